What follows belongs to an exercise in optimizing a design on an open flow for small area, a short achievable clock period and few clock cycles per item; a production flow would make more cautious choices. In this exercise RTL edits were held to simulation tests only and were not proved equivalent to the original. The runs stand in the order in which they began. Some may have run side by side, so a run need not build on the results above it, and the first need not be the original design. Not every run is shown, and edits may drop behaviour that the tests do not exercise. Power is estimated from default activity; no workload was simulated.

### design/flow/design.v
package seq_datapath_pkg;
  typedef enum logic [3:0] {
    OP_ADD  = 4'd0,
    OP_SUB  = 4'd1,
    OP_AND  = 4'd2,
    OP_OR   = 4'd3,
    OP_SHR  = 4'd4,
    OP_SHL  = 4'd5,
    OP_ROR  = 4'd6,
    OP_ROL  = 4'd7,
    OP_NEG  = 4'd8,
    OP_NOT  = 4'd9,
    OP_MUL  = 4'd10,
    OP_DIV  = 4'd11,
    OP_MFHI = 4'd12,
    OP_MFLO = 4'd13,
    OP_IN   = 4'd14,
    OP_ILL  = 4'd15
  } op_e;
  typedef enum logic [2:0] {
    S_IDLE = 3'd0,
    S_LDY  = 3'd1,
    S_EXEC = 3'd2,
    S_WB   = 3'd3,
    S_ITER = 3'd4,
    S_DONE = 3'd5
  } state_e;
  function automatic int clog2(input int value);
    clog2 = $clog2(value);
  endfunction
endpackage
import seq_datapath_pkg::*;
module seq_datapath_alu
#(
  parameter int DATA_W = 32
) (
  input  seq_datapath_pkg::op_e op,
  input  logic [DATA_W-1:0] a,
  input  logic [DATA_W-1:0] b,
  input  logic [DATA_W-1:0] hi,
  input  logic [DATA_W-1:0] lo,
  input  logic [DATA_W-1:0] in_port,
  output logic [DATA_W-1:0] y
);
  localparam int SH_W = $clog2(DATA_W);
  logic [SH_W-1:0] sh_s;
  logic [SH_W:0]   sh_inv_s;
  assign sh_s     = b[SH_W-1:0];
  assign sh_inv_s = (SH_W+1)'(DATA_W) - {1'b0, sh_s};
  always_comb begin
    y = {DATA_W{1'b0}};
    case (op)
      OP_ADD:  y = a + b;
      OP_SUB:  y = a - b;
      OP_AND:  y = a & b;
      OP_OR:   y = a | b;
      OP_SHR:  y = a >> sh_s;
      OP_SHL:  y = a << sh_s;
      OP_ROR:  y = (a >> sh_s) | (a << sh_inv_s);
      OP_ROL:  y = (a << sh_s) | (a >> sh_inv_s);
      OP_NEG:  y = -b;
      OP_NOT:  y = ~b;
      OP_MFHI: y = hi;
      OP_MFLO: y = lo;
      OP_IN:   y = in_port;
      default: y = {DATA_W{1'b0}};
    endcase
  end
endmodule
import seq_datapath_pkg::*;
module seq_datapath
#(
  parameter  int DATA_W   = 32,
  parameter  int NUM_REGS = 16,
  localparam int REG_AW   = $clog2(NUM_REGS)
) (
  input  logic              clk,
  input  logic              clr,
  input  logic              start,
  input  logic [3:0]        op,
  input  logic [REG_AW-1:0] ra,
  input  logic [REG_AW-1:0] rb,
  input  logic [REG_AW-1:0] rc,
  input  logic [DATA_W-1:0] in_port,
  input  logic              ext_wr_en,
  input  logic [REG_AW-1:0] ext_wr_addr,
  input  logic [DATA_W-1:0] ext_wr_data,
  input  logic [REG_AW-1:0] dbg_rd_addr,
  output logic [DATA_W-1:0] dbg_rd_data,
  output logic              busy,
  output logic              done,
  output logic              err,
  output logic [DATA_W-1:0] hi_out,
  output logic [DATA_W-1:0] lo_out
);
  localparam int Z_W  = 2 * DATA_W;
  localparam int SH_W = $clog2(DATA_W);
  seq_datapath_pkg::state_e          state_r, state_nx_s;
  seq_datapath_pkg::op_e           op_r;
  logic [REG_AW-1:0] ra_r, rb_r, rc_r;
  logic              err_pend_r, done_r, err_r, illegal_s;
  logic [DATA_W-1:0] regs_r [NUM_REGS];
  logic [DATA_W-1:0] y_r, hi_r, lo_r;
  logic [Z_W-1:0]    z_r;
  logic [DATA_W-1:0] bus_s, rb_data_s, alu_y_s;
  assign rb_data_s   = regs_r[rb_r];
  assign dbg_rd_data = regs_r[dbg_rd_addr];
  assign busy        = (state_r != S_IDLE);
  assign done        = done_r;
  assign err         = err_r;
  assign hi_out      = hi_r;
  assign lo_out      = lo_r;
  assign illegal_s = (op == OP_ILL);
  logic [SH_W-1:0]   cnt_r;
  logic [DATA_W-1:0] mcand_r, opa_mag_s, opb_mag_s, quot_s, rem_s;
  logic              neg_q_r, neg_r_r, muldiv_s, div_zero_s, last_s;
  logic [DATA_W:0]   mul_sum_s, div_sh_s, div_diff_s;
  logic [Z_W-1:0]    mul_nx_s, div_nx_s, iter_nx_s, prod_s;
  assign muldiv_s   = (op_r == OP_MUL) || (op_r == OP_DIV);
  assign div_zero_s = (op_r == OP_DIV) && (rb_data_s == {DATA_W{1'b0}});
  assign last_s     = (cnt_r == SH_W'(DATA_W - 1));
  assign opa_mag_s  = bus_s[DATA_W-1] ? -bus_s : bus_s;
  assign opb_mag_s  = rb_data_s[DATA_W-1] ? -rb_data_s : rb_data_s;
  assign mul_sum_s  = {1'b0, z_r[Z_W-1:DATA_W]} +
                      (z_r[0] ? {1'b0, mcand_r} : {(DATA_W+1){1'b0}});
  assign mul_nx_s   = {mul_sum_s, z_r[DATA_W-1:1]};
  assign div_sh_s   = {z_r[Z_W-1:DATA_W], z_r[DATA_W-1]};
  assign div_diff_s = div_sh_s - {1'b0, mcand_r};
  assign div_nx_s   = div_diff_s[DATA_W] ? {div_sh_s[DATA_W-1:0], z_r[DATA_W-2:0], 1'b0}
                                         : {div_diff_s[DATA_W-1:0], z_r[DATA_W-2:0], 1'b1};
  assign iter_nx_s  = (op_r == OP_MUL) ? mul_nx_s : div_nx_s;
  assign prod_s     = neg_q_r ? -iter_nx_s : iter_nx_s;
  assign quot_s     = neg_q_r ? -iter_nx_s[DATA_W-1:0] : iter_nx_s[DATA_W-1:0];
  assign rem_s      = neg_r_r ? -iter_nx_s[Z_W-1:DATA_W] : iter_nx_s[Z_W-1:DATA_W];
  always_comb begin
    bus_s = {DATA_W{1'b0}};
    case (state_r)
      S_LDY:   bus_s = regs_r[ra_r];
      S_EXEC:  bus_s = rb_data_s;
      S_WB:    bus_s = z_r[DATA_W-1:0];
      default: bus_s = {DATA_W{1'b0}};
    endcase
  end
  seq_datapath_alu #(.DATA_W(DATA_W)) u_alu (
    .op      (op_r),
    .a       (y_r),
    .b       (bus_s),
    .hi      (hi_r),
    .lo      (lo_r),
    .in_port (in_port),
    .y       (alu_y_s)
  );
  always_ff @(posedge clk) begin
    if (clr) begin
      state_r <= S_IDLE;
    end else begin
      state_r <= state_nx_s;
    end
  end
  always_comb begin
    state_nx_s = state_r;
    case (state_r)
      S_IDLE: begin
        if (start) begin
          state_nx_s = illegal_s ? S_DONE : S_LDY;
        end else begin
          state_nx_s = S_IDLE;
        end
      end
      S_LDY: begin
        if (muldiv_s) begin
          state_nx_s = div_zero_s ? S_DONE : S_ITER;
        end else begin
          state_nx_s = S_EXEC;
        end
      end
      S_EXEC:  state_nx_s = S_WB;
      S_WB:    state_nx_s = S_DONE;
      S_ITER:  state_nx_s = last_s ? S_DONE : S_ITER;
      S_DONE:  state_nx_s = S_IDLE;
      default: state_nx_s = S_IDLE;
    endcase
  end
  always_ff @(posedge clk) begin
    if (clr) begin
      for (int i = 0; i < NUM_REGS; i++) begin
        regs_r[i] <= {DATA_W{1'b0}};
      end
      op_r       <= OP_ADD;
      ra_r       <= {REG_AW{1'b0}};
      rb_r       <= {REG_AW{1'b0}};
      rc_r       <= {REG_AW{1'b0}};
      y_r        <= {DATA_W{1'b0}};
      z_r        <= {Z_W{1'b0}};
      hi_r       <= {DATA_W{1'b0}};
      lo_r       <= {DATA_W{1'b0}};
      err_pend_r <= 1'b0;
      done_r     <= 1'b0;
      err_r      <= 1'b0;
      cnt_r      <= {SH_W{1'b0}};
      mcand_r    <= {DATA_W{1'b0}};
      neg_q_r    <= 1'b0;
      neg_r_r    <= 1'b0;
    end else begin
      case (state_r)
        S_IDLE: begin
          if (ext_wr_en) begin
            regs_r[ext_wr_addr] <= ext_wr_data;
          end
          if (start) begin
            op_r       <= seq_datapath_pkg::op_e'(op);
            ra_r       <= ra;
            rb_r       <= rb;
            rc_r       <= rc;
            err_pend_r <= illegal_s;
          end
        end
        S_LDY: begin
          y_r <= bus_s;
          err_pend_r <= div_zero_s;
          cnt_r      <= {SH_W{1'b0}};
          mcand_r    <= (op_r == OP_MUL) ? opa_mag_s : opb_mag_s;
          z_r        <= {{DATA_W{1'b0}}, (op_r == OP_MUL) ? opb_mag_s : opa_mag_s};
          neg_q_r    <= bus_s[DATA_W-1] ^ rb_data_s[DATA_W-1];
          neg_r_r    <= bus_s[DATA_W-1];
        end
        S_EXEC: z_r <= Z_W'(alu_y_s);
        S_WB:   regs_r[rc_r] <= bus_s;
        S_ITER: begin
          cnt_r <= cnt_r + SH_W'(1);
          z_r   <= iter_nx_s;
          if (last_s) begin
            if (op_r == OP_MUL) begin
              hi_r <= prod_s[Z_W-1:DATA_W];
              lo_r <= prod_s[DATA_W-1:0];
            end else begin
              hi_r <= rem_s;
              lo_r <= quot_s;
            end
          end
        end
        default: ;
      endcase
      done_r <= (state_r == S_DONE);
      err_r  <= (state_r == S_DONE) && err_pend_r;
    end
  end
endmodule
### design/flow/run.sh
#!/bin/bash
# synth_recipe.tcl (not shown) runs the flow's synth.tcl, then flattens the netlist and writes it again
# the make line also repeats each setting of config.mk as NAME=value (left out here)
make -C /OpenROAD-flow-scripts/flow DESIGN_CONFIG=/design/flow/config.mk WORK_HOME=/design/flow/orfs CLKGATE_MAP_FILE= SYNTH_SCRIPT=/design/flow/synth_recipe.tcl finish
### design/flow/config.mk
export PLATFORM = sky130hd
export DESIGN_NAME = seq_datapath
export DESIGN_NICKNAME = seq_datapath
export VERILOG_FILES = /design/flow/design.v
export SDC_FILE = /design/flow/constraint.sdc
export NUM_CORES = 4
export LEC_CHECK = 0
export CAP_MARGIN = 20
export CORE_MARGIN = 2
export CORE_UTILIZATION = 40
export SLEW_MARGIN = 20
### design/flow/constraint.sdc
create_clock -name core_clock -period 6.5 [get_ports {clk}]
set_input_delay 1.3000 -clock core_clock [delete_from_list [all_inputs] [get_ports {clk}]]
set_output_delay 1.3000 -clock core_clock [all_outputs]
set_load 0.01 [all_outputs]
==> impl_metrics.env, run 1 <==
export IMPL_max_stage_delay_ps=600
export IMPL_final_area_um2=67050
export IMPL_hold_class="flip-flop to flip-flop"
export IMPL_reg2reg_setup_slack_ps=220
export IMPL_syn_instance_count=6022
export IMPL_grt_pass1_vias=52450
export IMPL_r2r_cells=23
export IMPL_ir_drop_uv=228.3
export IMPL_ys_ff_latch=740
export IMPL_area_growth_pct=15.97
export IMPL_route_vias_total=56160
export IMPL_status="timing/DRC/antenna clean"
export IMPL_dpl_instance_area_um2=63940
export IMPL_drc_errors=0
export IMPL_synthTopCellsByArea="edfxtp_1 27%, mux4_2 20%, dfxtp_1 7.9%"
export IMPL_worstMarginPinSlew_ps=1294
export IMPL_synth_top_area_share_pct=26.59
export IMPL_avgRoutedWirePerCell_um=36.22
export IMPL_wl_um=297900
export IMPL_antenna_found_initial=12
export IMPL_ys_flop_type="edfxtp_1"
export IMPL_holdWs_ps=458.4
export IMPL_cap_violations=0
export IMPL_synth_common_cells="958 x nor2_1, 756 x nand2_1, 512 x edfxtp_1"
export IMPL_power_density_nw_per_um2=301.8
export IMPL_syn_avg_cell_area_um2=9.601
export IMPL_r2r_end="z_r[24]$_SDFFE_PP0P_"
export IMPL_yosysSeqAreaShare_pct=34.49
export IMPL_port_buffers=190
export IMPL_final_antenna_net_count=0
export IMPL_path_cells="buf_16 -> mux4_2 -> mux4_2 -> and2_1 -> a221o_1 -> nor3_2 -> nand3b_1 -> buf_4 -> nor3_2 -> nor2_1 -> xnor2_1 -> ha_1 -> a22o_1 -> o31a_1 -> a41oi_2 -> o31ai_4 -> a221oi_2 -> nor2b_1 -> or4b_2 -> o21ai_0 -> a221oi_1 -> a31oi_1 -> o221a_1"
export IMPL_core_rowCount=139
export IMPL_cpMaxStageDelayCell="or4b_2"
export IMPL_ys_types=108
export IMPL_start_util_pct=40.30
export IMPL_hpwl_um=215900
export IMPL_firstDrtPassIters=8
export IMPL_worstPathRequired_ps=7150
export IMPL_post_synth_top_count_cell="nor2_1"
export IMPL_cts_max_path_buffers=3
export IMPL_wl_met2_um=126800
export IMPL_grt_pass1_wl_um=410800
export IMPL_cts_sinks=740
export IMPL_clk_pin_slew_ps=60
export IMPL_wl_met3_um=38030
export IMPL_hold_buffers=0
export IMPL_crit_fanout=15
export IMPL_layout_setup_ws_ps=216.4
export IMPL_io_pins=191
export IMPL_ys_warn_count=2
export IMPL_path_class="flip-flop to flip-flop"
export IMPL_utilization_pct=46.73
export IMPL_start_kind="flip-flop"
export IMPL_syn_area_um2=57820
export IMPL_die_y_um=384.2
export IMPL_rsz0062_at_grt="true"
export IMPL_grt_ovfl_total=0
export IMPL_max_slew_margin_pct=13.72
export IMPL_final_hold_violation_count=0
export IMPL_die_w_um=384.2
export IMPL_yosys_area_top_type="edfxtp_1"
export IMPL_drive_gt1_share_pct=20.32
export IMPL_wirelength_met1_um=112200
export IMPL_cts_root_buf="clkbuf_16"
export IMPL_coreArea_um2=143500
export IMPL_leakage_nw=24.55
export IMPL_dieArea_um2=147600
export IMPL_end_kind="flip-flop"
export IMPL_finalCritPeriodShare_pct=96.67
export IMPL_pre_cts_ws_ps=87.04
export IMPL_grt_max_degree=108
export IMPL_holdPathEnd="y_r[21]$_SDFFE_PP0N_"
export IMPL_fmax_mhz=159.1
export IMPL_synth_edf_count=512
export IMPL_min_from="y_r[21]$_SDFFE_PP0N_"
export IMPL_finClkSkew_ps=30.79
export IMPL_syn_nets=6222
export IMPL_min_path_cells=2
export IMPL_setup_viol=0
export IMPL_fill_cells=13520
export IMPL_grt_usage_pct=39.29
export IMPL_gp_congestion=1.087
export IMPL_cts_tree="built"
export IMPL_synthArstFlopShare_pct=0
export IMPL_vias_per_cell=6.829
export IMPL_cts_buffers=85
export IMPL_post_route_min_period_ps=6284
export IMPL_initialDrtViolationCount=8829
export IMPL_final_nets=6447
export IMPL_report_final_slew_viol_count=0
export IMPL_h_tree_depth=3
export IMPL_cp_arrival_ps=6940
export IMPL_clk_latency_ps=730
export IMPL_finalSetupTns_ps=0
export IMPL_top_layer="met5"
==> area by class of cell <==
class	count	area (um^2)	area share, %
antenna	6	15.01	0.02239
clock buffer	103	2225	3.318
clock inverter	52	521.8	0.7781
inverter	90	340.3	0.5075
multi-input combinational	4661	35650	53.16
sequential	740	19960	29.77
tap	1903	2381	3.551
timing repair buffer	669	5963	8.893
==> cells in the final DEF, fill, tap and decap left out, types with 18 or more instances in the layout <==
master           instances
o22ai_1                 41
and3_1                  30
nor2_1                 951
dfxtp_1                222
a21oi_1                409
a222oi_1                30
a31oi_1                 51
mux2i_1                179
inv_1                   81
nor4_1                  18
o211ai_1                76
a21o_1                  60
clkdlybuf4s50_1        185
nor3_1                  92
edfxtp_1               512
nor2b_1                 18
mux4_2                 501
nand3_1                130
nand2_2                 39
clkbuf_16               90
or3_1                   41
buf_12                  20
o21ai_0                275
nand2_1                721
a221oi_1                27
nand4_1                 28
nand2b_1                19
buf_4                  445
o21a_1                  21
a211oi_1                75
o221ai_1                31
clkinv_2                18
ha_1                   104
xnor2_1                129
a22oi_1                 63
xor2_1                 106
o2111ai_1               19
and2_1                  61
==> critical path: cells and delay by family, from the launching register on <==
family / cells / cell delay (ps)
AOI/OAI and AO/OA: 10 / 2110
xor gates and xnor gates: 1 / 140
adders and majority gates: 1 / 330
buffers and inverters: 2 / 470
DFF: 1 / 460
muxes: 2 / 1090
and+or+nand+nor: 7 / 1590
==> what timing repair did <==
item / 4_1_cts / 5_1_grt
resized for setup: 0 / 29
endpoints found under the setup margin: 0 / 11
hold endpoints to repair: 0 / 0
setup buffers: 0 / 7
==> stage by stage <==
stage	std cells	power, mW
2_1_floorplan	6022	10.88
3_3_place_gp	8049	14.93
3_5_place_dp	8051	14.90
4_1_cts	8206	19.76
5_1_grt	8218	20.70
6_report	8224	20.23
==> sequential cells by signal, indices dropped and copies added, names as in the netlist, named ones only <==
signal      count
err_pend_r      1
lo_r           32
mcand_r        32
y_r            31
done_r          1
neg_r_r         1
z_r            64
cnt_r           5
rb_r            4
neg_q_r         1
regs_r        512
op_r            4
ra_r            4
state_r         3
hi_r           32
rc_r            4
err_r           1
==> cells by family after synthesis <==
kind of cell / synth area share, %
AO/OA/AOI/OAI: 15.32
AND/OR/NAND/NOR: 16.61
XOR/XNOR: 3.590
buffers and inverters: 4.557
flip-flops: 34.49
adder cells (fa/ha/maj): 2.376
multiplexers: 23.06
==> worst max path at each step <==
stage | startpoint | to | slack (ps) | depth (start not counted)
floorplan | flip-flop | z_r[29]$_SDFFE_PP0P_ | 5 | 33
global placement | flip-flop | z_r[30]$_SDFFE_PP0P_ | 210 | 26
detailed placement | flip-flop | z_r[29]$_SDFFE_PP0P_ | 90 | 26
CTS | flip-flop | z_r[30]$_SDFFE_PP0P_ | 40 | 26
global route | flip-flop | z_r[24]$_SDFFE_PP0P_ | -20 | 25
finish | flip-flop | z_r[24]$_SDFFE_PP0P_ | 220 | 23
==> per-layer routing <==
metal | global-route usage (%) | vias up
li1 | - | 23120
met1 | 51.82 | 27770
met2 | 58.53 | 4368
met3 | 10.24 | 898
met4 | 22.20 | 4
met5 | 0 | -
==> report_power, final <==
| group | internal, mW | switching (mW) |
|---|---|---|
| logic | 3.43 | 6.20 |
| registers | 5.28 | 0.416 |
| clock network | 2.70 | 2.20 |
Testbench counts, summed over its fixed seeds: cycles 41,110, ops 4,800.
==> run 2, diff against run 1 <==
==> design/flow/design.v (replaced) <==
package seq_datapath_pkg;
  typedef enum logic [3:0] {
    OP_ADD  = 4'd0,
    OP_SUB  = 4'd1,
    OP_AND  = 4'd2,
    OP_OR   = 4'd3,
    OP_SHR  = 4'd4,
    OP_SHL  = 4'd5,
    OP_ROR  = 4'd6,
    OP_ROL  = 4'd7,
    OP_NEG  = 4'd8,
    OP_NOT  = 4'd9,
    OP_MUL  = 4'd10,
    OP_DIV  = 4'd11,
    OP_MFHI = 4'd12,
    OP_MFLO = 4'd13,
    OP_IN   = 4'd14,
    OP_ILL  = 4'd15
  } op_e;
  typedef enum logic [2:0] {
    S_IDLE = 3'd0,
    S_LNCH = 3'd1,
    S_MUL  = 3'd2,
    S_DIV  = 3'd3,
    S_FIX  = 3'd4,
    S_DALN = 3'd5
  } state_e;
  function automatic int clog2(input int value);
    clog2 = $clog2(value);
  endfunction
endpackage
import seq_datapath_pkg::*;
module seq_datapath_alu
#(
  parameter int DATA_W = 32
) (
  input  logic [3:0]        op,
  input  logic [DATA_W-1:0] a,
  input  logic [DATA_W-1:0] b,
  input  logic [DATA_W-1:0] hi,
  input  logic [DATA_W-1:0] lo,
  input  logic [DATA_W-1:0] in_port,
  input  logic              div_sel,    
  input  logic [5:0]        div_amt,    
  output logic [DATA_W-1:0] rot,        
  output logic [DATA_W-1:0] rmask,      
  output logic [DATA_W-1:0] y
);
  localparam int SH_W = $clog2(DATA_W);
  logic [SH_W-1:0]   sh_s, ramt_s;
  logic              left_s, inv_s, zx_s;
  logic [5:0]        mamt_s;
  logic [DATA_W-1:0] lmask_s, x_s, yb_s, sum_s;
  logic [DATA_W:0]   sum1_s;
  assign sh_s   = b[SH_W-1:0];
  assign left_s = (op == OP_SHL) || (op == OP_ROL);
  assign ramt_s = div_sel ? div_amt[SH_W-1:0] : (left_s ? -sh_s : sh_s);
  assign mamt_s = div_sel ? div_amt : {1'b0, sh_s};
  always_comb begin
    rot = a;
    for (int k = 0; k < SH_W; k++) begin
      if (ramt_s[k]) rot = (rot >> (1 << k)) | (rot << (DATA_W - (1 << k)));
    end
  end
  always_comb begin
    for (int i = 0; i < DATA_W; i++) begin
      rmask[i] = (mamt_s <= 6'(DATA_W - 1 - i));
    end
  end
  always_comb begin
    for (int i = 0; i < DATA_W; i++) lmask_s[i] = rmask[DATA_W-1-i];
  end
  assign inv_s  = (op == OP_SUB) || (op == OP_NEG);
  assign zx_s   = (op == OP_NEG);
  assign x_s    = zx_s ? {DATA_W{1'b0}} : a;
  assign yb_s   = b ^ {DATA_W{inv_s}};
  assign sum1_s = {x_s, 1'b1} + {yb_s, inv_s};
  assign sum_s  = sum1_s[DATA_W:1];
  always_comb begin
    y = {DATA_W{1'b0}};
    case (op)
      OP_ADD, OP_SUB, OP_NEG: y = sum_s;
      OP_AND:  y = a & b;
      OP_OR:   y = a | b;
      OP_SHR:  y = rot & rmask;
      OP_SHL:  y = rot & lmask_s;
      OP_ROR, OP_ROL: y = rot;
      OP_NOT:  y = ~b;
      OP_MFHI: y = hi;
      OP_MFLO: y = lo;
      OP_IN:   y = in_port;
      default: y = {DATA_W{1'b0}};
    endcase
  end
endmodule
import seq_datapath_pkg::*;
module seq_datapath
#(
  parameter  int DATA_W   = 32,
  parameter  int NUM_REGS = 16,
  localparam int REG_AW   = $clog2(NUM_REGS)
) (
  input  logic              clk,
  input  logic              clr,
  input  logic              start,
  input  logic [3:0]        op,
  input  logic [REG_AW-1:0] ra,
  input  logic [REG_AW-1:0] rb,
  input  logic [REG_AW-1:0] rc,
  input  logic [DATA_W-1:0] in_port,
  input  logic              ext_wr_en,
  input  logic [REG_AW-1:0] ext_wr_addr,
  input  logic [DATA_W-1:0] ext_wr_data,
  input  logic [REG_AW-1:0] dbg_rd_addr,
  output logic [DATA_W-1:0] dbg_rd_data,
  output logic              busy,
  output logic              done,
  output logic              err,
  output logic [DATA_W-1:0] hi_out,
  output logic [DATA_W-1:0] lo_out
);
  seq_datapath_pkg::state_e state_r;
  logic [3:0]        op_r;
  logic [REG_AW-1:0] pa_r, pb_r, rc_r;
  logic [5:0]        cnt_r;
  logic              neg_a_r, neg_q_r, bpos_r, swap_r, done_r, err_r;
  logic              busy_r, usepa_r;    
  logic [7:0]        mstep_r;            
  logic [NUM_REGS-1:0][DATA_W-1:0] regs_r;
  logic [DATA_W-1:0] hi_r, lo_r, m_r, y_r;
  logic              idle_s, launch_s;
  logic [3:0]        cop_s;
  logic [REG_AW-1:0] addr_a_s, crc_s;
  logic [DATA_W-1:0] a_s, b_s;
  assign idle_s   = !busy_r;
  assign busy     = busy_r;
  assign done     = done_r;
  assign err      = err_r;
  assign hi_out   = hi_r;
  assign lo_out   = lo_r;
  assign launch_s = idle_s ? (start && !ext_wr_en) : (state_r == S_LNCH);
  assign cop_s    = idle_s ? op : op_r;
  assign crc_s    = idle_s ? rc : rc_r;
  assign addr_a_s = idle_s ? ra : pa_r;
  logic [NUM_REGS-1:0] sel_a_s, sel_b_s, sel_d_s;
  always_comb begin
    for (int i = 0; i < NUM_REGS; i++) begin
      sel_a_s[i] = (idle_s && (ra == REG_AW'(i))) || (usepa_r && (pa_r == REG_AW'(i)));
      sel_b_s[i] = (idle_s && (rb == REG_AW'(i))) || (usepa_r && (pb_r == REG_AW'(i)));
      sel_d_s[i] = (dbg_rd_addr == REG_AW'(i));
    end
  end
  always_comb begin
    a_s         = '0;
    b_s         = '0;
    dbg_rd_data = '0;
    for (int i = 0; i < NUM_REGS; i++) begin
      a_s         |= {DATA_W{sel_a_s[i]}} & regs_r[i];
      b_s         |= {DATA_W{sel_b_s[i]}} & regs_r[i];
      dbg_rd_data |= {DATA_W{sel_d_s[i]}} & regs_r[i];
    end
  end
  logic [DATA_W-1:0] za_s, zb_s, sma_s, smb_s, smin_s;
  assign za_s = a_s ^ {DATA_W{a_s[DATA_W-1]}};
  assign zb_s = b_s ^ {DATA_W{b_s[DATA_W-1]}};
  always_comb begin
    sma_s = za_s;
    smb_s = zb_s;
    for (int k = 1; k < DATA_W; k = k * 2) begin
      sma_s = sma_s | (sma_s >> k);
      smb_s = smb_s | (smb_s >> k);
    end
  end
  assign smin_s = sma_s & smb_s;
  function automatic logic [4:0] clz32(input logic [31:0] v);
    logic [15:0] z1;  logic [15:0] c1;
    logic [7:0]  z2;  logic [7:0][1:0] c2;
    logic [3:0]  z3;  logic [3:0][2:0] c3;
    logic [1:0]  z4;  logic [1:0][3:0] c4;
    for (int g = 0; g < 16; g++) begin
      z1[g] = !(v[2*g+1] | v[2*g]);
      c1[g] = !v[2*g+1];
    end
    for (int g = 0; g < 8; g++) begin
      z2[g] = z1[2*g+1] & z1[2*g];
      c2[g] = z1[2*g+1] ? {1'b1, c1[2*g]} : {1'b0, c1[2*g+1]};
    end
    for (int g = 0; g < 4; g++) begin
      z3[g] = z2[2*g+1] & z2[2*g];
      c3[g] = z2[2*g+1] ? {1'b1, c2[2*g]} : {1'b0, c2[2*g+1]};
    end
    for (int g = 0; g < 2; g++) begin
      z4[g] = z3[2*g+1] & z3[2*g];
      c4[g] = z3[2*g+1] ? {1'b1, c3[2*g]} : {1'b0, c3[2*g+1]};
    end
    clz32 = z4[1] ? {1'b1, c4[0]} : {1'b0, c4[1]};
  endfunction
  logic       swap_s, mzero_s;
  logic [7:0] mfirst_s;                   
  assign swap_s  = |(smb_s & ~sma_s);
  assign mzero_s = (a_s == '0) || (b_s == '0);
  always_comb begin
    for (int k = 0; k < 8; k++) begin
      mfirst_s[k] = (k == 0 || smin_s[4*k-1]) && (k == 7 || !smin_s[4*k+3]);
    end
  end
  logic       bzero_s, dquick_s;
  logic [4:0] clz_a_s, clz_b_s;
  logic [5:0] nit_s, nite_s, dnit_s;
  assign bzero_s  = (b_s == '0);
  assign dquick_s = a_s[DATA_W-1] ? (({za_s[DATA_W-2:0], 1'b1} & ~(smb_s >> 1)) == '0)
                                  : ((za_s & ~(smb_s >> 1)) == '0);
  assign clz_a_s  = clz32({za_s[DATA_W-2:0], 1'b1});
  assign clz_b_s  = clz32({zb_s[DATA_W-2:0], 1'b1});
  assign nit_s    = {1'b0, y_r[9:5]} - {1'b0, y_r[4:0]} + 6'd1;
  assign nite_s   = (nit_s + 6'd1) & 6'b111110;
  assign dnit_s   = nite_s;
  logic              div_sel_s;
  logic [DATA_W-1:0] rot_s, rmask_s, alu_y_s, fun_s;
  assign div_sel_s = (state_r == S_DALN);
  seq_datapath_alu #(.DATA_W(DATA_W)) u_alu (
    .op      (cop_s),
    .a       (a_s),
    .b       (b_s),
    .hi      (hi_r),
    .lo      (lo_r),
    .in_port (in_port),
    .div_sel (div_sel_s),
    .div_amt (dnit_s),
    .rot     (rot_s),
    .rmask   (rmask_s),
    .y       (alu_y_s)
  );
  assign fun_s = rot_s ^ {DATA_W{neg_a_r}};
  logic [DATA_W-1:0]   mc_s;
  logic [DATA_W:0]     ywm_s, ywy_s;
  logic [4:0]          win_s, winm_s, winy_s;
  logic [DATA_W+1:0]   pp1_s, pp0_s;
  logic                neg1_s, neg0_s;
  logic [2*DATA_W-1:0] acc16_s, mul_nx_s;
  function automatic logic [DATA_W+1:0] booth_pp(input logic [2:0] w,
                                                  input logic [DATA_W-1:0] m);
    logic one, two;
    one = w[0] ^ w[1];
    two = (w == 3'b011) || (w == 3'b100);
    booth_pp = (one ? {{2{m[DATA_W-1]}}, m} :
                two ? {m[DATA_W-1], m, 1'b0} : '0) ^ {(DATA_W+2){w[2]}};
  endfunction
  assign ywm_s  = {m_r, 1'b0};
  assign ywy_s  = {y_r, 1'b0};
  always_comb begin
    winm_s = '0;
    winy_s = '0;
    for (int k = 0; k < 8; k++) begin
      winm_s |= {5{mstep_r[k]}} & ywm_s[4*k +: 5];
      winy_s |= {5{mstep_r[k]}} & ywy_s[4*k +: 5];
    end
  end
  assign win_s  = swap_r ? winm_s : winy_s;
  assign mc_s   = swap_r ? y_r : m_r;
  assign pp1_s  = booth_pp(win_s[4:2], mc_s);
  assign pp0_s  = booth_pp(win_s[2:0], mc_s);
  assign neg1_s = win_s[4];
  assign neg0_s = win_s[2];
  assign acc16_s  = {hi_r[DATA_W-5:0], lo_r, 1'b0, neg1_s, 1'b0, neg0_s};
  assign mul_nx_s = acc16_s + {{(DATA_W-4){pp1_s[DATA_W+1]}}, pp1_s, 2'b00}
                            + {{(DATA_W-2){pp0_s[DATA_W+1]}}, pp0_s};
  logic [DATA_W-1:0] r1_s, r2_s, rq1_s;
  logic [DATA_W:0]   t1_s, t2_s;
  logic [DATA_W+1:0] t1x_s, t2x_s;
  logic              q1_s, q2_s, wrap_s, fix_c_s;
  assign r1_s  = (state_r == S_FIX) ? hi_r : {hi_r[DATA_W-2:0], lo_r[DATA_W-1]};
  assign t1x_s = {1'b0, r1_s, 1'b1} + {1'b1, m_r, bpos_r};
  assign t1_s  = t1x_s[DATA_W+1:1];
  assign q1_s  = !t1_s[DATA_W];
  assign rq1_s = q1_s ? t1_s[DATA_W-1:0] : r1_s;
  assign r2_s  = {rq1_s[DATA_W-2:0], lo_r[DATA_W-2]};
  assign t2x_s = {1'b0, r2_s, 1'b1} + {1'b1, m_r, bpos_r};
  assign t2_s  = t2x_s[DATA_W+1:1];
  assign q2_s  = !t2_s[DATA_W];
  assign wrap_s  = neg_a_r && (t1_s == '1);
  assign fix_c_s = neg_q_r ^ wrap_s;
  logic              wr_res_s, wr_pre_s;
  logic [DATA_W-1:0] wdata_s;
  always_comb begin
    wr_res_s = 1'b0;
    if (launch_s) begin
      case (cop_s)
        OP_MUL, OP_DIV, OP_ILL: wr_res_s = 1'b0;
        default:                wr_res_s = 1'b1;
      endcase
    end
  end
  assign wr_pre_s = idle_s && ext_wr_en;
  assign wdata_s  = wr_pre_s ? ext_wr_data : alu_y_s;
  logic [NUM_REGS-1:0] we_s;
  logic [DATA_W-1:0]   wd_s;
  always_comb begin
    for (int i = 0; i < NUM_REGS; i++) begin
      we_s[i] = clr || (wr_pre_s && (ext_wr_addr == REG_AW'(i))) ||
                (wr_res_s && (crc_s == REG_AW'(i)));
    end
  end
  assign wd_s = clr ? '0 : wdata_s;
  always_ff @(posedge clk) begin
    for (int i = 0; i < NUM_REGS; i++) begin
      if (we_s[i]) regs_r[i] <= wd_s;
    end
  end
  seq_datapath_pkg::state_e state_nx_s;
  logic mul_last_s, div_last_s;
  assign mul_last_s = mstep_r[0];
  assign div_last_s = (cnt_r[3:0] == 4'd0);
  always_comb begin
    state_nx_s = state_r;
    if (idle_s) begin
      state_nx_s = S_IDLE;
      if (start && ext_wr_en) state_nx_s = S_LNCH;
    end
    if (launch_s) begin
      state_nx_s = S_IDLE;
      if ((cop_s == OP_MUL) && !mzero_s) state_nx_s = S_MUL;
      if ((cop_s == OP_DIV) && !bzero_s && !dquick_s) state_nx_s = S_DALN;
    end else begin
      case (state_r)
        S_MUL:  if (mul_last_s) state_nx_s = S_IDLE;
        S_DALN: state_nx_s = (dnit_s == 6'd0) ? S_FIX : S_DIV;
        S_DIV:  if (div_last_s) state_nx_s = (neg_a_r || neg_q_r) ? S_FIX : S_IDLE;
        S_FIX:  state_nx_s = S_IDLE;
        default: ;
      endcase
    end
  end
  always_ff @(posedge clk) begin
    if (clr) begin
      state_r <= S_IDLE;
      busy_r  <= 1'b0;
      usepa_r <= 1'b0;
      done_r  <= 1'b0;
      err_r   <= 1'b0;
    end else begin
      state_r <= state_nx_s;
      busy_r  <= (state_nx_s != S_IDLE);
      usepa_r <= (state_nx_s == S_LNCH) || (state_nx_s == S_DALN);
      done_r  <= (launch_s || (state_r != S_IDLE && state_r != S_LNCH)) &&
                 (state_nx_s == S_IDLE);
      err_r   <= launch_s && ((cop_s == OP_ILL) || ((cop_s == OP_DIV) && bzero_s));
    end
  end
  always_ff @(posedge clk) begin
    if (clr) begin
      op_r    <= '0;
      pa_r    <= '0;
      pb_r    <= '0;
      rc_r    <= '0;
      cnt_r   <= '0;
      mstep_r <= '0;
      neg_a_r <= 1'b0;
      neg_q_r <= 1'b0;
      bpos_r  <= 1'b0;
      swap_r  <= 1'b0;
      hi_r    <= '0;
      lo_r    <= '0;
      m_r     <= '0;
      y_r     <= '0;
    end else begin
      if (idle_s && start && ext_wr_en) begin
        op_r <= op;
        pa_r <= ra;
        pb_r <= rb;
        rc_r <= rc;
      end else if (launch_s) begin
        pa_r <= addr_a_s;
        case (cop_s)
          OP_MUL: begin
            hi_r    <= '0;
            lo_r    <= '0;
            m_r     <= a_s;
            y_r     <= b_s;
            swap_r  <= swap_s;
            mstep_r <= mfirst_s;
          end
          OP_DIV: begin
            neg_a_r <= a_s[DATA_W-1];
            neg_q_r <= a_s[DATA_W-1] ^ b_s[DATA_W-1];
            bpos_r  <= !b_s[DATA_W-1];
            m_r     <= b_s[DATA_W-1] ? b_s : ~b_s;
            y_r     <= {{(DATA_W-10){1'b0}}, clz_b_s, clz_a_s};
            if (!bzero_s) begin
              hi_r <= a_s;
              lo_r <= '0;
            end
          end
          default: ;
        endcase
      end else begin
        case (state_r)
          S_MUL: begin
            hi_r    <= mul_nx_s[2*DATA_W-1:DATA_W];
            lo_r    <= mul_nx_s[DATA_W-1:0];
            mstep_r <= mstep_r >> 1;
          end
          S_DALN: begin
            hi_r  <= fun_s & rmask_s;
            lo_r  <= fun_s & ~rmask_s;
            cnt_r <= {1'b0, dnit_s[5:1]} - 6'd1;
          end
          S_DIV: begin
            hi_r  <= q2_s ? t2_s[DATA_W-1:0] : r2_s;
            lo_r  <= {lo_r[DATA_W-3:0], q1_s, q2_s};
            cnt_r <= cnt_r - 6'd1;
          end
          S_FIX: begin
            hi_r <= neg_a_r ? (wrap_s ? '0 : ~hi_r) : hi_r;
            lo_r <= (lo_r ^ {DATA_W{neg_q_r}}) + DATA_W'(fix_c_s);
          end
          default: ;
        endcase
      end
    end
  end
endmodule
==> impl_metrics.env, run 2 <==
export IMPL_ys_flop_type="edfxtp_1"
export IMPL_initialDrtViolationCount=11040
export IMPL_die_w_um=381.3
export IMPL_gp_congestion=1.107
export IMPL_grt_usage_pct=47.82
export IMPL_yosys_area_top_type="edfxtp_1"
export IMPL_p_int_mw=11.54
export IMPL_die_y_um=381.3
export IMPL_pwr_share_seq_pct=29.6
export IMPL_area_growth_pct=36.43
export IMPL_hpwl_um=264900
export IMPL_clk_latency_ps=770
export IMPL_pre_cts_ws_ps=-921.2
export IMPL_rsz0062_at_grt="true"
export IMPL_drive_gt1_share_pct=28.53
export IMPL_reg2reg_setup_slack_ps=-160
export IMPL_so_violations="setup timing"
export IMPL_largest_reg_flops=512
export IMPL_critPathMostFrequentCell="buf_6"
export IMPL_crit_fanout=9
export IMPL_cts_sinks=679
export IMPL_pwr_share_clk_pct=25.5
export IMPL_post_route_min_period_ps=6665
export IMPL_layout_common_cells="1413 x buf_4, 528 x nand2_1, 512 x edfxtp_1"
export IMPL_cts_tree="built"
export IMPL_synth_common_cells="538 x nand2_1, 512 x edfxtp_1, 430 x a21oi_1"
export IMPL_total_power_mw=19.53
export IMPL_antenna_found_initial=17
export IMPL_regMostFlops="regs_r"
export IMPL_max_stage_delay_ps=350
export IMPL_hold_buffers=0
export IMPL_met3_usage_pct=14.00
export IMPL_start_kind="flip-flop"
export IMPL_hold_class="flip-flop to flip-flop"
export IMPL_ys_warn_count=3
export IMPL_status="failed layout checks"
export IMPL_clk_pin_slew_ps=60
export IMPL_worstMarginPinSlew_ps=1264
export IMPL_firstDrtPassIters=10
export IMPL_cts_max_path_buffers=3
export IMPL_vias_per_cell=6.939
export IMPL_max_slew_margin_pct=15.41
export IMPL_synthTopCellsByArea="edfxtp_1 27%, dfxtp_1 5.9%, a221oi_1 5.5%"
export IMPL_p_switching_mw=7.995
export IMPL_cpMaxStageDelayCell="o311ai_4"
export IMPL_final_common_cell="buf_4"
export IMPL_holdWs_ps=475.9
export IMPL_final_area_um2=77670
export IMPL_swShare_pct=40.93
export IMPL_finClkSkew_ps=58.73
export IMPL_fill_cells=12700
export IMPL_p_comb_share_pct=44.9
export IMPL_h_tree_depth=3
export IMPL_setup_viol=24
export IMPL_core_rowCount=138
export IMPL_fmax_mhz=150.0
export IMPL_ir_drop_uv=233.8
export IMPL_syn_nets=6624
export IMPL_wl_um=361900
export IMPL_port_buffers=190
export IMPL_ys_ff_latch=679
export IMPL_multi_input_area_um2=38030
export IMPL_grt_util_met2_pct=72.51
export IMPL_drc_errors=0
export IMPL_cts_buffers=80
export IMPL_grt_busiest_layer="met2"
export IMPL_final_hold_violation_count=0
export IMPL_report_final_slew_viol_count=0
export IMPL_leakage_nw=31.13
export IMPL_path_class="flip-flop to flip-flop"
export IMPL_syn_area_um2=56930
export IMPL_synthArstFlopShare_pct=0
export IMPL_start_util_pct=40.26
export IMPL_power_density_nw_per_um2=251.5
export IMPL_coreArea_um2=141400
export IMPL_grt_max_degree=88
export IMPL_grt_pass1_vias=63190
export IMPL_final_antenna_net_count=0
export IMPL_dieArea_um2=145400
export IMPL_route_vias_total=66390
export IMPL_seq_area_um2=18720
export IMPL_syn_instance_count=6292
export IMPL_layout_setup_ws_ps=-164.8
export IMPL_synth_top_area_share_pct=27.01
export IMPL_grt_pass1_wl_um=495200
export IMPL_synth_edf_count=512
export IMPL_yosysSeqAreaShare_pct=32.88
export IMPL_gr_usage_met1_pct=55.59
export IMPL_end_kind="flip-flop"
export IMPL_cap_violations=0
export IMPL_post_synth_top_count_cell="nand2_1"
export IMPL_cp_arrival_ps=7270
export IMPL_syn_avg_cell_area_um2=9.048
export IMPL_worstPathRequired_ps=7100
export IMPL_cts_root_buf="clkbuf_16"
export IMPL_finalCritPeriodShare_pct=102.5
export IMPL_grt_ovfl_total=0
export IMPL_ys_types=119
export IMPL_final_nets=7937
export IMPL_dpl_instance_area_um2=72120
export IMPL_avgRoutedWirePerCell_um=37.83
export IMPL_io_pins=191
## run 2: cell count changes after synthesis, moves of 191 or more
cell | previous run | this run
a221oi_1 | 28 | 356
nand2_1 | 756 | 538
a22oi_1 | 64 | 255
mux4_2 | 501 | 1
a22o_1 | 6 | 315
nor2_1 | 958 | 411
## run 2: area by class of cell
cell class	count	area share, %
well taps	1890	3.045
multi-input cells	4979	48.96
repair buffers	1758	19.65
diodes	5	0.01611
clock buffers	86	2.606
flip-flops and latches	679	24.11
clock inverters	63	1.089
inverters	107	0.5300
## run 2: critical path: cells and delay by family, from the launching register on
| family | cells | cell delay [ps] |
|---|---|---|
| buffers and inverters | 9 | 1340 |
| AOI/OAI and AO/OA | 15 | 2800 |
| DFF | 1 | 330 |
| adders and majority gates | 2 | 510 |
| and+or+nand+nor | 6 | 970 |
| muxes | 2 | 570 |
## run 2: metrics by stage
stage	instances	utilization, %	TNS [ps]
after floorplan	6292	-	0
after global placement	9322	51.00	-232120
after detailed placement	9322	51.00	-240620
after CTS	9526	54.14	-1048
after global routing	9563	54.92	-9337
final	9567	54.93	-1590
## run 2: repair_timing
| item | CTS | global route |
|---|---|---|
| gates resized for setup | 231 | 155 |
| pin swaps | 82 | 61 |
| setup buffers | 57 | 34 |
| endpoints found under the setup margin | 109 | 267 |
| cloned | 1 | 2 |
## run 2: cell families (layout without fill, tap and decap cells)
family / after synthesis / in the layout / synth area share, %
AO/OA/AOI/OAI: 2395 / 2396 / 30.69
XOR/XNOR: 345 / 345 / 5.308
adder cells (fa/ha/maj): 270 / 270 / 6.620
multiplexers: 287 / 287 / 5.200
buffers and inverters: 635 / 2014 / 4.905
other: 0 / 5 / 0
flip-flops: 679 / 679 / 32.88
AND/OR/NAND/NOR: 1681 / 1681 / 14.40
## run 2: final timing paths
kind / startpoint / end / cells past startpoint
max: state_r[1]$_SDFF_PP0_ / hi_r[17]$_SDFFE_PP0P_ / 34
min: cnt_r[0]$_SDFFE_PP0P_ / cnt_r[0]$_SDFFE_PP0P_ / 2
max reg2reg: state_r[1]$_SDFF_PP0_ / hi_r[17]$_SDFFE_PP0P_ / 34
min reg2reg: cnt_r[0]$_SDFFE_PP0P_ / cnt_r[0]$_SDFFE_PP0P_ / 2
## run 2: power by group through the flow
stage	sequential (mW)	combinational (mW)	clock [mW]
final	5.78	8.77	4.99
after global routing	5.78	8.97	5.16
after CTS	5.73	8.29	4.98
after detailed placement	5.81	8.21	0
after global placement	5.84	8.21	0
after floorplan	5.59	3.71	0
## run 2: per-layer routing
metal | share of wire, % | wire length, um
met1 | 35 | 125300
met2 | 43 | 153900
met3 | 12 | 43190
met4 | 11 | 39370
met5 | 0.019 | 70
Testbench counts for the RTL of run 2, summed over its fixed seeds: cycles 8,030, ops 4,800.
==> run 3, diff against run 2 <==
==> design/flow/design.v (replaced) <==
package seq_datapath_pkg;
  typedef enum logic [3:0] {
    OP_ADD  = 4'd0,
    OP_SUB  = 4'd1,
    OP_AND  = 4'd2,
    OP_OR   = 4'd3,
    OP_SHR  = 4'd4,
    OP_SHL  = 4'd5,
    OP_ROR  = 4'd6,
    OP_ROL  = 4'd7,
    OP_NEG  = 4'd8,
    OP_NOT  = 4'd9,
    OP_MUL  = 4'd10,
    OP_DIV  = 4'd11,
    OP_MFHI = 4'd12,
    OP_MFLO = 4'd13,
    OP_IN   = 4'd14,
    OP_ILL  = 4'd15
  } op_e;
  typedef enum logic [2:0] {
    S_IDLE = 3'd0,
    S_LNCH = 3'd1,
    S_MSET = 3'd2,
    S_MUL  = 3'd3,
    S_DALN = 3'd4,
    S_DIV  = 3'd5,
    S_FIX  = 3'd6,
    S_DSET = 3'd7
  } state_e;
  function automatic int clog2(input int value);
    clog2 = $clog2(value);
  endfunction
endpackage
import seq_datapath_pkg::*;
module seq_datapath_alu
#(
  parameter int DATA_W = 32
) (
  input  logic [3:0]        op,
  input  logic [DATA_W-1:0] a,
  input  logic [DATA_W-1:0] b,
  input  logic [DATA_W-1:0] hi,
  input  logic [DATA_W-1:0] lo,
  input  logic [DATA_W-1:0] in_port,
  input  logic              div_sel,    
  input  logic [5:0]        div_amt,    
  input  logic              div_inv,    
  output logic [DATA_W-1:0] rot,        
  output logic [DATA_W-1:0] rmask,      
  output logic [DATA_W-1:0] sum,        
  output logic              use_sum,    
  output logic [DATA_W-1:0] y           
);
  localparam int SH_W = $clog2(DATA_W);
  logic [SH_W-1:0]   sh_s, ramt_s;
  logic              left_s, inv_s, zx_s;
  logic [5:0]        mamt_s;
  logic [DATA_W-1:0] lmask_s, x_s, yb_s;
  logic [DATA_W:0]   sum1_s;
  assign sh_s   = b[SH_W-1:0];
  assign left_s = (op == OP_SHL) || (op == OP_ROL);
  assign ramt_s = div_sel ? div_amt[SH_W-1:0] : (left_s ? -sh_s : sh_s);
  assign mamt_s = div_sel ? div_amt : {1'b0, sh_s};
  always_comb begin
    rot = a;
    for (int k = 0; k < SH_W; k++) begin
      if (ramt_s[k]) rot = (rot >> (1 << k)) | (rot << (DATA_W - (1 << k)));
    end
  end
  always_comb begin
    for (int i = 0; i < DATA_W; i++) begin
      rmask[i] = (mamt_s <= 6'(DATA_W - 1 - i));
    end
  end
  always_comb begin
    for (int i = 0; i < DATA_W; i++) lmask_s[i] = rmask[DATA_W-1-i];
  end
  assign inv_s  = div_sel ? div_inv : ((op == OP_SUB) || (op == OP_NEG));
  assign zx_s   = div_sel || (op == OP_NEG);
  assign x_s    = zx_s ? {DATA_W{1'b0}} : a;
  assign yb_s   = b ^ {DATA_W{inv_s}};
  assign sum1_s = {x_s, 1'b1} + {yb_s, inv_s};
  assign sum    = sum1_s[DATA_W:1];
  assign use_sum = (op == OP_ADD) || (op == OP_SUB) || (op == OP_NEG);
  always_comb begin
    y = {DATA_W{1'b0}};
    case (op)
      OP_AND:  y = a & b;
      OP_OR:   y = a | b;
      OP_SHR:  y = rot & rmask;
      OP_SHL:  y = rot & lmask_s;
      OP_ROR, OP_ROL: y = rot;
      OP_NOT:  y = ~b;
      OP_MFHI: y = hi;
      OP_MFLO: y = lo;
      OP_IN:   y = in_port;
      default: y = {DATA_W{1'b0}};
    endcase
  end
endmodule
import seq_datapath_pkg::*;
module seq_datapath
#(
  parameter  int DATA_W   = 32,
  parameter  int NUM_REGS = 16,
  localparam int REG_AW   = $clog2(NUM_REGS)
) (
  input  logic              clk,
  input  logic              clr,
  input  logic              start,
  input  logic [3:0]        op,
  input  logic [REG_AW-1:0] ra,
  input  logic [REG_AW-1:0] rb,
  input  logic [REG_AW-1:0] rc,
  input  logic [DATA_W-1:0] in_port,
  input  logic              ext_wr_en,
  input  logic [REG_AW-1:0] ext_wr_addr,
  input  logic [DATA_W-1:0] ext_wr_data,
  input  logic [REG_AW-1:0] dbg_rd_addr,
  output logic [DATA_W-1:0] dbg_rd_data,
  output logic              busy,
  output logic              done,
  output logic              err,
  output logic [DATA_W-1:0] hi_out,
  output logic [DATA_W-1:0] lo_out
);
  seq_datapath_pkg::state_e state_r, state_nx_s;
  logic [3:0]        op_r;
  logic [REG_AW-1:0] pa_r, pb_r, rc_r;
  logic [3:0]        cnt_r;              
  logic [5:0]        nite_r;             
  logic [7:0]        mstep_r;            
  logic              neg_a_r, neg_q_r, bpos_r, done_r, err_r;
  logic              busy_r, usep_r;     
  logic [NUM_REGS-1:0][DATA_W-1:0] regs_r;
  logic [DATA_W-1:0] hi_r, lo_r, m_r, y_r;
  logic              idle_s, launch_s;
  logic [3:0]        cop_s;
  logic [REG_AW-1:0] crc_s;
  logic [DATA_W-1:0] a_s, b_s;
  assign idle_s = !busy_r;
  assign busy   = busy_r;
  assign done   = done_r;
  assign err    = err_r;
  assign hi_out = hi_r;
  assign lo_out = lo_r;
  logic res_op_s, wconf_s, acc_defer_s;
  assign res_op_s    = !((op == OP_MUL) || (op == OP_DIV) || (op == OP_ILL));
  assign wconf_s     = ext_wr_en && res_op_s && (ext_wr_addr[1:0] == rc[1:0]) &&
                       (ext_wr_addr[REG_AW-1:2] != rc[REG_AW-1:2]);
  assign acc_defer_s = idle_s && start && wconf_s;
  assign launch_s    = idle_s ? (start && !wconf_s) : (state_r == S_LNCH);
  assign cop_s       = idle_s ? op : op_r;
  assign crc_s       = idle_s ? rc : rc_r;
  logic [NUM_REGS-1:0] sel_a_s, sel_b_s, sel_d_s;
  logic                byp_a_s, byp_b_s;
  assign byp_a_s = idle_s && ext_wr_en && (ext_wr_addr == ra);
  assign byp_b_s = idle_s && ext_wr_en && (ext_wr_addr == rb);
  always_comb begin
    for (int i = 0; i < NUM_REGS; i++) begin
      sel_a_s[i] = (idle_s && !byp_a_s && (ra == REG_AW'(i))) ||
                   (usep_r && (pa_r == REG_AW'(i)));
      sel_b_s[i] = (idle_s && !byp_b_s && (rb == REG_AW'(i))) ||
                   (usep_r && (pb_r == REG_AW'(i)));
      sel_d_s[i] = (dbg_rd_addr == REG_AW'(i));
    end
  end
  always_comb begin
    a_s         = {DATA_W{byp_a_s}} & ext_wr_data;
    b_s         = {DATA_W{byp_b_s}} & ext_wr_data;
    dbg_rd_data = '0;
    for (int i = 0; i < NUM_REGS; i++) begin
      a_s         |= {DATA_W{sel_a_s[i]}} & regs_r[i];
      b_s         |= {DATA_W{sel_b_s[i]}} & regs_r[i];
      dbg_rd_data |= {DATA_W{sel_d_s[i]}} & regs_r[i];
    end
  end
  logic              div_sel_s, alu_use_sum_s;
  logic [5:0]        nite_s;
  logic [DATA_W-1:0] rot_s, rmask_s, alu_y_s, alu_sum_s, fun_s;
  assign div_sel_s = (state_r == S_DALN) || (state_r == S_DSET);
  seq_datapath_alu #(.DATA_W(DATA_W)) u_alu (
    .op      (cop_s),
    .a       (a_s),
    .b       (b_s),
    .hi      (hi_r),
    .lo      (lo_r),
    .in_port (in_port),
    .div_sel (div_sel_s),
    .div_amt (nite_r),
    .div_inv (bpos_r),
    .rot     (rot_s),
    .rmask   (rmask_s),
    .sum     (alu_sum_s),
    .use_sum (alu_use_sum_s),
    .y       (alu_y_s)
  );
  logic [DATA_W-1:0] zy_s, zm_s, smy_s, smm_s, smin_s;
  assign zy_s = y_r ^ {DATA_W{y_r[DATA_W-1]}};
  assign zm_s = m_r ^ {DATA_W{m_r[DATA_W-1]}};
  always_comb begin
    smy_s = zy_s;
    smm_s = zm_s;
    for (int k = 1; k < DATA_W; k = k * 2) begin
      smy_s = smy_s | (smy_s >> k);
      smm_s = smm_s | (smm_s >> k);
    end
  end
  assign smin_s = smy_s & smm_s;
  function automatic logic [4:0] th2bin(input logic [DATA_W-1:0] t);
    th2bin = '0;
    for (int i = 0; i < DATA_W - 1; i++) begin
      if (t[i] && !t[i+1]) th2bin = 5'(i + 1);
    end
  endfunction
  logic       mswap_s, mzero_s;
  logic [7:0] mfirst_s;
  assign mswap_s = |(smy_s & ~smm_s);
  assign mzero_s = (a_s == '0) || (b_s == '0);
  always_comb begin
    for (int k = 0; k < 8; k++) begin
      mfirst_s[k] = (k == 0 || smin_s[4*k-1]) && (k == 7 || !smin_s[4*k+3]);
    end
  end
  logic       bzero_s, azero_s, dquick_s;
  logic [4:0] len_a_s, len_b_s;
  logic [6:0] nit_s;
  assign bzero_s  = (b_s == '0);
  assign azero_s  = (a_s == '0);
  assign len_a_s  = th2bin(smy_s);
  assign len_b_s  = th2bin(smm_s);
  assign nit_s    = {2'b00, len_a_s} - {2'b00, len_b_s} + 7'd1;    
  assign nite_s   = 6'((nit_s + 7'd1) & 7'b1111110);
  assign dquick_s = nit_s[6] || ((nit_s == 7'd0) && !neg_a_r);
  assign fun_s = rot_s ^ {DATA_W{neg_a_r}};
  logic [DATA_W:0]     ywy_s;
  logic [4:0]          win_s;
  logic [DATA_W+1:0]   pp1_s, pp0_s;
  logic                neg1_s, neg0_s;
  logic [2*DATA_W-1:0] acc16_s, mul_nx_s;
  function automatic logic [DATA_W+1:0] booth_pp(input logic [2:0] w,
                                                  input logic [DATA_W-1:0] m);
    logic one, two;
    one = w[0] ^ w[1];
    two = (w == 3'b011) || (w == 3'b100);
    booth_pp = (one ? {{2{m[DATA_W-1]}}, m} :
                two ? {m[DATA_W-1], m, 1'b0} : '0) ^ {(DATA_W+2){w[2]}};
  endfunction
  assign ywy_s = {y_r, 1'b0};
  always_comb begin
    win_s = '0;
    for (int k = 0; k < 8; k++) win_s |= {5{mstep_r[k]}} & ywy_s[4*k +: 5];
  end
  assign pp1_s  = booth_pp(win_s[4:2], m_r);
  assign pp0_s  = booth_pp(win_s[2:0], m_r);
  assign neg1_s = win_s[4];
  assign neg0_s = win_s[2];
  assign acc16_s  = {hi_r[DATA_W-5:0], lo_r, 1'b0, neg1_s, 1'b0, neg0_s};
  assign mul_nx_s = acc16_s + {{(DATA_W-4){pp1_s[DATA_W+1]}}, pp1_s, 2'b00}
                            + {{(DATA_W-2){pp0_s[DATA_W+1]}}, pp0_s};
  logic [DATA_W+2:0] r4_s, nb1_s, nb2_s, d1_s, d2_s, d3_s;
  logic [1:0]        dq_s;
  logic [DATA_W-1:0] drem_s;
  logic              wrap_s, fix_c_s;
  assign r4_s  = {1'b0, hi_r, lo_r[DATA_W-1:DATA_W-2]};
  assign nb1_s = {{3{y_r[DATA_W-1]}}, y_r};
  assign nb2_s = {{2{y_r[DATA_W-1]}}, y_r, 1'b0};
  assign d1_s  = r4_s + nb1_s;
  assign d2_s  = r4_s + nb2_s;
  assign d3_s  = r4_s + nb1_s + nb2_s;
  always_comb begin
    if (!d3_s[DATA_W+2]) begin
      dq_s = 2'd3; drem_s = d3_s[DATA_W-1:0];
    end else if (!d2_s[DATA_W+2]) begin
      dq_s = 2'd2; drem_s = d2_s[DATA_W-1:0];
    end else if (!d1_s[DATA_W+2]) begin
      dq_s = 2'd1; drem_s = d1_s[DATA_W-1:0];
    end else begin
      dq_s = 2'd0; drem_s = r4_s[DATA_W-1:0];
    end
  end
  assign wrap_s  = neg_a_r && ((hi_r ^ y_r) == '1);
  assign fix_c_s = neg_q_r ^ wrap_s;
  logic wr_res_s, wr_pre_s;
  always_comb begin
    wr_res_s = 1'b0;
    if (launch_s) begin
      case (cop_s)
        OP_MUL, OP_DIV, OP_ILL: wr_res_s = 1'b0;
        default:                wr_res_s = 1'b1;
      endcase
    end
  end
  assign wr_pre_s = idle_s && ext_wr_en;
  localparam int NBANK = 4;
  logic [NUM_REGS-1:0]            we_s;
  logic [NBANK-1:0][DATA_W-1:0]   wd_s;
  logic [NBANK-1:0]               bres_s, bpre_s;
  logic [DATA_W-1:0]              res_s;
  always_comb begin
    for (int i = 0; i < NUM_REGS; i++) begin
      we_s[i] = clr || (wr_pre_s && (ext_wr_addr == REG_AW'(i))) ||
                (wr_res_s && (crc_s == REG_AW'(i)));
    end
  end
  assign res_s = alu_use_sum_s ? alu_sum_s : alu_y_s;
  always_comb begin
    for (int k = 0; k < NBANK; k++) begin
      bres_s[k] = !clr && wr_res_s && (crc_s[1:0] == 2'(k));
      bpre_s[k] = !clr && !bres_s[k];
      wd_s[k]   = ({DATA_W{bres_s[k]}} & res_s) | ({DATA_W{bpre_s[k]}} & ext_wr_data);
    end
  end
  always_ff @(posedge clk) begin
    for (int i = 0; i < NUM_REGS; i++) begin
      if (we_s[i]) regs_r[i] <= wd_s[i % NBANK];
    end
  end
  always_comb begin
    state_nx_s = state_r;
    if (idle_s) begin
      state_nx_s = S_IDLE;
      if (acc_defer_s) state_nx_s = S_LNCH;
    end
    if (launch_s) begin
      state_nx_s = S_IDLE;
      if ((cop_s == OP_MUL) && !mzero_s)              state_nx_s = S_MSET;
      if ((cop_s == OP_DIV) && !bzero_s && !azero_s) state_nx_s = S_DSET;
    end else begin
      case (state_r)
        S_MSET: state_nx_s = S_MUL;
        S_MUL:  if (mstep_r[0]) state_nx_s = S_IDLE;
        S_DSET: state_nx_s = dquick_s ? S_IDLE : S_DALN;
        S_DALN: state_nx_s = (nite_r == '0) ? S_FIX : S_DIV;
        S_DIV:  if (cnt_r == '0) state_nx_s = (neg_a_r || neg_q_r) ? S_FIX : S_IDLE;
        S_FIX:  state_nx_s = S_IDLE;
        default: ;
      endcase
    end
  end
  always_ff @(posedge clk) begin
    if (clr) begin
      state_r <= S_IDLE;
      busy_r  <= 1'b0;
      usep_r  <= 1'b0;
      done_r  <= 1'b0;
      err_r   <= 1'b0;
    end else begin
      state_r <= state_nx_s;
      busy_r  <= (state_nx_s != S_IDLE);
      usep_r  <= (state_nx_s == S_LNCH) || (state_nx_s == S_DSET) ||
                 (state_nx_s == S_DALN);
      done_r  <= (launch_s || (state_r != S_IDLE && state_r != S_LNCH)) &&
                 (state_nx_s == S_IDLE);
      err_r   <= launch_s && ((cop_s == OP_ILL) || ((cop_s == OP_DIV) && bzero_s));
    end
  end
  always_ff @(posedge clk) begin
    if (clr) begin
      op_r    <= '0;
      pa_r    <= '0;
      pb_r    <= '0;
      rc_r    <= '0;
      cnt_r   <= '0;
      nite_r  <= '0;
      mstep_r <= '0;
      neg_a_r <= 1'b0;
      neg_q_r <= 1'b0;
      bpos_r  <= 1'b0;
      hi_r    <= '0;
      lo_r    <= '0;
      m_r     <= '0;
      y_r     <= '0;
    end else begin
      if (acc_defer_s) begin
        op_r <= op;
        pa_r <= ra;
        pb_r <= rb;
        rc_r <= rc;
      end else if (launch_s) begin
        if (idle_s) begin
          pa_r <= ra;
          pb_r <= rb;
        end
        case (cop_s)
          OP_MUL: begin
            hi_r <= '0;
            lo_r <= '0;
            m_r  <= a_s;
            y_r  <= b_s;
          end
          OP_DIV: begin
            neg_a_r <= a_s[DATA_W-1];
            neg_q_r <= a_s[DATA_W-1] ^ b_s[DATA_W-1];
            bpos_r  <= !b_s[DATA_W-1];
            m_r     <= b_s[DATA_W-1] ? b_s : ~b_s;
            y_r     <= a_s;
            if (!bzero_s) begin
              hi_r <= a_s;
              lo_r <= '0;
            end
          end
          default: ;
        endcase
      end else begin
        case (state_r)
          S_MSET: begin
            if (mswap_s) begin
              m_r <= y_r;
              y_r <= m_r;
            end
            mstep_r <= mfirst_s;
          end
          S_MUL: begin
            hi_r    <= mul_nx_s[2*DATA_W-1:DATA_W];
            lo_r    <= mul_nx_s[DATA_W-1:0];
            mstep_r <= mstep_r >> 1;
          end
          S_DSET: begin
            y_r    <= alu_sum_s;              
            nite_r <= nite_s;
          end
          S_DALN: begin
            hi_r  <= fun_s & rmask_s;
            lo_r  <= fun_s & ~rmask_s;
            cnt_r <= 4'(nite_r[5:1] - 5'd1);
          end
          S_DIV: begin
            hi_r  <= drem_s;
            lo_r  <= {lo_r[DATA_W-3:0], dq_s};
            cnt_r <= cnt_r - 4'd1;
          end
          S_FIX: begin
            hi_r <= neg_a_r ? (wrap_s ? '0 : ~hi_r) : hi_r;
            lo_r <= (lo_r ^ {DATA_W{neg_q_r}}) + DATA_W'(fix_c_s);
          end
          default: ;
        endcase
      end
    end
  end
endmodule
--- a/design/flow/config.mk
+++ b/design/flow/config.mk
@@ -7,5 +7,7 @@
 export LEC_CHECK = 0
+export ABC_AREA = 1
 export CAP_MARGIN = 20
 export CORE_MARGIN = 2
-export CORE_UTILIZATION = 40
+export CORE_UTILIZATION = 62
+export SETUP_SLACK_MARGIN = 0.2
 export SLEW_MARGIN = 20
==> impl_metrics.env, run 3 <==
export IMPL_synthAdderAreaFrac_pct=6.140
export IMPL_grt_pass1_wl_um=533000
export IMPL_yosys_area_top_type="edfxtp_1"
export IMPL_grt_usage_pct=68.63
export IMPL_synth_top_area_share_pct=24.12
export IMPL_grt_max_degree=86
export IMPL_core_rowCount=117
export IMPL_hpwl_um=255800
export IMPL_status="stopped before the end"
export IMPL_synthTopCellsByArea="edfxtp_1 24%, nand2_1 17%, inv_1 5.5%"
export IMPL_ys_ff_latch=683
export IMPL_ys_types=84
export IMPL_syn_avg_cell_area_um2=6.758
export IMPL_start_util_pct=62.56
export IMPL_synthMuxAreaShare_pct=0
export IMPL_die_y_um=324.6
export IMPL_stop_stage="global routing"
export IMPL_cts_root_buf="clkbuf_16"
export IMPL_syn_nets=9799
export IMPL_ys_flop_type="edfxtp_1"
export IMPL_syn_area_um2=63740
export IMPL_port_buffers=190
export IMPL_yosysSeqAreaShare_pct=29.49
export IMPL_synth_xor_area_share_pct=4.752
export IMPL_post_synth_top_count_cell="nand2_1"
export IMPL_grt_ovfl_total=23
export IMPL_yosys_area_share_simple_pct=30.00
export IMPL_synth_edf_count=512
export IMPL_gp_congestion=1.358
export IMPL_postCtsSetupRepairBufs=0
export IMPL_h_tree_depth=3
export IMPL_ys_warn_count=3
export IMPL_synth_comb_area_leader="simple AND/OR/NAND/NOR gates"
export IMPL_io_pins=191
export IMPL_synth_common_cells="2814 x nand2_1, 942 x inv_1, 720 x nor2_1"
export IMPL_grt_pass1_vias=77600
export IMPL_syn_instance_count=9432
export IMPL_cts_sinks=683
export IMPL_synthArstFlopShare_pct=0
export IMPL_synth_compound_area_share_pct=20.54
export IMPL_cts_buffers=75
export IMPL_die_w_um=324.6
export IMPL_cts_max_path_buffers=3
export IMPL_error="[ERROR GRT-0116] Global routing finished with congestion. Check the congestion regions in the DRC Viewer."
-- run 3: changes by cell type after synthesis, moves of 80 or more --
cell	before	now
a21o_1	97	17
a21oi_1	430	668
a221oi_1	356	118
a22o_1	315	15
a22oi_1	255	11
clkbuf_1	315	217
inv_1	105	942
mux2i_1	226	0
nand2_1	538	2814
nand3_1	114	596
nor2_1	411	720
o21ai_0	296	664
xnor2_1	239	134
xor2_1	106	210
-- run 3: repair_timing --
item                                    CTS
resized for setup                         2
endpoints found under the setup margin    5
gates cloned                              0
hold buffers                              0
-- run 3: logic make-up after synthesis --
group	count (synthesis)
and+or+nand+nor	4560
AOI/OAI and AO/OA	2164
buffers and inverters	1405
DFF	683
xor gates and xnor gates	345
adders and majority gates	275
-- run 3: worst min-delay path by stage --
| stage | start | to | slack (ps) | cells past startpoint |
|---|---|---|---|---|
| floorplan | op_r[2]$_SDFFE_PP0P_ | op_r[2]$_SDFFE_PP0P_ | 430 | 2 |
| global placement | rc_r[1]$_SDFFE_PP0P_ | rc_r[1]$_SDFFE_PP0P_ | 440 | 2 |
| detailed placement | rc_r[1]$_SDFFE_PP0P_ | rc_r[1]$_SDFFE_PP0P_ | 450 | 2 |
| CTS | rc_r[1]$_SDFFE_PP0P_ | rc_r[1]$_SDFFE_PP0P_ | 460 | 2 |
-- run 3: power groups by stage --
stage / combinational [mW] / sequential, mW / clock, mW
CTS: 11.0 / 5.66 / 4.39
global placement: 10.8 / 5.75 / 0
detailed placement: 10.9 / 5.75 / 0
floorplan: 6.10 / 5.62 / 0
-- run 3: layer usage --
| metal | GRT usage [%] | overflow |
|---|---|---|
| met1 | 71.83 | 0 |
| met2 | 86.51 | 7 |
| met4 | 66.01 | 16 |
| met3 | 47.66 | 0 |
| met5 | 24.73 | 0 |
-- run 3: metrics by stage --
stage	setup slack [ps]	cell area, um^2	instances	total power [mW]	setup TNS [ps]
floorplan	494.9	63750	9432	11.72	0
CTS	212.7	74420	11450	21.02	0
global placement	-301.7	71930	11310	16.50	-22390
detailed placement	-434.9	71940	11310	16.65	-42680
Testbench counts for the RTL of run 3, summed over its fixed seeds: cycles 7,477, ops 4,800.
==> run 4, diff against run 3 <==
--- a/design/flow/design.v
+++ b/design/flow/design.v
@@ -22,8 +22,7 @@
     S_LNCH = 3'd1,
-    S_MSET = 3'd2,
-    S_MUL  = 3'd3,
+    S_MUL  = 3'd2,
+    S_DSET = 3'd3,
     S_DALN = 3'd4,
     S_DIV  = 3'd5,
-    S_FIX  = 3'd6,
-    S_DSET = 3'd7
+    S_FIX  = 3'd6
   } state_e;
@@ -197,3 +196,3 @@
   );
-  logic [DATA_W-1:0] zy_s, zm_s, smy_s, smm_s, smin_s;
+  logic [DATA_W-1:0] zy_s, zm_s, smy_s, smm_s;
   assign zy_s = y_r ^ {DATA_W{y_r[DATA_W-1]}};
@@ -208,3 +207,2 @@
   end
-  assign smin_s = smy_s & smm_s;
   function automatic logic [4:0] th2bin(input logic [DATA_W-1:0] t);
@@ -215,10 +213,28 @@
   endfunction
-  logic       mswap_s, mzero_s;
-  logic [7:0] mfirst_s;
-  assign mswap_s = |(smy_s & ~smm_s);
+  logic [DATA_W-1:0] zqa_s, zqb_s;
+  logic [7:0]        gqa_s, gqb_s, tqa_s, tqb_s, tqmin_s, mfirst_s;
+  logic              mswap_s, mzero_s;
+  assign zqa_s = a_s ^ {DATA_W{a_s[DATA_W-1]}};
+  assign zqb_s = b_s ^ {DATA_W{b_s[DATA_W-1]}};
+  always_comb begin
+    gqa_s = '0;
+    gqb_s = '0;
+    for (int k = 1; k < 8; k++) begin
+      gqa_s[k] = |zqa_s[4*k-1 +: 4];
+      gqb_s[k] = |zqb_s[4*k-1 +: 4];
+    end
+    tqa_s = gqa_s;
+    tqb_s = gqb_s;
+    for (int k = 1; k < 8; k = k * 2) begin
+      tqa_s = tqa_s | (tqa_s >> k);
+      tqb_s = tqb_s | (tqb_s >> k);
+    end
+    tqa_s[0] = 1'b1;
+    tqb_s[0] = 1'b1;
+  end
+  assign mswap_s = |(tqb_s & ~tqa_s);         
+  assign tqmin_s = tqa_s & tqb_s;
   assign mzero_s = (a_s == '0) || (b_s == '0);
   always_comb begin
-    for (int k = 0; k < 8; k++) begin
-      mfirst_s[k] = (k == 0 || smin_s[4*k-1]) && (k == 7 || !smin_s[4*k+3]);
-    end
+    for (int k = 0; k < 8; k++) mfirst_s[k] = tqmin_s[k] && (k == 7 || !tqmin_s[k+1]);
   end
@@ -326,3 +342,3 @@
       state_nx_s = S_IDLE;
-      if ((cop_s == OP_MUL) && !mzero_s)              state_nx_s = S_MSET;
+      if ((cop_s == OP_MUL) && !mzero_s)              state_nx_s = S_MUL;
       if ((cop_s == OP_DIV) && !bzero_s && !azero_s) state_nx_s = S_DSET;
@@ -330,3 +346,2 @@
       case (state_r)
-        S_MSET: state_nx_s = S_MUL;
         S_MUL:  if (mstep_r[0]) state_nx_s = S_IDLE;
@@ -386,6 +401,7 @@
           OP_MUL: begin
-            hi_r <= '0;
-            lo_r <= '0;
-            m_r  <= a_s;
-            y_r  <= b_s;
+            hi_r    <= '0;
+            lo_r    <= '0;
+            m_r     <= mswap_s ? b_s : a_s;
+            y_r     <= mswap_s ? a_s : b_s;
+            mstep_r <= mfirst_s;
           end
@@ -406,9 +422,2 @@
         case (state_r)
-          S_MSET: begin
-            if (mswap_s) begin
-              m_r <= y_r;
-              y_r <= m_r;
-            end
-            mstep_r <= mfirst_s;
-          end
           S_MUL: begin
--- a/design/flow/config.mk
+++ b/design/flow/config.mk
@@ -10,4 +10,4 @@
 export CORE_MARGIN = 2
-export CORE_UTILIZATION = 62
-export SETUP_SLACK_MARGIN = 0.2
+export CORE_UTILIZATION = 40
+export SETUP_SLACK_MARGIN = 0.3
 export SLEW_MARGIN = 20
==> impl_metrics.env, run 4 <==
export IMPL_power_density_nw_per_um2=311.9
export IMPL_final_common_cell="nand2_1"
export IMPL_grt_usage_pct=52.31
export IMPL_drive_gt1_share_pct=17.22
export IMPL_syn_area_um2=65260
export IMPL_end_kind="flip-flop"
export IMPL_cts_buffers=80
export IMPL_port_buffers=190
export IMPL_synthArstFlopShare_pct=0
export IMPL_start_util_pct=40.18
export IMPL_r2r_start="y_r[5]$_SDFFE_PP0P_"
export IMPL_finClkSkew_ps=76.18
export IMPL_firstDrtPassIters=10
export IMPL_synth_edf_count=512
export IMPL_route_vias_total=87080
export IMPL_ys_warn_count=3
export IMPL_synth_top_area_share_pct=23.56
export IMPL_layout_common_cells="3573 x nand2_1, 1374 x buf_4, 1002 x nand3_1"
export IMPL_pre_cts_ws_ps=-807.4
export IMPL_ys_flop_type="edfxtp_1"
export IMPL_final_nets=11850
export IMPL_drc_errors=0
export IMPL_cp_arrival_ps=6950
export IMPL_finalCritPeriodShare_pct=96.96
export IMPL_grt_max_degree=65
export IMPL_yosysSeqAreaShare_pct=28.80
export IMPL_crit_fanout=24
export IMPL_antenna_found_initial=38
export IMPL_reg2reg_setup_slack_ps=360
export IMPL_cpMaxStageDelayCell="nor4_1"
export IMPL_cts_root_buf="clkbuf_16"
export IMPL_start_kind="input port"
export IMPL_post_synth_top_count_cell="nand2_1"
export IMPL_final_hold_violation_count=0
export IMPL_ir_drop_uv=312.8
export IMPL_crit_start="rb[3]"
export IMPL_synth_common_cells="3608 x nand2_1, 1019 x nand3_1, 840 x nor2_1"
export IMPL_setup_viol=0
export IMPL_max_slew_margin_pct=19.33
export IMPL_cts_max_path_buffers=3
export IMPL_gp_congestion=1.163
export IMPL_final_antenna_net_count=0
export IMPL_fmax_mhz=158.7
export IMPL_syn_avg_cell_area_um2=6.445
export IMPL_core_rowCount=148
export IMPL_cts_sinks=683
export IMPL_cap_violations=0
export IMPL_critPathMostFrequentCell="buf_4"
export IMPL_synthTopCellsByArea="edfxtp_1 24%, nand2_1 21%, nand3_1 7.8%"
export IMPL_ys_ff_latch=683
export IMPL_rsz0062_at_grt="true"
export IMPL_post_route_min_period_ps=6302
export IMPL_hpwl_um=349300
export IMPL_die_w_um=407.9
export IMPL_wl_um=455300
export IMPL_coreArea_um2=162400
export IMPL_layout_setup_ws_ps=197.8
export IMPL_clk_pin_slew_ps=70
export IMPL_status="timing/DRC/antenna clean"
export IMPL_dpl_instance_area_um2=81290
export IMPL_worstMarginPinSlew_ps=1207
export IMPL_max_stage_delay_ps=680
export IMPL_leakage_nw=39.26
export IMPL_regMostFlops="regs_r"
export IMPL_hold_class="flip-flop to flip-flop"
export IMPL_path_class="input port to flip-flop"
export IMPL_report_final_slew_viol_count=0
export IMPL_area_growth_pct=30.60
export IMPL_worstPathRequired_ps=7140
export IMPL_r2r_end="hi_r[24]$_SDFFE_PP0P_"
export IMPL_io_pins=191
export IMPL_dieArea_um2=166400
export IMPL_final_area_um2=85230
export IMPL_clk_latency_ps=780
export IMPL_syn_instance_count=10130
export IMPL_vias_per_cell=6.337
export IMPL_grt_ovfl_total=0
export IMPL_fill_cells=16220
export IMPL_grt_pass1_vias=80710
export IMPL_crit_end="hi_r[9]$_SDFFE_PP0P_"
export IMPL_largest_reg_flops=512
export IMPL_syn_nets=10490
export IMPL_h_tree_depth=3
export IMPL_die_y_um=407.9
export IMPL_avgRoutedWirePerCell_um=33.13
export IMPL_initialDrtViolationCount=14260
export IMPL_yosys_area_top_type="edfxtp_1"
export IMPL_cts_tree="built"
export IMPL_r2r_cells=33
export IMPL_grt_pass1_wl_um=617400
export IMPL_ys_types=69
-- run 4: cell types whose count changed after synthesis, moves of 46 or more --
cell	previous run	this run
a211oi_1	69	21
nand2_1	2814	3608
nand3_1	596	1019
o22ai_1	114	15
inv_1	942	803
o21ai_0	664	498
clkbuf_1	217	263
nand4_1	128	180
nor2_1	720	840
a21oi_1	668	586
o221ai_1	100	50
-- run 4: worst max-delay path: cells and delay by family --
family / cells / cell delay, ps
buf+inv: 14 / 2790
simple gates: 11 / 2100
compound gates: 4 / 700
-- run 4: final cells by class --
class,instances,area (um^2),share of cell area [%]
inverter,827,3109,3.648
timing repair buffer,1715,15120,17.75
antenna,22,55.05,0.06459
clock inverter,51,616.8,0.7237
clock buffer,96,2103,2.468
multi-input combinational,8172,42680,50.08
tap,2175,2721,3.193
sequential,683,18820,22.08
-- run 4: kinds of logic (layout without fill, tap and decap cells) --
family	count (synthesis)	in the layout	share of synthesized area [%]
compound gates	1690	1690	15.57
xor+xnor	330	330	4.429
fa+ha+maj	276	276	6.016
buf+inv	1272	2689	7.746
flops	683	683	28.80
other cells	0	22	0
simple gates	5875	5876	37.43
-- run 4: routing by layer --
metal / vias up / GRT usage (%) / share of wire, %
met5: - / 0 / 0.036
met4: 24 / 53.21 / 13
met3: 2513 / 16.96 / 13
met2: 7621 / 75.63 / 40
met1: 40110 / 59.32 / 33
li1: 36810 / - / -
-- run 4: per-stage QoR --
step           hold WS (ps)  TNS (ps)  std cells  power (mW)  util [%]
2_1_floorplan         429.2         0      10130       12.43         -
3_3_place_gp          439.4   -208990      13540       20.26     50.05
3_5_place_dp          448.6   -168860      13540       20.36     50.05
4_1_cts               458.0         0      13690       25.25     51.79
5_1_grt               477.8         0      13720       27.25     52.45
6_report              455.8         0      13740       26.58     52.48
-- run 4: how the worst min path moves through the flow --
stage	slack [ps]	end	cells past startpoint	startpoint
2_1_floorplan	430	op_r[1]$_SDFFE_PP0P_	2	op_r[1]$_SDFFE_PP0P_
3_3_place_gp	440	op_r[1]$_SDFFE_PP0P_	2	op_r[1]$_SDFFE_PP0P_
3_5_place_dp	450	rc_r[1]$_SDFFE_PP0P_	2	rc_r[1]$_SDFFE_PP0P_
4_1_cts	460	rc_r[1]$_SDFFE_PP0P_	2	rc_r[1]$_SDFFE_PP0P_
5_1_grt	480	rc_r[2]$_SDFFE_PP0P_	2	rc_r[2]$_SDFFE_PP0P_
6_report	460	rc_r[1]$_SDFFE_PP0P_	2	rc_r[1]$_SDFFE_PP0P_
-- run 4: what timing repair did --
| action | 4_1_cts | 5_1_grt |
|---|---|---|
| setup buffers | 3 | 26 |
| cloned | 0 | 5 |
| hold buffers | 0 | 0 |
| resized for setup | 20 | 187 |
| setup endpoints to repair | 166 | 413 |
| pin swaps | 1 | 35 |
-- run 4: where the power goes --
part	switching, mW	total (mW)	internal (mW)
clock network	2.18	4.91	2.73
logic	10.1	15.9	5.80
registers	0.543	5.72	5.18
Testbench counts for the RTL of run 4, summed over its fixed seeds: cycles 7,269, ops 4,800.

## static timing again, ports no longer ideal
In the flow no input, the clock included, has a driving cell. The finished layouts below were timed again as built, in two steps. Step 1: set_driving_cell puts a clkbuf_16 on clk and a buf_2 on each other input, an assumption about the parent block. Step 2 also shifts input and output timing later by t, the mid clock arrival at the registers, as if the neighbouring blocks saw the same clock. Slacks: no drivers / after step 1 / after step 2; pairs: no drivers / after step 1.
run | shift t [ns] | setup slack, ns | hold WS [ns] | worst setup path at the end
run 1 | 0.798 | 0.216 / 0.216 / 0.216 | 0.458 / 0.458 / 0.458 | register to register
run 2 | 0.828 | -0.165 / -0.165 / -0.792 | 0.476 / 0.476 / 0.476 | input to register
run 4 | 0.836 | 0.198 / 0.265 / -0.571 | 0.456 / 0.456 / 0.456 | input to register
Met with ideal ports but missed after step 2: setup timing in run 4. The setup slack of run 4, which loses most, moves by +0.067 ns with the drivers and by -0.769 ns with both steps.
